From an optimization exercise on the open Yosys and OpenROAD flow, aimed at small area and a short achievable clock period; shortcuts taken in it are not production practice. At most, simulation tests tie the RTL to the original design; equivalence was not proved. The runs stand in the order in which they began. Some may have run side by side, so a run need not build on the results above it, and the first need not be the original design. Some runs may be left out. An edit can pass the tests and still lose a function that they never use. No functional check of the RTL was part of runs 3 and 4. No activity file was given, so power comes from the tool's default toggle rates.

File: design/flow/design.v
`timescale 1ns/100ps
`default_nettype none
package game_pkg;
	typedef logic [3:0]  angle_t;     
	typedef logic [7:0]  dist_t;      
	typedef logic [16:0] score_t;
	typedef logic [4:0][3:0] bcd_digits_t;  
	typedef enum logic [1:0] {
		WPN_SPREAD = 2'd0,
		WPN_TRIPLE = 2'd1,
		WPN_HEAVY  = 2'd2
	} weapon_t;
	typedef enum logic [2:0] {
		KIND_0 = 3'd0,
		KIND_1 = 3'd1,
		KIND_2 = 3'd2,
		KIND_3 = 3'd3,
		KIND_4 = 3'd4
	} enemy_kind_t;
	function automatic logic [3:0] enemy_health(enemy_kind_t kind);
		case (kind)
			3'd0:  enemy_health = 4'd6;
			3'd1:  enemy_health = 4'd3;
			3'd2:  enemy_health = 4'd2;
			3'd3:  enemy_health = 4'd9;
			default: enemy_health = 4'd15;
		endcase
	endfunction
	function automatic dist_t enemy_speed(enemy_kind_t kind);
		case (kind)
			3'd0:  enemy_speed = 8'd3;
			3'd1:  enemy_speed = 8'd4;
			3'd2:  enemy_speed = 8'd5;
			3'd3:  enemy_speed = 8'd2;
			default: enemy_speed = 8'd1;
		endcase
	endfunction
	function automatic dist_t enemy_expiry(enemy_kind_t kind);
		case (kind)
			3'd0:  enemy_expiry = 8'd15;
			3'd1:  enemy_expiry = 8'd8;
			3'd2:  enemy_expiry = 8'd8;
			3'd3:  enemy_expiry = 8'd42;
			default: enemy_expiry = 8'd46;
		endcase
	endfunction
	function automatic logic [3:0] kill_points(enemy_kind_t kind);
		case (kind)
			3'd0:  kill_points = 4'd6;
			3'd1:  kill_points = 4'd3;
			3'd2:  kill_points = 4'd2;
			3'd3:  kill_points = 4'd9;
			default: kill_points = 4'd5;
		endcase
	endfunction
	function automatic dist_t bullet_speed(weapon_t wpn);
		case (wpn)
			2'd0: bullet_speed = 8'd7;
			2'd1: bullet_speed = 8'd5;
			default:    bullet_speed = 8'd4;
		endcase
	endfunction
	function automatic logic [3:0] bullet_damage(weapon_t wpn);
		case (wpn)
			2'd0: bullet_damage = 4'd2;
			2'd1: bullet_damage = 4'd3;
			default:    bullet_damage = 4'd9;
		endcase
	endfunction
	function automatic logic [2:0] fan_size(weapon_t wpn);
		case (wpn)
			2'd0: fan_size = 3'd5;
			2'd1: fan_size = 3'd3;
			default:    fan_size = 3'd1;
		endcase
	endfunction
endpackage
`default_nettype wire
`timescale 1ns/100ps
`default_nettype none
module game_control (
	input  logic   CLK,
	input  logic   RESET,
	input  logic   game_tick,                          
	input  logic   weapon_switch,                      
	input  logic   fire,
	input  logic   rotate_cw,
	input  logic   rotate_ccw,
	output game_pkg::angle_t ship_angle,
	output game_pkg::weapon_t weapon,
	output logic   busy,
	output logic   spawn_en,
	output logic   fire_en,
	output logic   enemy_step,
	output logic   sweep_en,
	output logic [$clog2(32) - 1:0] bullet_index
);
	localparam int BTN_CCW = 0;
	localparam int BTN_CW  = 1;
	localparam int BTN_FIRE = 2;
	localparam int BTN_WPN = 3;
	localparam int STEP_W = $clog2(35);
	localparam logic [STEP_W - 1:0] STEP_SPAWN = 0;
	localparam logic [STEP_W - 1:0] STEP_FIRE  = 1;
	localparam logic [STEP_W - 1:0] STEP_ENEMY = 2;
	localparam logic [STEP_W - 1:0] STEP_SWEEP = 3;    
	localparam logic [STEP_W - 1:0] STEP_LAST  = STEP_W'(35 - 1);
	logic [3:0] btn_pins;
	logic [3:0] sync_a;
	logic [3:0] sync_b;
	logic [3:0] sync_prev;
	logic [3:0] btn_fall;
	logic       fire_pending;
	logic [STEP_W - 1:0] step;
	logic [STEP_W - 1:0] sweep_pos;
	assign btn_pins = {weapon_switch, fire, rotate_cw, rotate_ccw};
	always_ff @(posedge CLK) begin
		if (RESET) begin
			sync_a    <= '1;                              
			sync_b    <= '1;
			sync_prev <= '1;
		end else begin
			sync_a    <= btn_pins;
			sync_b    <= sync_a;
			sync_prev <= sync_b;
		end
	end
	assign btn_fall = sync_prev & ~sync_b;
	always_ff @(posedge CLK) begin
		if (RESET)
			ship_angle <= '0;
		else
			ship_angle <= ship_angle + game_pkg::angle_t'(btn_fall[BTN_CCW])
				- game_pkg::angle_t'(btn_fall[BTN_CW]);
	end
	always_ff @(posedge CLK) begin
		if (RESET) begin
			weapon <= game_pkg::WPN_SPREAD;
		end else if (btn_fall[BTN_WPN]) begin
			case (weapon)
				game_pkg::WPN_SPREAD: weapon <= game_pkg::WPN_TRIPLE;
				game_pkg::WPN_TRIPLE: weapon <= game_pkg::WPN_HEAVY;
				default:    weapon <= game_pkg::WPN_SPREAD;
			endcase
		end
	end
	always_ff @(posedge CLK) begin
		if (RESET)
			fire_pending <= 1'b0;
		else
			fire_pending <= (fire_pending & ~fire_en) | btn_fall[BTN_FIRE];
	end
	always_ff @(posedge CLK) begin
		if (RESET) begin
			busy <= 1'b0;
			step <= '0;
		end else if (!busy) begin
			if (game_tick) begin
				busy <= 1'b1;
				step <= STEP_SPAWN;
			end
		end else begin
			step <= step + 1'b1;
			if (step == STEP_LAST)
				busy <= 1'b0;
		end
	end
	assign spawn_en   = busy & (step == STEP_SPAWN);
	assign fire_en    = busy & (step == STEP_FIRE) & fire_pending;
	assign enemy_step = busy & (step == STEP_ENEMY);
	assign sweep_en   = busy & (step >= STEP_SWEEP);
	assign sweep_pos    = step - STEP_SWEEP;
	assign bullet_index = sweep_pos[$clog2(32) - 1:0];
endmodule
`default_nettype wire
`timescale 1ns/100ps
`default_nettype none
module enemy_table (
	input  logic        CLK,
	input  logic        RESET,
	input  logic        game_tick,
	input  logic        spawn_en,
	input  logic        enemy_step,
	input  logic        probe_valid,                 
	input  game_pkg::angle_t      probe_angle,
	input  game_pkg::dist_t       probe_dist,
	input  logic [3:0]  hit_damage,
	output logic        hit,
	output logic        kill,
	output game_pkg::enemy_kind_t kill_kind,
	output logic [$clog2(8 + 1) - 1:0] enemy_count
);
	localparam int IW = $clog2(8);
	logic [15:0]       lfsr;
	logic [3:0]        kind_mod;
	game_pkg::enemy_kind_t       spawn_kind;
	logic [8 - 1:0] active;
	game_pkg::enemy_kind_t       slot_kind   [8];
	game_pkg::angle_t            slot_angle  [8];
	game_pkg::dist_t             slot_dist   [8];
	logic [3:0]        slot_health [8];
	logic              free_found;
	logic [IW - 1:0]   free_idx;
	logic              hit_found;
	logic [IW - 1:0]   hit_idx;
	always_ff @(posedge CLK) begin
		if (RESET)
			lfsr <= 16'hACE1;
		else if (game_tick)
			lfsr <= {lfsr[14:0], lfsr[15] ^ lfsr[13] ^ lfsr[12] ^ lfsr[10]};
	end
	assign kind_mod   = lfsr[11:8] % 4'd5;
	assign spawn_kind = game_pkg::enemy_kind_t'(kind_mod[2:0]);
	always_comb begin
		free_found = 1'b0;
		free_idx   = '0;
		for (int i = 8 - 1; i >= 0; i--) begin
			if (!active[i]) begin
				free_found = 1'b1;
				free_idx   = IW'(i);
			end
		end
	end
	always_comb begin
		hit_found = 1'b0;
		hit_idx   = '0;
		for (int i = 8 - 1; i >= 0; i--) begin
			if (active[i] && slot_angle[i] == probe_angle && slot_dist[i] <= probe_dist) begin
				hit_found = 1'b1;
				hit_idx   = IW'(i);
			end
		end
	end
	assign hit       = probe_valid & hit_found;
	assign kill      = hit & (hit_damage >= slot_health[hit_idx]);
	assign kill_kind = slot_kind[hit_idx];
	always_ff @(posedge CLK) begin
		if (RESET) begin
			active <= '0;
		end else begin
			if (spawn_en && free_found)
				active[free_idx] <= 1'b1;
			if (enemy_step) begin
				for (int i = 0; i < 8; i++) begin
					if (active[i] && slot_dist[i] < game_pkg::enemy_expiry(slot_kind[i]))
						active[i] <= 1'b0;            
				end
			end
			if (kill)
				active[hit_idx] <= 1'b0;
		end
	end
	always_ff @(posedge CLK) begin
		if (spawn_en && free_found) begin
			slot_kind[free_idx]   <= spawn_kind;
			slot_angle[free_idx]  <= lfsr[3:0];
			slot_dist[free_idx]   <= game_pkg::dist_t'(240);
			slot_health[free_idx] <= game_pkg::enemy_health(spawn_kind);
		end
		if (enemy_step) begin
			for (int i = 0; i < 8; i++) begin
				if (slot_dist[i] >= game_pkg::enemy_expiry(slot_kind[i]))
					slot_dist[i] <= slot_dist[i] - game_pkg::enemy_speed(slot_kind[i]);
			end
		end
		if (hit && !kill)
			slot_health[hit_idx] <= slot_health[hit_idx] - hit_damage;
	end
	always_comb begin
		enemy_count = '0;
		for (int i = 0; i < 8; i++)
			enemy_count = enemy_count + ($bits(enemy_count))'(active[i]);
	end
endmodule
`default_nettype wire
`timescale 1ns/100ps
`default_nettype none
module bullet_table (
	input  logic       CLK,
	input  logic       RESET,
	input  logic       fire_en,
	input  game_pkg::weapon_t    weapon,
	input  game_pkg::angle_t     ship_angle,
	input  logic       sweep_en,
	input  logic [$clog2(32) - 1:0] bullet_index,
	input  logic       hit,                           
	output logic       probe_valid,
	output game_pkg::angle_t     probe_angle,
	output game_pkg::dist_t      probe_dist,                    
	output logic [3:0] hit_damage,
	output logic [$clog2(32 + 1) - 1:0] bullet_count
);
	logic [32 - 1:0] active;
	game_pkg::angle_t     slot_angle [32];
	game_pkg::dist_t      slot_dist  [32];
	game_pkg::weapon_t    slot_wpn   [32];
	logic [2:0] fan_n;
	logic [32 - 1:0] fan_take;
	logic [2:0] fan_pos    [32];
	logic       cur_active;
	game_pkg::dist_t      cur_dist;
	game_pkg::weapon_t    cur_wpn;
	function automatic game_pkg::angle_t fan_offset(logic [2:0] pos);
		case (pos)
			3'd0:    fan_offset = 4'd2;
			3'd1:    fan_offset = 4'd14;                        
			3'd2:    fan_offset = 4'd1;
			3'd3:    fan_offset = 4'd15;                        
			default: fan_offset = 4'd0;
		endcase
	endfunction
	assign fan_n = game_pkg::fan_size(weapon);
	always_comb begin
		logic [2:0] placed;
		placed   = '0;
		fan_take = '0;
		for (int i = 0; i < 32; i++) begin
			fan_pos[i] = '0;
			if (!active[i] && placed < fan_n) begin
				fan_take[i] = 1'b1;
				fan_pos[i]  = placed + (3'd5 - fan_n);
				placed      = placed + 3'd1;
			end
		end
	end
	assign cur_active = active[bullet_index];
	assign cur_dist   = slot_dist[bullet_index];
	assign cur_wpn    = slot_wpn[bullet_index];
	assign probe_valid = sweep_en & cur_active & (cur_dist < game_pkg::dist_t'(240));
	assign probe_angle = slot_angle[bullet_index];
	assign probe_dist  = cur_dist + game_pkg::bullet_speed(cur_wpn);
	assign hit_damage  = game_pkg::bullet_damage(cur_wpn);
	always_ff @(posedge CLK) begin
		if (RESET) begin
			active <= '0;
		end else begin
			if (fire_en)
				active <= active | fan_take;
			if (sweep_en && cur_active && (!probe_valid || hit))
				active[bullet_index] <= 1'b0;     
		end
	end
	always_ff @(posedge CLK) begin
		if (fire_en) begin
			for (int i = 0; i < 32; i++) begin
				if (fan_take[i]) begin
					slot_angle[i] <= ship_angle + fan_offset(fan_pos[i]);
					slot_dist[i]  <= '0;
					slot_wpn[i]   <= weapon;
				end
			end
		end
		if (probe_valid)
			slot_dist[bullet_index] <= probe_dist;
	end
	always_comb begin
		bullet_count = '0;
		for (int i = 0; i < 32; i++)
			bullet_count = bullet_count + ($bits(bullet_count))'(active[i]);
	end
endmodule
`default_nettype wire
`timescale 1ns/100ps
`default_nettype none
module score_counter (
	input  logic        CLK,
	input  logic        RESET,
	input  logic        kill,
	input  game_pkg::enemy_kind_t kill_kind,
	output game_pkg::score_t      score,
	output game_pkg::bcd_digits_t score_digits
);
	logic [3:0]  points;
	logic [19:0] cur_digits;                    
	logic [19:0] next_digits;
	assign cur_digits = score_digits;
	assign points = game_pkg::kill_points(kill_kind);
	always_comb begin
		logic [4:0] sum;
		logic [4:0] carry;
		carry = {1'b0, points};
		for (int d = 0; d < 5; d++) begin
			sum = {1'b0, cur_digits[d * 4 +: 4]} + carry;
			if (sum > 5'd9) begin
				next_digits[d * 4 +: 4] = 4'(sum - 5'd10);
				carry          = 5'd1;
			end else begin
				next_digits[d * 4 +: 4] = sum[3:0];
				carry          = 5'd0;
			end
		end
	end
	always_ff @(posedge CLK) begin
		if (RESET) begin
			score        <= '0;
			score_digits <= '0;
		end else if (kill) begin
			score        <= score + game_pkg::score_t'(points);
			score_digits <= next_digits;            
		end
	end
endmodule
`default_nettype wire
`timescale 1ns/100ps
`default_nettype none
module shooter_top (
	input  logic        CLK,
	input  logic        RESET,
	input  logic        game_tick,
	input  logic        weapon_switch,
	input  logic        fire,
	input  logic        rotate_cw,
	input  logic        rotate_ccw,
	output game_pkg::angle_t      ship_angle,
	output game_pkg::weapon_t     weapon,
	output logic        busy,
	output game_pkg::score_t      score,
	output game_pkg::bcd_digits_t score_digits,
	output logic [$clog2(8 + 1) - 1:0]  enemy_count,
	output logic [$clog2(32 + 1) - 1:0] bullet_count
);
	logic        spawn_en;
	logic        fire_en;
	logic        enemy_step;
	logic        sweep_en;
	logic [$clog2(32) - 1:0] bullet_index;
	logic        probe_valid;
	game_pkg::angle_t      probe_angle;
	game_pkg::dist_t       probe_dist;
	logic [3:0]  hit_damage;
	logic        hit;
	logic        kill;
	game_pkg::enemy_kind_t kill_kind;
	game_control u_control (
		.CLK(CLK), .RESET(RESET), .game_tick(game_tick),
		.weapon_switch(weapon_switch), .fire(fire),
		.rotate_cw(rotate_cw), .rotate_ccw(rotate_ccw),
		.ship_angle(ship_angle), .weapon(weapon), .busy(busy),
		.spawn_en(spawn_en), .fire_en(fire_en), .enemy_step(enemy_step),
		.sweep_en(sweep_en), .bullet_index(bullet_index)
	);
	enemy_table u_enemies (
		.CLK(CLK), .RESET(RESET), .game_tick(game_tick),
		.spawn_en(spawn_en), .enemy_step(enemy_step),
		.probe_valid(probe_valid), .probe_angle(probe_angle),
		.probe_dist(probe_dist), .hit_damage(hit_damage),
		.hit(hit), .kill(kill), .kill_kind(kill_kind), .enemy_count(enemy_count)
	);
	bullet_table u_bullets (
		.CLK(CLK), .RESET(RESET), .fire_en(fire_en), .weapon(weapon),
		.ship_angle(ship_angle), .sweep_en(sweep_en), .bullet_index(bullet_index),
		.hit(hit), .probe_valid(probe_valid), .probe_angle(probe_angle),
		.probe_dist(probe_dist), .hit_damage(hit_damage), .bullet_count(bullet_count)
	);
	score_counter u_score (
		.CLK(CLK), .RESET(RESET), .kill(kill), .kill_kind(kill_kind),
		.score(score), .score_digits(score_digits)
	);
endmodule
`default_nettype wire
File: design/flow/run.sh
#!/bin/bash
# synth_recipe.tcl (not shown) runs the flow's synth.tcl, then flattens the netlist and writes it again
# the make line also repeats each setting of config.mk as NAME=value (left out here)
make -C /OpenROAD-flow-scripts/flow DESIGN_CONFIG=/design/flow/config.mk WORK_HOME=/design/flow/orfs CLKGATE_MAP_FILE= SYNTH_SCRIPT=/design/flow/synth_recipe.tcl finish
File: design/flow/config.mk
export PLATFORM = sky130hd
export DESIGN_NAME = shooter_top
export DESIGN_NICKNAME = shooter_top
export VERILOG_FILES = /design/flow/design.v
export SDC_FILE = /design/flow/constraint.sdc
export NUM_CORES = 4
export LEC_CHECK = 0
export CAP_MARGIN = 20
export CORE_MARGIN = 2
export CORE_UTILIZATION = 40
export SLEW_MARGIN = 20
File: design/flow/constraint.sdc
create_clock -name core_clock -period 48.0 [get_ports {CLK}]
set_input_delay 9.6000 -clock core_clock [delete_from_list [all_inputs] [get_ports {CLK}]]
set_output_delay 9.6000 -clock core_clock [all_outputs]
set_load 0.01 [all_outputs]
==> results of run 1 <==
==> cells in the mapped netlist, drive strengths merged (83+ instances only) <==
cell type and count:
inv 252, xor2 110, a21oi 184, xnor2 226, dfxtp 119, a21o 83
clkbuf 104, nor2 558, o21ai 145, mux2i 95, edfxtp 600, nand2 275
nor3 97, ha 425
==> cell type report <==
type	count	area, µm²	area share [%]
flip-flops and latches	719	20410	39.79
diodes	4	10.01	0.01951
well taps	1512	1892	3.687
inverters	253	949.7	1.851
repair buffers	150	1274	2.482
clock buffers	110	2278	4.440
clock inverters	44	626.9	1.222
multi-input cells	3046	23870	46.51
==> repair_timing <==
action                                 4_1_cts  5_1_grt
resized for setup                            0        7
setup endpoints to repair                    0       19
endpoints found under the hold margin        0        0
==> logic make-up (layout without fill, tap and decap cells) <==
kind of cell | after synthesis | count (layout) | share of synthesized area, %
xor gates and xnor gates | 338 | 338 | 6.875
other | 0 | 4 | 0
and+or+nand+nor | 1275 | 1275 | 12.78
muxes | 194 | 194 | 6.327
buffers and inverters | 400 | 557 | 3.483
DFF | 719 | 719 | 44.64
AOI/OAI and AO/OA | 741 | 741 | 11.06
adders and majority gates | 498 | 498 | 14.83
==> sequential cells by signal, summed over array words and instances (netlist names) <==
name / count
u_control.sync_b: 4
u_control.ship_angle: 4
u_control.busy: 1
u_score.score_digits: 20
u_score.score: 17
u_bullets.slot_wpn: 64
u_enemies.lfsr: 16
u_bullets.active: 32
u_control.sync_a: 4
u_enemies.slot_kind: 24
u_enemies.slot_health: 32
u_enemies.slot_dist: 64
u_control.sync_prev: 4
u_enemies.active: 8
u_control.weapon: 2
u_enemies.slot_angle: 32
u_control.fire_pending: 1
u_bullets.slot_dist: 256
u_bullets.slot_angle: 128
u_control.step: 6
==> path summary, 6_finish.rpt <==
kind / from / endpoint / slack (ns) / cells past startpoint
min reg2reg: u_control.sync_a[0] / u_control.sync_b[0] / 0.41 / 1
max reg2reg: u_control.weapon[1] / u_bullets.slot_angle[31][3] / 3.74 / 205
min: u_control.sync_a[0] / u_control.sync_b[0] / 0.41 / 1
max: u_control.weapon[1] / u_bullets.slot_angle[31][3] / 3.74 / 205
==> cell usage in the layout (no fill, tap or decap), types with 18 or more instances in the layout <==
cell type and count:
sky130_fd_sc_hd__clkbuf_16 83, sky130_fd_sc_hd__nor4_1 23, sky130_fd_sc_hd__mux2_2 23, sky130_fd_sc_hd__nand2b_1 58
sky130_fd_sc_hd__nor2b_1 59, sky130_fd_sc_hd__o22ai_1 19, sky130_fd_sc_hd__clkdlybuf4s50_1 59, sky130_fd_sc_hd__edfxtp_1 600
sky130_fd_sc_hd__a21oi_1 180, sky130_fd_sc_hd__o31ai_1 18, sky130_fd_sc_hd__fa_1 72, sky130_fd_sc_hd__mux2i_1 95
sky130_fd_sc_hd__dfxtp_1 111, sky130_fd_sc_hd__nor3_1 94, sky130_fd_sc_hd__xor2_1 109, sky130_fd_sc_hd__a21o_1 83
sky130_fd_sc_hd__nand3_1 60, sky130_fd_sc_hd__inv_1 249, sky130_fd_sc_hd__a21boi_0 18, sky130_fd_sc_hd__o21ai_0 128
sky130_fd_sc_hd__nand2_1 274, sky130_fd_sc_hd__buf_4 91, sky130_fd_sc_hd__a211oi_1 49, sky130_fd_sc_hd__xnor2_1 208
sky130_fd_sc_hd__a22oi_1 29, sky130_fd_sc_hd__nand4_1 25, sky130_fd_sc_hd__ha_1 423, sky130_fd_sc_hd__mux4_2 73
sky130_fd_sc_hd__nor2_1 555, sky130_fd_sc_hd__o21a_1 41
==> per-layer routing <==
layer	vias up	share of wire [%]	GRT usage, %
li1	15270	-	-
met3	331	8.9	4.333
met5	-	0.034	0
met4	8	4.3	9.987
met1	16770	43	36.26
met2	1567	44	38.74
==> critical path: cells and delay by family (launching register included) <==
kind,cells,cell delay [ns]
muxes,4,1.37
DFF,1,0.59
xor gates and xnor gates,30,7.75
buffers and inverters,25,3.90
adders and majority gates,32,9.77
and+or+nand+nor,57,9.29
AOI/OAI and AO/OA,57,11.23
==> per-stage QoR <==
step,hold WS [ns],area [µm²],worst slack (ns),std cells
floorplan,0.3895,45700,9.242,4165
global placement,0.4009,48360,5.405,5680
detailed placement,0.4040,48360,3.738,5680
CTS,0.4143,51270,3.526,5834
global route,0.4169,51300,-0.006992,5834
finish,0.4120,51310,3.737,5838
==> impl_metrics.py, run 1 <==
metrics = {
    "placement": {
        "detailed_place_hpwl_mm": 109.0,
        "count_of_input_and_output_buffers": 60,
        "globalplace.congestion": 1.015,
    },
    "global_route": {
        "total_congestion_overflow": 0,
        "antenna_found_initial": 6,
        "number_of_global_route_vias_before_repair": 32630,
        "largest_net_degree_at_the_start_of_global_routing": 58,
        "grt.total_usage_pct": 25.50,
        "grt_first_pass_wirelength_mm": 220.6,
    },
    "sta": {
        "finalCritPeriodShare_pct": 92.21,
        "number_of_setup_violations_in_the_final_report": 0,
        "worst_clock_skew_ns": 0.03691,
        "period_minus_slack_ns": 44.26,
        "slew_viols_final": 0,
        "tightestPinTransition_ns": 1.279,
        "hold_viol": 0,
        "timing.max_slew.rel_slack_pct": 14.42,
        "setup-tns-final_ns": 0,
        "max_freq_ghz": 0.02259,
    },
    "drt": {
        "detail_route.drc_violations": 0,
        "total_number_of_vias": 33950,
        "wl_mm": 149.9,
        "routedWlPerCell_um": 25.67,
        "routed_via_density": 5.815,
        "antenna_left": 0,
        "drt_pass1_iterations": 8,
        "initialDrtViolationCount": 3846,
    },
    "synth": {
        "netlist-cell-type-count": 107,
        "post-synth-top-area-cell": "sky130_fd_sc_hd__edfxtp_1",
        "netlist.area_leader.share_pct": 39.43,
        "synthArstFlopShare_pct": 0,
        "synth_warnings": 7,
        "yosys_register_bits": 719,
        "count_of_mapped_cells_out_of_synthesis": 4165,
        "ys.flop_type": "sky130_fd_sc_hd__edfxtp_1",
        "mappedNetlistArea_um2": 45700,
        "synth.area.top_cells": "sky130_fd_sc_hd__edfxtp_1 (39%), sky130_fd_sc_hd__ha_1 (12%), sky130_fd_sc_hd__dfxtp_1 (5.2%)",
        "sequential_to_total_area_share_from_yosys_stat_pct": 44.64,
        "synth-edff-count": 600,
        "synth_fp_nets": 4670,
        "synth.avg_cell_area_um2": 10.97,
    },
    "layout": {
        "finish.net_count": 4757,
        "drive_above_1_share_pct": 9.602,
        "flow.area_growth_from_synthesis_pct": 12.28,
        "postLayoutCoreUtil_pct": 45.06,
        "layout.filler_cells": 10710,
    },
    "critical_path": {
        "start_kind": "register",
        "end_kind": "register",
        "timing.critical_path.fanout_max": 22,
        "timing.critical_path.arrival_ns": 44.67,
        "timing.critical_path.slowest_stage_cell": "sky130_fd_sc_hd__dfxtp_4",
        "worst-endpoint-required_ns": 48.41,
        "max_stage_delay_ns": 0.59,
        "timing.setup.critical_path_class": "reg2reg",
        "cp_common_cell": "sky130_fd_sc_hd__nand2_1",
    },
    "clocking": {
        "clock-root-buffer": "sky130_fd_sc_hd__clkbuf_16",
        "path_clk_slew_ns": 0.06,
        "htreeDepth": 3,
        "cts_hold_repair_buffers": 0,
        "cts_max_path_buffers": 3,
        "clock_latency_ns": 0.69,
        "cts_sinks": 719,
        "tritoncts.num_buffers": 82,
        "tritoncts": "done",
        "cts.repair_timing.setup_buffer_count": 0,
    },
    "floorplanning": {
        "die_area_um2": 117000,
        "die_x_um": 342.0,
        "io_pins": 61,
        "start_util_pct": 40.13,
        "die_y_um": 342.0,
        "num_rows": 124,
        "design.core.area_um2": 113900,
    },
    "job": {
        "max_cap_violations": 0,
    },
    "hold_path": {
        "min_path_type": "reg2reg",
    },
    "outcome": {
        "status": "finished clean",
    },
}
Power of run 1 is left out: the tool's default activity adds up to more than one toggle a clock period on the data nets, which glitch-free logic cannot reach.
==> run 2: changes to the inputs <==
--- a/design/flow/design.v
+++ b/design/flow/design.v
@@ -90,10 +90,11 @@
 	output game_pkg::weapon_t weapon,
 	output logic   busy,
 	output logic   spawn_en,
+	output logic   fire_step,
 	output logic   fire_en,
 	output logic   enemy_step,
 	output logic   sweep_en,
-	output logic [$clog2(32) - 1:0] bullet_index
+	output logic   sweep_last
 );
 	localparam int BTN_CCW = 0;
 	localparam int BTN_CW  = 1;
@@ -112,7 +113,6 @@
 	logic [3:0] btn_fall;
 	logic       fire_pending;
 	logic [STEP_W - 1:0] step;
-	logic [STEP_W - 1:0] sweep_pos;
 	assign btn_pins = {weapon_switch, fire, rotate_cw, rotate_ccw};
 	always_ff @(posedge CLK) begin
 		if (RESET) begin
@@ -166,11 +166,11 @@
 		end
 	end
 	assign spawn_en   = busy & (step == STEP_SPAWN);
-	assign fire_en    = busy & (step == STEP_FIRE) & fire_pending;
+	assign fire_step  = busy & (step == STEP_FIRE);
+	assign fire_en    = fire_step & fire_pending;
 	assign enemy_step = busy & (step == STEP_ENEMY);
 	assign sweep_en   = busy & (step >= STEP_SWEEP);
-	assign sweep_pos    = step - STEP_SWEEP;
-	assign bullet_index = sweep_pos[$clog2(32) - 1:0];
+	assign sweep_last = (step == STEP_LAST);
 endmodule
 `default_nettype wire
 `timescale 1ns/100ps
@@ -195,6 +195,8 @@
 	logic [3:0]        kind_mod;
 	game_pkg::enemy_kind_t       spawn_kind;
 	logic [8 - 1:0] active;
+	logic [8 - 1:0] next_active;
+	logic [$clog2(8 + 1) - 1:0] next_count;
 	game_pkg::enemy_kind_t       slot_kind   [8];
 	game_pkg::angle_t            slot_angle  [8];
 	game_pkg::dist_t             slot_dist   [8];
@@ -234,21 +236,24 @@
 	assign hit       = probe_valid & hit_found;
 	assign kill      = hit & (hit_damage >= slot_health[hit_idx]);
 	assign kill_kind = slot_kind[hit_idx];
-	always_ff @(posedge CLK) begin
-		if (RESET) begin
-			active <= '0;
-		end else begin
-			if (spawn_en && free_found)
-				active[free_idx] <= 1'b1;
-			if (enemy_step) begin
-				for (int i = 0; i < 8; i++) begin
-					if (active[i] && slot_dist[i] < game_pkg::enemy_expiry(slot_kind[i]))
-						active[i] <= 1'b0;            
-				end
+	always_comb begin
+		next_active = active;
+		if (spawn_en && free_found)
+			next_active[free_idx] = 1'b1;
+		if (enemy_step) begin
+			for (int i = 0; i < 8; i++) begin
+				if (active[i] && slot_dist[i] < game_pkg::enemy_expiry(slot_kind[i]))
+					next_active[i] = 1'b0;            
 			end
-			if (kill)
-				active[hit_idx] <= 1'b0;
 		end
+		if (kill)
+			next_active[hit_idx] = 1'b0;
+	end
+	always_ff @(posedge CLK) begin
+		if (RESET)
+			active <= '0;
+		else
+			active <= next_active;
 	end
 	always_ff @(posedge CLK) begin
 		if (spawn_en && free_found) begin
@@ -267,9 +272,15 @@
 			slot_health[hit_idx] <= slot_health[hit_idx] - hit_damage;
 	end
 	always_comb begin
-		enemy_count = '0;
+		next_count = '0;
 		for (int i = 0; i < 8; i++)
-			enemy_count = enemy_count + ($bits(enemy_count))'(active[i]);
+			next_count = next_count + ($bits(next_count))'(next_active[i]);
+	end
+	always_ff @(posedge CLK) begin
+		if (RESET)
+			enemy_count <= '0;
+		else
+			enemy_count <= next_count;
 	end
 endmodule
 `default_nettype wire
@@ -278,11 +289,12 @@
 module bullet_table (
 	input  logic       CLK,
 	input  logic       RESET,
-	input  logic       fire_en,
+	input  logic       fire_step,                     
+	input  logic       fire_en,                       
 	input  game_pkg::weapon_t    weapon,
 	input  game_pkg::angle_t     ship_angle,
 	input  logic       sweep_en,
-	input  logic [$clog2(32) - 1:0] bullet_index,
+	input  logic       sweep_last,
 	input  logic       hit,                           
 	output logic       probe_valid,
 	output game_pkg::angle_t     probe_angle,
@@ -290,16 +302,27 @@
 	output logic [3:0] hit_damage,
 	output logic [$clog2(32 + 1) - 1:0] bullet_count
 );
-	logic [32 - 1:0] active;
-	game_pkg::angle_t     slot_angle [32];
-	game_pkg::dist_t      slot_dist  [32];
-	game_pkg::weapon_t    slot_wpn   [32];
+	localparam int N = 32;
+	localparam int CW = $clog2(32 + 1);
+	game_pkg::angle_t  ring_angle [N];
+	logic [1:0]        ring_wpn   [N];
+	logic [5:0]        ring_moves [N];
+	logic       stale;                                
+	logic [2:0] queued;                               
+	logic [2:0] fan_pos;
+	game_pkg::angle_t  fan_angle;
+	game_pkg::weapon_t fan_wpn;
 	logic [2:0] fan_n;
-	logic [32 - 1:0] fan_take;
-	logic [2:0] fan_pos    [32];
+	logic [CW - 1:0] free_slots;
+	logic [2:0] placed;
+	logic       head_active;
+	logic       insert;
 	logic       cur_active;
-	game_pkg::dist_t      cur_dist;
-	game_pkg::weapon_t    cur_wpn;
+	logic [1:0] cur_wpn;
+	logic [5:0] cur_moves;
+	logic [5:0] next_moves;
+	logic       spent;                                
+	logic [1:0] wb_wpn;
 	function automatic game_pkg::angle_t fan_offset(logic [2:0] pos);
 		case (pos)
 			3'd0:    fan_offset = 4'd2;
@@ -309,54 +332,69 @@
 			default: fan_offset = 4'd0;
 		endcase
 	endfunction
-	assign fan_n = game_pkg::fan_size(weapon);
+	assign fan_n      = game_pkg::fan_size(weapon);
+	assign free_slots = CW'(N) - bullet_count;
+	assign placed     = (free_slots >= CW'(fan_n)) ? fan_n : free_slots[2:0];
+	assign head_active = !stale && ring_wpn[0] != 2'd3;
+	assign insert      = !head_active && queued != 3'd0;
+	assign cur_active  = head_active | insert;
+	assign cur_wpn     = insert ? fan_wpn : ring_wpn[0];
+	assign cur_moves   = insert ? 6'd0 : ring_moves[0];
+	assign next_moves  = cur_moves + 6'd1;
+	assign probe_angle = insert ? game_pkg::angle_t'(fan_angle + fan_offset(fan_pos)) : ring_angle[0];
+	always_comb begin
+		case (cur_wpn)
+			2'd0:    spent = cur_moves >= 6'd35;          
+			2'd1:    spent = cur_moves >= 6'd48;          
+			default: spent = cur_moves >= 6'd60;          
+		endcase
+	end
 	always_comb begin
-		logic [2:0] placed;
-		placed   = '0;
-		fan_take = '0;
-		for (int i = 0; i < 32; i++) begin
-			fan_pos[i] = '0;
-			if (!active[i] && placed < fan_n) begin
-				fan_take[i] = 1'b1;
-				fan_pos[i]  = placed + (3'd5 - fan_n);
-				placed      = placed + 3'd1;
+		case (cur_wpn)
+			2'd0:    probe_dist = {next_moves, 3'b000} - {2'b00, next_moves};
+			2'd1:    probe_dist = {next_moves, 2'b00} + {2'b00, next_moves};
+			default: probe_dist = {next_moves, 2'b00};
+		endcase
+	end
+	assign probe_valid = sweep_en & cur_active & !spent;
+	assign hit_damage  = game_pkg::bullet_damage(game_pkg::weapon_t'(cur_wpn));
+	assign wb_wpn      = (probe_valid && !hit) ? cur_wpn : 2'd3;
+	always_ff @(posedge CLK) begin
+		if (sweep_en) begin
+			for (int i = 0; i < N - 1; i++) begin
+				ring_angle[i] <= ring_angle[i + 1];
+				ring_wpn[i]   <= ring_wpn[i + 1];
+				ring_moves[i] <= ring_moves[i + 1];
 			end
+			ring_angle[N - 1] <= probe_angle;
+			ring_wpn[N - 1]   <= wb_wpn;
+			ring_moves[N - 1] <= next_moves;
 		end
 	end
-	assign cur_active = active[bullet_index];
-	assign cur_dist   = slot_dist[bullet_index];
-	assign cur_wpn    = slot_wpn[bullet_index];
-	assign probe_valid = sweep_en & cur_active & (cur_dist < game_pkg::dist_t'(240));
-	assign probe_angle = slot_angle[bullet_index];
-	assign probe_dist  = cur_dist + game_pkg::bullet_speed(cur_wpn);
-	assign hit_damage  = game_pkg::bullet_damage(cur_wpn);
 	always_ff @(posedge CLK) begin
-		if (RESET) begin
-			active <= '0;
-		end else begin
-			if (fire_en)
-				active <= active | fan_take;
-			if (sweep_en && cur_active && (!probe_valid || hit))
-				active[bullet_index] <= 1'b0;     
-		end
+		if (RESET)
+			stale <= 1'b1;
+		else if (sweep_en && sweep_last)
+			stale <= 1'b0;
 	end
 	always_ff @(posedge CLK) begin
-		if (fire_en) begin
-			for (int i = 0; i < 32; i++) begin
-				if (fan_take[i]) begin
-					slot_angle[i] <= ship_angle + fan_offset(fan_pos[i]);
-					slot_dist[i]  <= '0;
-					slot_wpn[i]   <= weapon;
-				end
-			end
+		if (fire_step) begin
+			queued    <= fire_en ? placed : 3'd0;
+			fan_pos   <= 3'd5 - fan_n;
+			fan_angle <= ship_angle;
+			fan_wpn   <= weapon;
+		end else if (sweep_en && insert) begin
+			queued  <= queued - 3'd1;
+			fan_pos <= fan_pos + 3'd1;
 		end
-		if (probe_valid)
-			slot_dist[bullet_index] <= probe_dist;
 	end
-	always_comb begin
-		bullet_count = '0;
-		for (int i = 0; i < 32; i++)
-			bullet_count = bullet_count + ($bits(bullet_count))'(active[i]);
+	always_ff @(posedge CLK) begin
+		if (RESET)
+			bullet_count <= '0;
+		else if (fire_en)
+			bullet_count <= bullet_count + CW'(placed);
+		else if (sweep_en && cur_active && (!probe_valid || hit))
+			bullet_count <= bullet_count - 1'b1;
 	end
 endmodule
 `default_nettype wire
@@ -420,10 +458,11 @@
 	output logic [$clog2(32 + 1) - 1:0] bullet_count
 );
 	logic        spawn_en;
+	logic        fire_step;
 	logic        fire_en;
+	logic        sweep_last;
 	logic        enemy_step;
 	logic        sweep_en;
-	logic [$clog2(32) - 1:0] bullet_index;
 	logic        probe_valid;
 	game_pkg::angle_t      probe_angle;
 	game_pkg::dist_t       probe_dist;
@@ -436,8 +475,8 @@
 		.weapon_switch(weapon_switch), .fire(fire),
 		.rotate_cw(rotate_cw), .rotate_ccw(rotate_ccw),
 		.ship_angle(ship_angle), .weapon(weapon), .busy(busy),
-		.spawn_en(spawn_en), .fire_en(fire_en), .enemy_step(enemy_step),
-		.sweep_en(sweep_en), .bullet_index(bullet_index)
+		.spawn_en(spawn_en), .fire_step(fire_step), .fire_en(fire_en),
+		.enemy_step(enemy_step), .sweep_en(sweep_en), .sweep_last(sweep_last)
 	);
 	enemy_table u_enemies (
 		.CLK(CLK), .RESET(RESET), .game_tick(game_tick),
@@ -447,8 +486,9 @@
 		.hit(hit), .kill(kill), .kill_kind(kill_kind), .enemy_count(enemy_count)
 	);
 	bullet_table u_bullets (
-		.CLK(CLK), .RESET(RESET), .fire_en(fire_en), .weapon(weapon),
-		.ship_angle(ship_angle), .sweep_en(sweep_en), .bullet_index(bullet_index),
+		.CLK(CLK), .RESET(RESET), .fire_step(fire_step), .fire_en(fire_en),
+		.weapon(weapon), .ship_angle(ship_angle), .sweep_en(sweep_en),
+		.sweep_last(sweep_last),
 		.hit(hit), .probe_valid(probe_valid), .probe_angle(probe_angle),
 		.probe_dist(probe_dist), .hit_damage(hit_damage), .bullet_count(bullet_count)
 	);
--- a/design/flow/config.mk
+++ b/design/flow/config.mk
@@ -5,6 +5,7 @@
 export SDC_FILE = /design/flow/constraint.sdc
 export NUM_CORES = 4
 export LEC_CHECK = 0
+export ABC_AREA = 1
 export CAP_MARGIN = 20
 export CORE_MARGIN = 2
 export CORE_UTILIZATION = 40
==> impl_metrics.py, run 2 <==
metrics = {
    "drt": {
        "routed_met1_length_mm": 27.95,
        "wl_mm": 61.66,
        "dr_wl_met2_mm": 28.23,
        "routed_via_density": 5.073,
        "antenna_left": 0,
        "highest-signal-layer": "met4",
        "drt_pass1_iterations": 6,
        "total_number_of_vias": 18580,
        "initialDrtViolationCount": 1478,
        "routedWlPerCell_um": 16.84,
        "detail_route.drc_violations": 0,
        "met3_wirelength_mm": 2.869,
    },
    "critical_path": {
        "start_kind": "register",
        "cp_common_cell": "sky130_fd_sc_hd__ha_1",
        "timing.critical_path.fanout_max": 36,
        "worst-path-buf-inv": 13,
        "worst-endpoint-required_ns": 48.50,
        "timing.setup.critical_path_class": "reg2reg",
        "crit_family": "adder cells",
        "max_stage_delay_ns": 0.80,
        "end_kind": "register",
        "timing.critical_path.slowest_stage_cell": "sky130_fd_sc_hd__a21oi_1",
        "timing.critical_path.arrival_ns": 14.97,
    },
    "layout": {
        "finish.net_count": 2859,
        "registers.top_by_ff_count": "u_bullets.ring_moves",
        "biggestRegsByFlops": "u_bullets.ring_moves (192), u_bullets.ring_angle (128)",
        "largest_register_ff_count": 192,
        "most_used_cells_in_the_layout_excluding_fill_and_tap_cells": "sky130_fd_sc_hd__edfxtp_1 (548), sky130_fd_sc_hd__nand2_1 (385), sky130_fd_sc_hd__inv_1 (287)",
        "flow.area_growth_from_synthesis_pct": 14.09,
        "insertedDiodeCount": 0,
        "drive_above_1_share_pct": 7.362,
        "mostFrequentLayoutCell": "sky130_fd_sc_hd__edfxtp_1",
    },
    "clocking": {
        "tritoncts": "done",
        "cts.repair_timing.setup_buffer_count": 0,
        "clock_latency_ns": 0.61,
        "cts_repair_resized_insts": 0,
        "cts_sinks": 646,
        "htreeDepth": 3,
        "cts_max_path_buffers": 3,
        "cts_hold_repair_buffers": 0,
        "path_clk_slew_ns": 0.06,
        "tritoncts.num_buffers": 72,
        "clock-root-buffer": "sky130_fd_sc_hd__clkbuf_16",
    },
    "sta": {
        "slew_viols_final": 0,
        "max_freq_ghz": 0.06909,
        "timing.max_slew.rel_slack_pct": 15.42,
        "worst_clock_skew_ns": 0.02815,
        "final_critical_path_setup_slack_ns": 33.53,
        "setup-tns-final_ns": 0,
        "period_minus_slack_ns": 14.47,
        "number_of_setup_violations_in_the_final_report": 0,
        "finalCritPeriodShare_pct": 30.15,
        "tightestPinTransition_ns": 1.237,
        "hold_viol": 0,
        "rsz0062_at_grt": "no",
    },
    "global_route": {
        "antenna_found_initial": 0,
        "total_congestion_overflow": 0,
        "grt.total_usage_pct": 16.52,
        "grt_first_pass_wirelength_mm": 97.89,
        "largest_net_degree_at_the_start_of_global_routing": 161,
        "number_of_global_route_vias_before_repair": 18030,
    },
    "outcome": {
        "status": "finished clean",
    },
    "power": {
        "powerDensity_nw_per_um2": 36.96,
        "vdd_ir_drop_max_uv": 32.97,
        "power_leakage_nw": 12.79,
        "power.total_w": 0.001231,
    },
    "hold_path": {
        "min_path_type": "reg2reg",
    },
    "synth": {
        "synth.area.top_cells": "sky130_fd_sc_hd__edfxtp_1 (56%), sky130_fd_sc_hd__ha_1 (7.9%), sky130_fd_sc_hd__dfxtp_1 (6.7%)",
        "synthMostInstantiatedCell": "sky130_fd_sc_hd__edfxtp_1",
        "netlist-cell-type-count": 67,
        "synth.avg_cell_area_um2": 11.52,
        "synth_fp_nets": 2743,
        "post-synth-top-area-cell": "sky130_fd_sc_hd__edfxtp_1",
        "netlist.area_leader.share_pct": 56.37,
        "sequential_to_total_area_share_from_yosys_stat_pct": 63.09,
        "synthArstFlopShare_pct": 0,
        "count_of_mapped_cells_out_of_synthesis": 2534,
        "synth_warnings": 7,
        "mappedNetlistArea_um2": 29190,
        "ys.flop_type": "sky130_fd_sc_hd__edfxtp_1",
        "yosys_register_bits": 646,
        "synth.cells.most_frequent": "sky130_fd_sc_hd__edfxtp_1 (548), sky130_fd_sc_hd__nand2_1 (385), sky130_fd_sc_hd__inv_1 (288)",
        "synth-edff-count": 548,
    },
    "floorplanning": {
        "die_x_um": 274.2,
        "io_pins": 61,
        "start_util_pct": 40.22,
        "die_y_um": 274.2,
        "design.core.area_um2": 72590,
        "num_rows": 99,
        "die_area_um2": 75160,
    },
    "placement": {
        "detailed_place_hpwl_mm": 42.02,
        "count_of_input_and_output_buffers": 60,
        "globalplace.congestion": 0.8548,
        "placement.setup.worst_slack_ns": 33.64,
    },
    "job": {
        "max_cap_violations": 0,
    },
}
[run 2: cell type report]
class / instances / area [µm²]
Clock buffer: 92 / 1928
Timing Repair Buffer: 78 / 750.7
Clock inverter: 35 / 410.4
Tap cell: 959 / 1200
Inverter: 299 / 1135
Sequential cell: 646 / 18420
Fill cell: 6616 / 39280
Multi-Input combinational cell: 1553 / 9464
[run 2: path summary, 6_finish.rpt]
path / startpoint / endpoint / slack [ns] / depth (start not counted)
worst max-delay path: u_bullets.queued[0] / u_score.score_digits[19] / 33.53 / 79
worst min-delay path: u_bullets.ring_moves[18][0] / u_bullets.ring_moves[17][0] / 0.40 / 0
worst max register to register: u_bullets.queued[0] / u_score.score_digits[19] / 33.53 / 79
worst min register to register: u_bullets.ring_moves[18][0] / u_bullets.ring_moves[17][0] / 0.40 / 0
[run 2: logic make-up after synthesis]
kind of cell / share of synthesized area [%]
AO/OA/AOI/OAI: 7.496
flip-flops: 63.09
XOR/XNOR: 2.340
AND/OR/NAND/NOR: 13.27
buffers and inverters: 4.552
adder cells (fa/ha/maj): 9.121
multiplexers: 0.1372
[run 2: per-layer routing]
metal,GRT usage (%),vias up
met1,21.92,8929
met5,0,-
met2,26.56,458
met4,7.523,0
li1,-,9045
met3,2.820,147
[run 2: report_power, final]
part | total [W] | internal (W) | switching [W]
Sequential | 0.000621 | 0.000615 | 0.00000619
Clock | 0.000544 | 0.000324 | 0.000220
Combinational | 0.0000666 | 0.0000225 | 0.0000442
[run 2: metrics by stage]
stage / std cells / hold WS (ns) / instance area [µm²] / util (%)
5_1_grt: 3662 / 0.4037 / 33310 / 45.88
2_1_floorplan: 2534 / 0.3895 / 29190 / -
3_5_place_dp: 3534 / 0.3967 / 30930 / 42.61
4_1_cts: 3661 / 0.4035 / 33270 / 45.84
6_report: 3662 / 0.4022 / 33310 / 45.88
3_3_place_gp: 3534 / 0.3935 / 30930 / 42.61
==> run 3: changes to the inputs <==
--- a/design/flow/design.v
+++ b/design/flow/design.v
@@ -190,21 +190,30 @@
 	output game_pkg::enemy_kind_t kill_kind,
 	output logic [$clog2(8 + 1) - 1:0] enemy_count
 );
-	localparam int IW = $clog2(8);
+	localparam int N = 8;
 	logic [15:0]       lfsr;
 	logic [3:0]        kind_mod;
 	game_pkg::enemy_kind_t       spawn_kind;
-	logic [8 - 1:0] active;
-	logic [8 - 1:0] next_active;
-	logic [$clog2(8 + 1) - 1:0] next_count;
-	game_pkg::enemy_kind_t       slot_kind   [8];
-	game_pkg::angle_t            slot_angle  [8];
-	game_pkg::dist_t             slot_dist   [8];
-	logic [3:0]        slot_health [8];
-	logic              free_found;
-	logic [IW - 1:0]   free_idx;
-	logic              hit_found;
-	logic [IW - 1:0]   hit_idx;
+	logic [N - 1:0]    active;
+	logic [N - 1:0]    next_active;
+	game_pkg::enemy_kind_t       slot_kind   [N];
+	game_pkg::angle_t            slot_angle  [N];
+	game_pkg::dist_t             slot_dist   [N];
+	logic [3:0]        slot_health [N];
+	logic [N - 1:0]    spawn_sel;                    
+	logic [N - 1:0]    match;
+	logic [N - 1:0]    hit_sel;                      
+	logic [N - 1:0]    expired;
+	logic [3:0]        cur_health;
+	logic [3:0]        left_health;
+	logic [$clog2(N + 1) - 1:0] next_count;
+	function automatic logic le8(logic [7:0] a, logic [7:0] b);
+		logic gt;
+		gt = 1'b0;
+		for (int i = 0; i < 8; i++)
+			gt = (a[i] & ~b[i]) | (~(a[i] ^ b[i]) & gt);
+		le8 = ~gt;
+	endfunction
 	always_ff @(posedge CLK) begin
 		if (RESET)
 			lfsr <= 16'hACE1;
@@ -214,40 +223,34 @@
 	assign kind_mod   = lfsr[11:8] % 4'd5;
 	assign spawn_kind = game_pkg::enemy_kind_t'(kind_mod[2:0]);
 	always_comb begin
-		free_found = 1'b0;
-		free_idx   = '0;
-		for (int i = 8 - 1; i >= 0; i--) begin
-			if (!active[i]) begin
-				free_found = 1'b1;
-				free_idx   = IW'(i);
-			end
+		logic seen_free;
+		logic seen_hit;
+		seen_free = 1'b0;
+		seen_hit  = 1'b0;
+		for (int i = 0; i < N; i++) begin
+			match[i]     = active[i] && slot_angle[i] == probe_angle && le8(slot_dist[i], probe_dist);
+			spawn_sel[i] = spawn_en && !active[i] && !seen_free;
+			hit_sel[i]   = match[i] && !seen_hit;
+			seen_free    = seen_free | !active[i];
+			seen_hit     = seen_hit | match[i];
+			expired[i]   = slot_dist[i] < game_pkg::enemy_expiry(slot_kind[i]);
 		end
 	end
 	always_comb begin
-		hit_found = 1'b0;
-		hit_idx   = '0;
-		for (int i = 8 - 1; i >= 0; i--) begin
-			if (active[i] && slot_angle[i] == probe_angle && slot_dist[i] <= probe_dist) begin
-				hit_found = 1'b1;
-				hit_idx   = IW'(i);
-			end
-		end
-	end
-	assign hit       = probe_valid & hit_found;
-	assign kill      = hit & (hit_damage >= slot_health[hit_idx]);
-	assign kill_kind = slot_kind[hit_idx];
-	always_comb begin
-		next_active = active;
-		if (spawn_en && free_found)
-			next_active[free_idx] = 1'b1;
-		if (enemy_step) begin
-			for (int i = 0; i < 8; i++) begin
-				if (active[i] && slot_dist[i] < game_pkg::enemy_expiry(slot_kind[i]))
-					next_active[i] = 1'b0;            
-			end
-		end
-		if (kill)
-			next_active[hit_idx] = 1'b0;
+		cur_health = '0;
+		kill_kind  = game_pkg::enemy_kind_t'(3'd0);
+		for (int i = 0; i < N; i++) begin
+			cur_health = cur_health | (slot_health[i] & {4{hit_sel[i]}});
+			kill_kind  = game_pkg::enemy_kind_t'(kill_kind | (slot_kind[i] & {3{hit_sel[i]}}));
+		end
+	end
+	assign hit         = probe_valid & (|match);
+	assign kill        = hit & (hit_damage >= cur_health);
+	assign left_health = cur_health - hit_damage;
+	always_comb begin
+		for (int i = 0; i < N; i++)
+			next_active[i] = spawn_sel[i] |
+				(active[i] & !(enemy_step & expired[i]) & !(kill & hit_sel[i]));
 	end
 	always_ff @(posedge CLK) begin
 		if (RESET)
@@ -256,24 +259,23 @@
 			active <= next_active;
 	end
 	always_ff @(posedge CLK) begin
-		if (spawn_en && free_found) begin
-			slot_kind[free_idx]   <= spawn_kind;
-			slot_angle[free_idx]  <= lfsr[3:0];
-			slot_dist[free_idx]   <= game_pkg::dist_t'(240);
-			slot_health[free_idx] <= game_pkg::enemy_health(spawn_kind);
-		end
-		if (enemy_step) begin
-			for (int i = 0; i < 8; i++) begin
-				if (slot_dist[i] >= game_pkg::enemy_expiry(slot_kind[i]))
-					slot_dist[i] <= slot_dist[i] - game_pkg::enemy_speed(slot_kind[i]);
-			end
+		for (int i = 0; i < N; i++) begin
+			if (spawn_sel[i]) begin
+				slot_kind[i]   <= spawn_kind;
+				slot_angle[i]  <= lfsr[3:0];
+				slot_health[i] <= game_pkg::enemy_health(spawn_kind);
+			end else if (hit && !kill && hit_sel[i]) begin
+				slot_health[i] <= left_health;
+			end
+			if (spawn_sel[i])
+				slot_dist[i] <= game_pkg::dist_t'(240);
+			else if (enemy_step)
+				slot_dist[i] <= slot_dist[i] - game_pkg::enemy_speed(slot_kind[i]);
 		end
-		if (hit && !kill)
-			slot_health[hit_idx] <= slot_health[hit_idx] - hit_damage;
 	end
 	always_comb begin
 		next_count = '0;
-		for (int i = 0; i < 8; i++)
+		for (int i = 0; i < N; i++)
 			next_count = next_count + ($bits(next_count))'(next_active[i]);
 	end
 	always_ff @(posedge CLK) begin
@@ -415,17 +417,17 @@
 	assign points = game_pkg::kill_points(kill_kind);
 	always_comb begin
 		logic [4:0] sum;
-		logic [4:0] carry;
-		carry = {1'b0, points};
-		for (int d = 0; d < 5; d++) begin
-			sum = {1'b0, cur_digits[d * 4 +: 4]} + carry;
-			if (sum > 5'd9) begin
-				next_digits[d * 4 +: 4] = 4'(sum - 5'd10);
-				carry          = 5'd1;
-			end else begin
-				next_digits[d * 4 +: 4] = sum[3:0];
-				carry          = 5'd0;
-			end
+		logic       carry;
+		sum   = {1'b0, cur_digits[3:0]} + {1'b0, points};
+		carry = sum > 5'd9;
+		next_digits[3:0] = carry ? 4'(sum - 5'd10) : sum[3:0];
+		for (int d = 1; d < 5; d++) begin
+			if (carry)
+				next_digits[d * 4 +: 4] = (cur_digits[d * 4 +: 4] == 4'd9) ? 4'd0
+					: cur_digits[d * 4 +: 4] + 4'd1;
+			else
+				next_digits[d * 4 +: 4] = cur_digits[d * 4 +: 4];
+			carry = carry & (cur_digits[d * 4 +: 4] == 4'd9);
 		end
 	end
 	always_ff @(posedge CLK) begin
--- a/design/flow/config.mk
+++ b/design/flow/config.mk
@@ -8,5 +8,5 @@
 export ABC_AREA = 1
 export CAP_MARGIN = 20
 export CORE_MARGIN = 2
-export CORE_UTILIZATION = 40
+export CORE_UTILIZATION = 60
 export SLEW_MARGIN = 20
==> impl_metrics.py, run 3 <==
metrics = {
    "sta": {
        "setup-tns-final_ns": 0,
        "timing.hold.ws_ns": 0.4063,
        "period_minus_slack_ns": 11.43,
        "rsz0062_at_grt": "no",
        "max_freq_ghz": 0.08752,
        "tightestPinTransition_ns": 1.173,
        "worst_clock_skew_ns": 0.01544,
        "slew_viols_final": 0,
        "number_of_setup_violations_in_the_final_report": 0,
        "hold_viol": 0,
        "timing.max_slew.rel_slack_pct": 21.83,
        "finalCritPeriodShare_pct": 23.80,
    },
    "hold_path": {
        "min_path_type": "reg2reg",
    },
    "synth": {
        "synth.avg_cell_area_um2": 11.43,
        "synth.cells.most_frequent": "sky130_fd_sc_hd__edfxtp_1 (484), sky130_fd_sc_hd__nand2_1 (350), sky130_fd_sc_hd__inv_1 (311)",
        "netlist-cell-type-count": 62,
        "netlist.area_leader.share_pct": 51.98,
        "mappedNetlistArea_um2": 27960,
        "yosys_register_bits": 646,
        "synthMostInstantiatedCell": "sky130_fd_sc_hd__edfxtp_1",
        "post-synth-top-area-cell": "sky130_fd_sc_hd__edfxtp_1",
        "synthArstFlopShare_pct": 0,
        "synth-edff-count": 484,
        "synth_fp_nets": 2626,
        "synth.area.top_cells": "sky130_fd_sc_hd__edfxtp_1 (52%), sky130_fd_sc_hd__dfxtp_1 (12%), sky130_fd_sc_hd__ha_1 (6.8%)",
        "ys.flop_type": "sky130_fd_sc_hd__edfxtp_1",
        "sequential_to_total_area_share_from_yosys_stat_pct": 63.57,
        "synth_warnings": 11,
        "count_of_mapped_cells_out_of_synthesis": 2447,
    },
    "floorplanning": {
        "die_area_um2": 48350,
        "die_x_um": 219.9,
        "die_y_um": 219.9,
        "design.core.area_um2": 46260,
        "start_util_pct": 60.45,
        "io_pins": 61,
        "num_rows": 79,
    },
    "drt": {
        "routedWlPerCell_um": 17.88,
        "total_number_of_vias": 17740,
        "wl_mm": 57.37,
        "initialDrtViolationCount": 1605,
        "detail_route.drc_violations": 0,
        "routed_via_density": 5.527,
        "antenna_left": 0,
        "drt_pass1_iterations": 6,
    },
    "layout": {
        "postLayoutCoreUtil_pct": 67.81,
        "registers.top_by_ff_count": "u_bullets.ring_moves",
        "mostFrequentLayoutCell": "sky130_fd_sc_hd__edfxtp_1",
        "drive_above_1_share_pct": 7.802,
        "flow.area_growth_from_synthesis_pct": 12.18,
        "largest_register_ff_count": 192,
        "finish.net_count": 2730,
        "most_used_cells_in_the_layout_excluding_fill_and_tap_cells": "sky130_fd_sc_hd__edfxtp_1 (484), sky130_fd_sc_hd__nand2_1 (350), sky130_fd_sc_hd__inv_1 (309)",
        "final-instance-count-excl-fill": 3209,
        "register_area_um2": 17780,
        "multi_input_gate_area_um2": 8808,
        "insertedDiodeCount": 0,
        "layout.filler_cells": 3397,
        "biggestRegsByFlops": "u_bullets.ring_moves (192), u_bullets.ring_angle (128)",
    },
    "global_route": {
        "antenna_found_initial": 1,
        "grt.total_usage_pct": 24.30,
        "number_of_global_route_vias_before_repair": 16930,
        "largest_net_degree_at_the_start_of_global_routing": 140,
        "grt_first_pass_wirelength_mm": 90.65,
        "total_congestion_overflow": 0,
    },
    "power": {
        "power.total_w": 0.001275,
        "power.combinational.fraction_pct": 11.2,
        "vdd_ir_drop_max_uv": 36.15,
        "switching_part_of_the_total_pct": 25.02,
        "power_leakage_nw": 12.17,
        "power.share.sequential_pct": 50.7,
        "p_sw_w": 0.0003190,
        "p_clk_share_pct": 38.1,
        "internal_power_w": 0.0009560,
        "powerDensity_nw_per_um2": 40.65,
    },
    "critical_path": {
        "end_kind": "register",
        "start_kind": "primary input",
        "timing.critical_path.arrival_ns": 11.89,
        "timing.critical_path.fanout_max": 60,
        "timing.setup.critical_path_class": "in2reg",
        "worst-endpoint-required_ns": 48.46,
    },
    "placement": {
        "detailed_place_hpwl_mm": 36.43,
        "dp.cells": 3089,
        "count_of_input_and_output_buffers": 60,
        "globalplace.congestion": 0.8543,
    },
    "clocking": {
        "tritoncts": "done",
        "htreeDepth": 3,
        "cts_max_path_buffers": 3,
        "path_clk_slew_ns": 0.06,
        "cts.repair_timing.setup_buffer_count": 0,
        "cts_hold_repair_buffers": 0,
        "cts_sinks": 646,
        "clock-root-buffer": "sky130_fd_sc_hd__clkbuf_16",
        "clock_latency_ns": 0.60,
        "cts_repair_resized_insts": 0,
        "tritoncts.num_buffers": 66,
    },
    "outcome": {
        "status": "finished clean",
    },
    "job": {
        "max_cap_violations": 0,
    },
}
==> run 3: cell count changes after synthesis, sizes merged, moves of 12 or more <==
cell | previous run | this run
nand3b | 6 | 18
dfxtp | 98 | 162
nand2 | 406 | 359
nand3 | 132 | 105
ha | 184 | 153
edfxtp | 548 | 484
inv | 295 | 319
nor3 | 16 | 36
nor2 | 261 | 213
clkbuf | 17 | 29
==> run 3: critical path: stages <==
cell	delay [ns]
sky130_fd_sc_hd__buf_2	0.09
sky130_fd_sc_hd__buf_4	0.61
sky130_fd_sc_hd__clkinv_1	1.04
sky130_fd_sc_hd__nand2_1	0.42
sky130_fd_sc_hd__o31ai_1	0.12
==> run 3: path summary, 6_finish.rpt <==
kind	from	end	slack, ns	cells past startpoint
max	RESET	u_control.step[4]	36.57	5
min	u_control.sync_a[3]	u_control.sync_b[3]	0.41	1
max reg2reg	u_bullets.queued[0]	u_enemies.enemy_count[2]	37.02	51
min reg2reg	u_control.sync_a[3]	u_control.sync_b[3]	0.41	1
==> run 3: kinds of logic (layout without fill, tap and decap cells) <==
group	after synthesis	count (layout)	synth area share (%)
AO/OA/AOI/OAI	385	385	7.933
XOR/XNOR	69	69	2.161
adder cells (fa/ha/maj)	172	172	8.206
buffers and inverters	368	523	5.155
flip-flops	646	646	63.57
multiplexers	1	1	0.03580
AND/OR/NAND/NOR	806	806	12.94
==> run 3: through the flow <==
step	cell area, µm²	setup WS (ns)
finish	31370	36.57
global route	31370	36.04
CTS	31360	36.71
detailed placement	29310	36.38
global placement	29310	36.46
floorplan	27960	37.42
==> run 3: layout make-up <==
cell class	count	area share, %
Clock buffer	90	5.784
Clock inverter	29	0.7379
Inverter	323	3.905
Multi-Input combinational cell	1433	28.08
Sequential cell	646	56.67
Tap cell	607	2.421
Timing Repair Buffer	81	2.401
==> run 3: power groups by stage <==
stage	clock [W]	sequential (W)	combinational (W)
after floorplan	0	0.000651	0.000105
after global placement	0	0.000657	0.000135
after detailed placement	0	0.000658	0.000141
after CTS	0.000497	0.000646	0.000143
after global routing	0.000518	0.000650	0.000168
final	0.000486	0.000647	0.000143
==> run 3: routing by layer <==
layer / share of wire, % / routed length (µm) / vias up / GRT usage, %
met5: 0 / 0 / - / 0
met4: 2.3 / 1309 / 0 / 7.114
li1: - / - / 8677 / -
met1: 45 / 26060 / 8493 / 34.03
met3: 5.7 / 3288 / 99 / 4.265
met2: 47 / 26710 / 466 / 39.12
==> run 4: changes to the inputs <==
--- a/design/flow/config.mk
+++ b/design/flow/config.mk
@@ -8,5 +8,6 @@
 export ABC_AREA = 1
 export CAP_MARGIN = 20
 export CORE_MARGIN = 2
-export CORE_UTILIZATION = 60
+export CORE_UTILIZATION = 70
+export CTS_BUF_LIST = sky130_fd_sc_hd__clkbuf_4 sky130_fd_sc_hd__clkbuf_8
 export SLEW_MARGIN = 20
==> impl_metrics.py, run 4 <==
metrics = {
    "outcome": {
        "status": "finished clean",
    },
    "critical_path": {
        "timing.setup.critical_path_class": "reg2out",
        "worst-path-stages": 1,
        "r2r_setup_slack_ns": 37.19,
        "max_stage_delay_ns": 0.62,
        "r2r.worst_path.cells": 50,
        "worst-path-buf-inv": 1,
        "worst_setup_path_endpoint": "bullet_count[3]",
        "start_kind": "register",
        "crit_family": "buffers and inverters",
        "regToRegEndpoint": "u_enemies.enemy_count[2]",
        "timing.rr.start": "u_bullets.queued[0]",
        "timing.critical_path.slowest_stage_cell": "sky130_fd_sc_hd__clkdlybuf4s50_1",
        "timing.critical_path.cells": "clkdlybuf4s50_1",
        "timing.critical_path.fanout_max": 7,
        "timing.critical_path.arrival_ns": 1.81,
        "worst-endpoint-required_ns": 38.40,
        "critPathLaunch": "u_bullets.bullet_count[3]",
        "end_kind": "primary output",
    },
    "layout": {
        "registers.top_by_ff_count": "u_bullets.ring_moves",
        "layout.filler_cells": 2385,
        "most_used_cells_in_the_layout_excluding_fill_and_tap_cells": "sky130_fd_sc_hd__edfxtp_1 (484), sky130_fd_sc_hd__nand2_1 (350), sky130_fd_sc_hd__inv_1 (309)",
        "biggestRegsByFlops": "u_bullets.ring_moves (192), u_bullets.ring_angle (128)",
        "largest_register_ff_count": 192,
        "mostFrequentLayoutCell": "sky130_fd_sc_hd__edfxtp_1",
        "final-instance-count-excl-fill": 3194,
        "flow.area_growth_from_synthesis_pct": 11.64,
        "finalInstanceArea_um2": 31220,
        "finish.net_count": 2763,
        "drive_above_1_share_pct": 10.46,
    },
    "power": {
        "power_leakage_nw": 12.26,
        "power.share.sequential_pct": 51.9,
        "switching_part_of_the_total_pct": 25.87,
        "power.combinational.fraction_pct": 11.7,
        "internal_power_w": 0.0009237,
        "p_sw_w": 0.0003224,
        "p_clk_share_pct": 36.4,
        "powerDensity_nw_per_um2": 39.92,
        "vdd_ir_drop_max_uv": 32.40,
    },
    "synth": {
        "post-synth-top-area-cell": "sky130_fd_sc_hd__edfxtp_1",
        "synth-edff-count": 484,
        "synthMostInstantiatedCell": "sky130_fd_sc_hd__edfxtp_1",
        "synth.avg_cell_area_um2": 11.43,
        "ys.flop_type": "sky130_fd_sc_hd__edfxtp_1",
        "mappedNetlistArea_um2": 27960,
        "synthArstFlopShare_pct": 0,
        "synth_fp_nets": 2626,
        "netlist.area_leader.share_pct": 51.98,
        "sequential_to_total_area_share_from_yosys_stat_pct": 63.57,
        "netlist-cell-type-count": 62,
        "synth_warnings": 11,
        "count_of_mapped_cells_out_of_synthesis": 2447,
        "synth.area.top_cells": "sky130_fd_sc_hd__edfxtp_1 (52%), sky130_fd_sc_hd__dfxtp_1 (12%), sky130_fd_sc_hd__ha_1 (6.8%)",
        "yosys_register_bits": 646,
        "synth.cells.most_frequent": "sky130_fd_sc_hd__edfxtp_1 (484), sky130_fd_sc_hd__nand2_1 (350), sky130_fd_sc_hd__inv_1 (311)",
    },
    "placement": {
        "globalplace.congestion": 0.8856,
        "dp.cells": 3009,
        "placed_cell_area_um2": 29220,
        "detailed_place_hpwl_mm": 38.44,
        "count_of_input_and_output_buffers": 60,
    },
    "clocking": {
        "tritoncts": "done",
        "cts.repair_timing.setup_buffer_count": 0,
        "clock_latency_ns": 0.70,
        "cts_sinks": 646,
        "cts_max_path_buffers": 3,
        "clock-root-buffer": "sky130_fd_sc_hd__clkbuf_8",
        "htreeDepth": 3,
        "path_clk_slew_ns": 0.06,
        "tritoncts.num_buffers": 98,
        "cts_hold_repair_buffers": 0,
        "cts_repair_resized_insts": 0,
    },
    "drt": {
        "drt_pass1_iterations": 6,
        "wl_mm": 59.62,
        "antenna_left": 0,
        "total_number_of_vias": 18480,
        "routedWlPerCell_um": 18.66,
        "initialDrtViolationCount": 1624,
        "routed_via_density": 5.785,
        "detail_route.drc_violations": 0,
    },
    "job": {
        "max_cap_violations": 0,
    },
    "sta": {
        "finalCritPeriodShare_pct": 23.76,
        "period_minus_slack_ns": 11.41,
        "max_freq_ghz": 0.08767,
        "worst_clock_skew_ns": 0.02578,
        "rsz0062_at_grt": "no",
        "setup-tns-final_ns": 0,
        "number_of_setup_violations_in_the_final_report": 0,
        "timing.max_slew.rel_slack_pct": 29.23,
        "hold_viol": 0,
        "tightestPinTransition_ns": 1.055,
        "slew_viols_final": 0,
    },
    "global_route": {
        "antenna_found_initial": 1,
        "total_congestion_overflow": 0,
        "grt.total_usage_pct": 29.29,
        "number_of_global_route_vias_before_repair": 18150,
        "grt_first_pass_wirelength_mm": 93.51,
        "largest_net_degree_at_the_start_of_global_routing": 127,
    },
    "floorplanning": {
        "design.core.area_um2": 39550,
        "die_y_um": 203.9,
        "start_util_pct": 70.70,
        "die_area_um2": 41560,
        "io_pins": 61,
        "num_rows": 73,
        "die_x_um": 203.9,
    },
    "hold_path": {
        "min-delay-start": "u_control.sync_a[0]",
        "min_path_type": "reg2reg",
        "hold_depth": 1,
    },
}
## run 4: changes by cell type in the layout (fill, tap and decap cells not counted), moves of 2 or more
cell                         previous run  this run
sky130_fd_sc_hd__clkbuf_1              19         0
sky130_fd_sc_hd__clkbuf_16             68         0
sky130_fd_sc_hd__clkbuf_4               0        39
sky130_fd_sc_hd__clkbuf_8               3       105
sky130_fd_sc_hd__clkinv_1              15        24
sky130_fd_sc_hd__clkinv_2               9        15
sky130_fd_sc_hd__clkinv_8               3         0
sky130_fd_sc_hd__clkinvlp_4             3         1
sky130_fd_sc_hd__inv_8                  1         3
## run 4: per-layer routing
metal	GRT usage [%]	wire, µm	vias to the layer above
met5	0	0	-
met2	47.69	28360	703
li1	-	-	8758
met4	14.10	2477	0
met1	37.68	24270	8830
met3	6.393	4507	186
## run 4: area by class of cell
type | instances | area, µm² | area share [%]
antenna | 1 | 2.502 | 0.008016
tap | 525 | 656.9 | 2.104
sequential | 646 | 17780 | 56.95
multi-input combinational | 1433 | 8808 | 28.22
timing repair buffer | 82 | 764.5 | 2.449
clock inverter | 40 | 245.2 | 0.7856
inverter | 323 | 1225 | 3.924
clock buffer | 144 | 1738 | 5.567
## run 4: power by group through the flow
stage	clock [W]	combinational [W]	sequential (W)
2_1_floorplan	0	0.000105	0.000651
3_3_place_gp	0	0.000133	0.000657
3_5_place_dp	0	0.000142	0.000658
4_1_cts	0.000462	0.000145	0.000647
5_1_grt	0.000487	0.000170	0.000650
6_report	0.000453	0.000146	0.000647
## run 4: metrics by stage
step           hold slack [ns]  setup slack (ns)  util, %  total power (W)
3_5_place_dp            0.3965             36.40    73.87        0.0008007
6_report                0.3973             36.59    78.93         0.001246
3_3_place_gp            0.3913             36.54    73.87        0.0007898
4_1_cts                 0.3947             36.55    78.89         0.001254
5_1_grt                 0.4141             36.30    78.93         0.001306
2_1_floorplan           0.3895             37.42        -        0.0007564
## run 4: worst min path at each step
stage	endpoint	slack, ns
floorplan	u_control.sync_b[0]	0.39
CTS	u_control.sync_b[0]	0.39
global route	u_bullets.ring_angle[5][2]	0.41
global placement	u_control.sync_b[1]	0.39
detailed placement	u_control.sync_b[2]	0.40
finish	u_control.sync_b[0]	0.40
## run 4: cell families (layout without fill, tap and decap cells)
| kind of cell | after synthesis | in the layout | synth area share [%] |
|---|---|---|---|
| flip-flops | 646 | 646 | 63.57 |
| AND/OR/NAND/NOR | 806 | 806 | 12.94 |
| AO/OA/AOI/OAI | 385 | 385 | 7.933 |
| adder cells (fa/ha/maj) | 172 | 172 | 8.206 |
| XOR/XNOR | 69 | 69 | 2.161 |
| buffers and inverters | 368 | 589 | 5.155 |
| multiplexers | 1 | 1 | 0.03580 |
| other | 0 | 1 | 0 |
==> run 5: changes to the inputs <==
--- a/design/flow/design.v
+++ b/design/flow/design.v
@@ -94,7 +94,9 @@
 	output logic   fire_en,
 	output logic   enemy_step,
 	output logic   sweep_en,
-	output logic   sweep_last
+	output logic   turn_en,
+	output logic   load_en,
+	output logic   load_last
 );
 	localparam int BTN_CCW = 0;
 	localparam int BTN_CW  = 1;
@@ -151,26 +153,27 @@
 			fire_pending <= (fire_pending & ~fire_en) | btn_fall[BTN_FIRE];
 	end
 	always_ff @(posedge CLK) begin
-		if (RESET) begin
+		if (RESET)
 			busy <= 1'b0;
-			step <= '0;
-		end else if (!busy) begin
-			if (game_tick) begin
-				busy <= 1'b1;
-				step <= STEP_SPAWN;
-			end
-		end else begin
+		else if (!busy)
+			busy <= game_tick;
+		else if (step == STEP_LAST)
+			busy <= 1'b0;
+	end
+	always_ff @(posedge CLK) begin
+		if (!busy)
+			step <= STEP_SPAWN;
+		else
 			step <= step + 1'b1;
-			if (step == STEP_LAST)
-				busy <= 1'b0;
-		end
 	end
 	assign spawn_en   = busy & (step == STEP_SPAWN);
 	assign fire_step  = busy & (step == STEP_FIRE);
 	assign fire_en    = fire_step & fire_pending;
 	assign enemy_step = busy & (step == STEP_ENEMY);
 	assign sweep_en   = busy & (step >= STEP_SWEEP);
-	assign sweep_last = (step == STEP_LAST);
+	assign turn_en    = busy & (step >= STEP_ENEMY);
+	assign load_en    = turn_en & (step != STEP_LAST);
+	assign load_last  = busy & (step == STEP_LAST - 1'b1);
 endmodule
 `default_nettype wire
 `timescale 1ns/100ps
@@ -206,6 +209,7 @@
 	logic [N - 1:0]    expired;
 	logic [3:0]        cur_health;
 	logic [3:0]        left_health;
+	logic [3:0]        health_bus;
 	logic [$clog2(N + 1) - 1:0] next_count;
 	function automatic logic le8(logic [7:0] a, logic [7:0] b);
 		logic gt;
@@ -233,7 +237,13 @@
 			hit_sel[i]   = match[i] && !seen_hit;
 			seen_free    = seen_free | !active[i];
 			seen_hit     = seen_hit | match[i];
-			expired[i]   = slot_dist[i] < game_pkg::enemy_expiry(slot_kind[i]);
+			case (slot_kind[i])
+				3'd0:    expired[i] = slot_dist[i] == 8'd12;
+				3'd1:    expired[i] = slot_dist[i] == 8'd4;
+				3'd2:    expired[i] = slot_dist[i] == 8'd5;
+				3'd3:    expired[i] = slot_dist[i] == 8'd40;
+				default: expired[i] = slot_dist[i] == 8'd45;
+			endcase
 		end
 	end
 	always_comb begin
@@ -258,19 +268,18 @@
 		else
 			active <= next_active;
 	end
+	assign health_bus = spawn_en ? game_pkg::enemy_health(spawn_kind) : left_health;
 	always_ff @(posedge CLK) begin
 		for (int i = 0; i < N; i++) begin
 			if (spawn_sel[i]) begin
-				slot_kind[i]   <= spawn_kind;
-				slot_angle[i]  <= lfsr[3:0];
-				slot_health[i] <= game_pkg::enemy_health(spawn_kind);
-			end else if (hit && !kill && hit_sel[i]) begin
-				slot_health[i] <= left_health;
+				slot_kind[i]  <= spawn_kind;
+				slot_angle[i] <= lfsr[3:0];
 			end
-			if (spawn_sel[i])
-				slot_dist[i] <= game_pkg::dist_t'(240);
-			else if (enemy_step)
-				slot_dist[i] <= slot_dist[i] - game_pkg::enemy_speed(slot_kind[i]);
+			if (spawn_sel[i] || (hit && !kill && hit_sel[i]))
+				slot_health[i] <= health_bus;
+			if (spawn_sel[i] || enemy_step)
+				slot_dist[i] <= spawn_en ? game_pkg::dist_t'(240)
+					: slot_dist[i] - game_pkg::enemy_speed(slot_kind[i]);
 		end
 	end
 	always_comb begin
@@ -295,8 +304,10 @@
 	input  logic       fire_en,                       
 	input  game_pkg::weapon_t    weapon,
 	input  game_pkg::angle_t     ship_angle,
-	input  logic       sweep_en,
-	input  logic       sweep_last,
+	input  logic       turn_en,                       
+	input  logic       load_en,                       
+	input  logic       load_last,                     
+	input  logic       sweep_en,                      
 	input  logic       hit,                           
 	output logic       probe_valid,
 	output game_pkg::angle_t     probe_angle,
@@ -317,13 +328,21 @@
 	logic [2:0] fan_n;
 	logic [CW - 1:0] free_slots;
 	logic [2:0] placed;
-	logic       head_active;
+	logic       in_active;
 	logic       insert;
-	logic       cur_active;
-	logic [1:0] cur_wpn;
-	logic [5:0] cur_moves;
-	logic [5:0] next_moves;
-	logic       spent;                                
+	logic       new_active;
+	logic [1:0] new_wpn;
+	logic [5:0] new_moves;
+	logic [5:0] new_next;
+	logic       new_spent;                            
+	game_pkg::dist_t  new_dist;
+	game_pkg::angle_t new_angle;
+	logic       head_active;
+	logic       head_live;                            
+	logic [1:0] head_wpn;
+	logic [5:0] head_next;
+	game_pkg::angle_t head_angle;
+	game_pkg::dist_t  head_dist;
 	logic [1:0] wb_wpn;
 	function automatic game_pkg::angle_t fan_offset(logic [2:0] pos);
 		case (pos)
@@ -337,46 +356,56 @@
 	assign fan_n      = game_pkg::fan_size(weapon);
 	assign free_slots = CW'(N) - bullet_count;
 	assign placed     = (free_slots >= CW'(fan_n)) ? fan_n : free_slots[2:0];
-	assign head_active = !stale && ring_wpn[0] != 2'd3;
-	assign insert      = !head_active && queued != 3'd0;
-	assign cur_active  = head_active | insert;
-	assign cur_wpn     = insert ? fan_wpn : ring_wpn[0];
-	assign cur_moves   = insert ? 6'd0 : ring_moves[0];
-	assign next_moves  = cur_moves + 6'd1;
-	assign probe_angle = insert ? game_pkg::angle_t'(fan_angle + fan_offset(fan_pos)) : ring_angle[0];
+	assign in_active  = !stale && ring_wpn[0] != 2'd3;
+	assign insert     = !in_active && queued != 3'd0;
+	assign new_active = in_active | insert;
+	assign new_wpn    = insert ? fan_wpn : ring_wpn[0];
+	assign new_moves  = insert ? 6'd0 : ring_moves[0];
+	assign new_next   = new_moves + 6'd1;
+	assign new_angle  = insert ? game_pkg::angle_t'(fan_angle + fan_offset(fan_pos)) : ring_angle[0];
 	always_comb begin
-		case (cur_wpn)
-			2'd0:    spent = cur_moves >= 6'd35;          
-			2'd1:    spent = cur_moves >= 6'd48;          
-			default: spent = cur_moves >= 6'd60;          
+		case (new_wpn)
+			2'd0:    new_spent = new_moves >= 6'd35;      
+			2'd1:    new_spent = new_moves >= 6'd48;      
+			default: new_spent = new_moves >= 6'd60;      
 		endcase
 	end
 	always_comb begin
-		case (cur_wpn)
-			2'd0:    probe_dist = {next_moves, 3'b000} - {2'b00, next_moves};
-			2'd1:    probe_dist = {next_moves, 2'b00} + {2'b00, next_moves};
-			default: probe_dist = {next_moves, 2'b00};
+		case (new_wpn)
+			2'd0:    new_dist = {new_next, 3'b000} - {2'b00, new_next};
+			2'd1:    new_dist = {new_next, 2'b00} + {2'b00, new_next};
+			default: new_dist = {new_next, 2'b00};
 		endcase
 	end
-	assign probe_valid = sweep_en & cur_active & !spent;
-	assign hit_damage  = game_pkg::bullet_damage(game_pkg::weapon_t'(cur_wpn));
-	assign wb_wpn      = (probe_valid && !hit) ? cur_wpn : 2'd3;
 	always_ff @(posedge CLK) begin
-		if (sweep_en) begin
+		head_active <= new_active;
+		head_live   <= new_active & !new_spent;
+		head_wpn    <= new_wpn;
+		head_next   <= new_next;
+		head_angle  <= new_angle;
+		head_dist   <= new_dist;
+	end
+	assign probe_valid = sweep_en & head_live;
+	assign probe_angle = head_angle;
+	assign probe_dist  = head_dist;
+	assign hit_damage  = game_pkg::bullet_damage(game_pkg::weapon_t'(head_wpn));
+	assign wb_wpn      = (probe_valid && !hit) ? head_wpn : 2'd3;
+	always_ff @(posedge CLK) begin
+		if (turn_en) begin
 			for (int i = 0; i < N - 1; i++) begin
 				ring_angle[i] <= ring_angle[i + 1];
 				ring_wpn[i]   <= ring_wpn[i + 1];
 				ring_moves[i] <= ring_moves[i + 1];
 			end
-			ring_angle[N - 1] <= probe_angle;
+			ring_angle[N - 1] <= head_angle;
 			ring_wpn[N - 1]   <= wb_wpn;
-			ring_moves[N - 1] <= next_moves;
+			ring_moves[N - 1] <= head_next;
 		end
 	end
 	always_ff @(posedge CLK) begin
 		if (RESET)
 			stale <= 1'b1;
-		else if (sweep_en && sweep_last)
+		else if (load_last)
 			stale <= 1'b0;
 	end
 	always_ff @(posedge CLK) begin
@@ -385,7 +414,7 @@
 			fan_pos   <= 3'd5 - fan_n;
 			fan_angle <= ship_angle;
 			fan_wpn   <= weapon;
-		end else if (sweep_en && insert) begin
+		end else if (load_en && insert) begin
 			queued  <= queued - 3'd1;
 			fan_pos <= fan_pos + 3'd1;
 		end
@@ -395,7 +424,7 @@
 			bullet_count <= '0;
 		else if (fire_en)
 			bullet_count <= bullet_count + CW'(placed);
-		else if (sweep_en && cur_active && (!probe_valid || hit))
+		else if (sweep_en && head_active && (!probe_valid || hit))
 			bullet_count <= bullet_count - 1'b1;
 	end
 endmodule
@@ -462,7 +491,9 @@
 	logic        spawn_en;
 	logic        fire_step;
 	logic        fire_en;
-	logic        sweep_last;
+	logic        turn_en;
+	logic        load_en;
+	logic        load_last;
 	logic        enemy_step;
 	logic        sweep_en;
 	logic        probe_valid;
@@ -478,7 +509,8 @@
 		.rotate_cw(rotate_cw), .rotate_ccw(rotate_ccw),
 		.ship_angle(ship_angle), .weapon(weapon), .busy(busy),
 		.spawn_en(spawn_en), .fire_step(fire_step), .fire_en(fire_en),
-		.enemy_step(enemy_step), .sweep_en(sweep_en), .sweep_last(sweep_last)
+		.enemy_step(enemy_step), .sweep_en(sweep_en), .turn_en(turn_en),
+		.load_en(load_en), .load_last(load_last)
 	);
 	enemy_table u_enemies (
 		.CLK(CLK), .RESET(RESET), .game_tick(game_tick),
@@ -490,7 +522,7 @@
 	bullet_table u_bullets (
 		.CLK(CLK), .RESET(RESET), .fire_step(fire_step), .fire_en(fire_en),
 		.weapon(weapon), .ship_angle(ship_angle), .sweep_en(sweep_en),
-		.sweep_last(sweep_last),
+		.turn_en(turn_en), .load_en(load_en), .load_last(load_last),
 		.hit(hit), .probe_valid(probe_valid), .probe_angle(probe_angle),
 		.probe_dist(probe_dist), .hit_damage(hit_damage), .bullet_count(bullet_count)
 	);
==> design/flow/flow/run.sh (new file) <==
#!/bin/bash
# Standard synthesis, then the standard layout with repair_timing asked for
# extra setup slack, so the resizer also works on the paths that set the
# achieved period (ports and the reset fan-out) instead of stopping at 48 ns.
set -euo pipefail
bash standard.sh synth > synth.log 2>&1
SETUP_SLACK_MARGIN=37.5 bash standard.sh > layout.log 2>&1
==> design/flow/standard.sh (new file) <==
#!/bin/bash
# synth_recipe.tcl (not shown) runs the flow's synth.tcl, then flattens the netlist and writes it again
# the make line also repeats each setting of config.mk as NAME=value (left out here)
make -C /OpenROAD-flow-scripts/flow DESIGN_CONFIG=/design/flow/config.mk WORK_HOME=/design/flow/orfs CLKGATE_MAP_FILE= SYNTH_SCRIPT=/design/flow/synth_recipe.tcl "${@:-finish}"
--- a/design/flow/config.mk
+++ b/design/flow/config.mk
@@ -9,5 +9,6 @@
 export CAP_MARGIN = 20
 export CORE_MARGIN = 2
 export CORE_UTILIZATION = 70
-export CTS_BUF_LIST = sky130_fd_sc_hd__clkbuf_4 sky130_fd_sc_hd__clkbuf_8
+export CTS_CLUSTER_DIAMETER = 80
+export CTS_CLUSTER_SIZE = 22
 export SLEW_MARGIN = 20
removed: design/flow/run.sh
==> impl_metrics.py, run 5 <==
metrics = {
    "hold_path": {
        "min_path_type": "reg2reg",
    },
    "sta": {
        "hold_viol": 0,
        "slew_viols_final": 0,
        "tightestPinTransition_ns": 1.065,
        "max_freq_ghz": 0.09369,
        "timing.max_slew.rel_slack_pct": 28.42,
        "number_of_setup_violations_in_the_final_report": 0,
        "rsz0062_at_grt": "yes",
        "worst_clock_skew_ns": 0.01746,
        "finalCritPeriodShare_pct": 22.24,
        "timing.hold.ws_ns": 0.4177,
        "setup-tns-final_ns": 0,
        "period_minus_slack_ns": 10.67,
    },
    "floorplanning": {
        "start_util_pct": 71.34,
        "die_y_um": 205.7,
        "io_pins": 61,
        "die_x_um": 205.7,
        "die_area_um2": 42310,
        "design.core.area_um2": 39910,
        "num_rows": 73,
    },
    "synth": {
        "synthMostInstantiatedCell": "sky130_fd_sc_hd__edfxtp_1",
        "synth_fp_nets": 2576,
        "synth.avg_cell_area_um2": 11.79,
        "count_of_mapped_cells_out_of_synthesis": 2416,
        "synth_warnings": 11,
        "synth.area.top_cells": "sky130_fd_sc_hd__edfxtp_1 (58%), sky130_fd_sc_hd__dfxtp_1 (8.4%), sky130_fd_sc_hd__ha_1 (5.9%)",
        "synthArstFlopShare_pct": 0,
        "yosys_register_bits": 668,
        "ys.flop_type": "sky130_fd_sc_hd__edfxtp_1",
        "synth-edff-count": 548,
        "sequential_to_total_area_share_from_yosys_stat_pct": 66.22,
        "netlist-cell-type-count": 62,
        "mappedNetlistArea_um2": 28480,
        "synth.cells.most_frequent": "sky130_fd_sc_hd__edfxtp_1 (548), sky130_fd_sc_hd__nand2_1 (380), sky130_fd_sc_hd__inv_1 (334)",
        "post-synth-top-area-cell": "sky130_fd_sc_hd__edfxtp_1",
        "netlist.area_leader.share_pct": 57.79,
    },
    "drt": {
        "antenna_left": 0,
        "detail_route.drc_violations": 0,
        "initialDrtViolationCount": 2251,
        "dr_wl_met2_mm": 29.25,
        "met3_wirelength_mm": 5.026,
        "routedWlPerCell_um": 20.01,
        "routed_met1_length_mm": 24.91,
        "highest-signal-layer": "met4",
        "drt_pass1_iterations": 5,
        "wl_mm": 61.92,
        "total_number_of_vias": 18270,
        "routed_via_density": 5.906,
    },
    "layout": {
        "mostFrequentLayoutCell": "sky130_fd_sc_hd__edfxtp_1",
        "drive_above_1_share_pct": 11.99,
        "flow.area_growth_from_synthesis_pct": 10.40,
        "most_used_cells_in_the_layout_excluding_fill_and_tap_cells": "sky130_fd_sc_hd__edfxtp_1 (548), sky130_fd_sc_hd__nand2_1 (380), sky130_fd_sc_hd__inv_1 (331)",
        "finalInstanceArea_um2": 31440,
        "insertedDiodeCount": 0,
        "registers.top_by_ff_count": "u_bullets.ring_moves",
        "largest_register_ff_count": 192,
        "biggestRegsByFlops": "u_bullets.ring_moves (192), u_bullets.ring_angle (128)",
        "finish.net_count": 2701,
    },
    "clocking": {
        "tritoncts": "done",
        "cts_sinks": 668,
        "cts_max_path_buffers": 3,
        "clock-root-buffer": "sky130_fd_sc_hd__clkbuf_16",
        "htreeDepth": 2,
        "clock_latency_ns": 0.59,
        "path_clk_slew_ns": 0.09,
        "tritoncts.num_buffers": 38,
        "cts_hold_repair_buffers": 0,
    },
    "outcome": {
        "status": "finished clean",
    },
    "critical_path": {
        "r2r_setup_slack_ns": 40.33,
        "timing.critical_path.fanout_max": 4,
        "worst_setup_path_endpoint": "score[8]",
        "timing.critical_path.arrival_ns": 1.07,
        "timing.rr.start": "u_bullets.head_dist[1]",
        "regToRegEndpoint": "u_enemies.enemy_count[2]",
        "r2r.worst_path.cells": 40,
        "max_stage_delay_ns": 0.37,
        "timing.critical_path.slowest_stage_cell": "sky130_fd_sc_hd__dfxtp_4",
        "end_kind": "primary output",
        "crit_family": "flip-flops",
        "worst-path-stages": 1,
        "timing.setup.critical_path_class": "reg2out",
        "worst-endpoint-required_ns": 38.40,
        "worst-path-buf-inv": 1,
        "timing.critical_path.cells": "buf_6",
        "critPathLaunch": "u_score.score[8]",
        "start_kind": "register",
    },
    "power": {
        "powerDensity_nw_per_um2": 34.77,
        "vdd_ir_drop_max_uv": 35.58,
        "internal_power_w": 0.0008415,
        "p_sw_w": 0.0002517,
        "power.total_w": 0.001093,
        "switching_part_of_the_total_pct": 23.02,
        "p_clk_share_pct": 32.3,
        "power.combinational.fraction_pct": 7.2,
        "power.share.sequential_pct": 60.5,
        "power_leakage_nw": 12.42,
    },
    "placement": {
        "placed_cell_area_um2": 29630,
        "count_of_input_and_output_buffers": 60,
        "detailed_place_hpwl_mm": 37.63,
        "globalplace.congestion": 0.8979,
    },
    "global_route": {
        "number_of_global_route_vias_before_repair": 17860,
        "grt_first_pass_wirelength_mm": 95.61,
        "total_congestion_overflow": 0,
        "antenna_found_initial": 1,
        "largest_net_degree_at_the_start_of_global_routing": 229,
        "grt.total_usage_pct": 29.85,
    },
    "job": {
        "max_cap_violations": 0,
    },
}
[run 5: timing repair]
item / CTS / global route
setup endpoints to repair: 80 / 55
pin swaps: 0 / 0
setup buffers: 49 / 4
gates resized for setup: 348 / 4
[run 5: logic make-up (layout without fill, tap and decap cells)]
kind of cell	Yosys count	after routing	synth area share (%)
compound gates	287	287	6.046
xor+xnor	62	62	1.907
fa+ha+maj	153	153	7.224
buf+inv	383	536	5.224
flops	668	668	66.22
simple gates	863	863	13.37
[run 5: metal layers]
layer	up-vias	GRT usage [%]
met5	-	0
met4	0	13.90
met3	182	5.195
met2	868	48.22
met1	8724	39.87
li1	8498	-
[run 5: worst min-delay path by stage]
stage	startpoint	to	slack, ns	cells after the start
2_1_floorplan	u_bullets.head_next[0]	u_bullets.ring_moves[31][0]	0.39	0
3_3_place_gp	u_bullets.head_next[3]	u_bullets.ring_moves[31][3]	0.39	0
3_5_place_dp	u_bullets.head_next[3]	u_bullets.ring_moves[31][3]	0.39	0
4_1_cts	u_bullets.ring_moves[16][5]	u_bullets.ring_moves[15][5]	0.42	0
5_1_grt	u_bullets.ring_moves[16][5]	u_bullets.ring_moves[15][5]	0.42	0
6_report	u_control.sync_a[2]	u_control.sync_b[2]	0.42	1
[run 5: power by group through the flow]
stage                     Clock [W]  Combinational, W  Sequential [W]
after floorplan                   0         0.0000512        0.000674
after global placement            0         0.0000704        0.000674
after detailed placement          0         0.0000740        0.000675
after CTS                  0.000358         0.0000771        0.000662
after global routing       0.000376         0.0000882        0.000663
final                      0.000353         0.0000788        0.000662
[run 5: area by class of cell]
cell class / instances / area (µm²)
Timing Repair Buffer: 124 / 1159
Fill cell: 2329 / 8478
Clock buffer: 57 / 1054
Multi-Input combinational cell: 1365 / 8139
Sequential cell: 668 / 18970
Tap cell: 525 / 656.9
Clock inverter: 11 / 155.1
Inverter: 344 / 1303
[run 5: through the flow]
| step | setup WS, ns | util [%] | std cells |
|---|---|---|---|
| after global routing | 37.30 | 78.76 | 3094 |
| after detailed placement | 36.69 | 74.24 | 2972 |
| after global placement | 36.73 | 74.23 | 2972 |
| after CTS | 37.30 | 78.60 | 3089 |
| final | 37.33 | 78.76 | 3094 |
| after floorplan | 37.59 | - | 2416 |
==> run 6: changes to the inputs <==
==> design/flow/run.sh (new file) <==
#!/bin/bash
# synth_recipe.tcl (not shown) runs the flow's synth.tcl, then flattens the netlist and writes it again
# the make line also repeats each setting of config.mk as NAME=value (left out here)
make -C /OpenROAD-flow-scripts/flow DESIGN_CONFIG=/design/flow/config.mk WORK_HOME=/design/flow/orfs CLKGATE_MAP_FILE= SYNTH_SCRIPT=/design/flow/synth_recipe.tcl finish
removed: design/flow/flow/run.sh
removed: design/flow/standard.sh
==> impl_metrics.py, run 6 <==
metrics = {
    "clocking": {
        "clock-root-buffer": "sky130_fd_sc_hd__clkbuf_16",
        "cts_repair_resized_insts": 0,
        "clock_latency_ns": 0.59,
        "cts_sinks": 668,
        "tritoncts": "done",
        "htreeDepth": 2,
        "cts_hold_repair_buffers": 0,
        "tritoncts.num_buffers": 38,
        "path_clk_slew_ns": 0.08,
        "cts.repair_timing.setup_buffer_count": 0,
        "cts_max_path_buffers": 3,
    },
    "placement": {
        "detailed_place_hpwl_mm": 37.63,
        "globalplace.congestion": 0.8979,
        "count_of_input_and_output_buffers": 60,
    },
    "global_route": {
        "grt.total_usage_pct": 29.20,
        "total_congestion_overflow": 0,
        "antenna_found_initial": 1,
        "largest_net_degree_at_the_start_of_global_routing": 229,
        "number_of_global_route_vias_before_repair": 17420,
        "grt_first_pass_wirelength_mm": 93.58,
    },
    "critical_path": {
        "max_stage_delay_ns": 0.62,
        "crit_family": "buffers and inverters",
        "worst_setup_path_endpoint": "busy",
        "worst-path-stages": 1,
        "critPathLaunch": "u_control.busy",
        "worst-path-buf-inv": 1,
        "r2r.worst_path.cells": 40,
        "timing.critical_path.arrival_ns": 1.71,
        "timing.critical_path.cells": "clkdlybuf4s50_1",
        "start_kind": "register",
        "r2r_setup_slack_ns": 40.38,
        "end_kind": "primary output",
        "timing.critical_path.fanout_max": 10,
        "regToRegEndpoint": "u_enemies.enemy_count[2]",
        "worst-endpoint-required_ns": 38.40,
        "timing.rr.start": "u_bullets.head_dist[1]",
        "timing.critical_path.slowest_stage_cell": "sky130_fd_sc_hd__clkdlybuf4s50_1",
        "timing.setup.critical_path_class": "reg2out",
    },
    "layout": {
        "mostFrequentLayoutCell": "sky130_fd_sc_hd__edfxtp_1",
        "registers.top_by_ff_count": "u_bullets.ring_moves",
        "drive_above_1_share_pct": 5.843,
        "most_used_cells_in_the_layout_excluding_fill_and_tap_cells": "sky130_fd_sc_hd__edfxtp_1 (548), sky130_fd_sc_hd__nand2_1 (380), sky130_fd_sc_hd__inv_1 (332)",
        "flow.area_growth_from_synthesis_pct": 8.423,
        "biggestRegsByFlops": "u_bullets.ring_moves (192), u_bullets.ring_angle (128)",
        "finish.net_count": 2648,
        "largest_register_ff_count": 192,
    },
    "synth": {
        "synth-edff-count": 548,
        "netlist-cell-type-count": 62,
        "synthArstFlopShare_pct": 0,
        "netlist.area_leader.share_pct": 57.79,
        "ys.flop_type": "sky130_fd_sc_hd__edfxtp_1",
        "synth_warnings": 11,
        "synth.avg_cell_area_um2": 11.79,
        "yosys_register_bits": 668,
        "count_of_mapped_cells_out_of_synthesis": 2416,
        "sequential_to_total_area_share_from_yosys_stat_pct": 66.22,
        "synth.cells.most_frequent": "sky130_fd_sc_hd__edfxtp_1 (548), sky130_fd_sc_hd__nand2_1 (380), sky130_fd_sc_hd__inv_1 (334)",
        "synth.area.top_cells": "sky130_fd_sc_hd__edfxtp_1 (58%), sky130_fd_sc_hd__dfxtp_1 (8.4%), sky130_fd_sc_hd__ha_1 (5.9%)",
        "synth_fp_nets": 2576,
        "synthMostInstantiatedCell": "sky130_fd_sc_hd__edfxtp_1",
        "post-synth-top-area-cell": "sky130_fd_sc_hd__edfxtp_1",
        "mappedNetlistArea_um2": 28480,
    },
    "job": {
        "max_cap_violations": 0,
    },
    "floorplanning": {
        "die_x_um": 205.7,
        "die_y_um": 205.7,
        "start_util_pct": 71.34,
        "num_rows": 73,
        "io_pins": 61,
        "design.core.area_um2": 39910,
        "die_area_um2": 42310,
    },
    "sta": {
        "slew_viols_final": 0,
        "max_freq_ghz": 0.08846,
        "tightestPinTransition_ns": 1.128,
        "finalCritPeriodShare_pct": 23.55,
        "hold_viol": 0,
        "timing.max_slew.rel_slack_pct": 24.22,
        "rsz0062_at_grt": "no",
        "period_minus_slack_ns": 11.31,
        "worst_clock_skew_ns": 0.01599,
        "setup-tns-final_ns": 0,
        "number_of_setup_violations_in_the_final_report": 0,
    },
    "power": {
        "power_leakage_nw": 11.96,
        "vdd_ir_drop_max_uv": 35.54,
        "power.total_w": 0.001092,
        "powerDensity_nw_per_um2": 35.36,
    },
    "drt": {
        "drt_pass1_iterations": 7,
        "routed_via_density": 5.863,
        "wl_mm": 60.42,
        "routedWlPerCell_um": 19.86,
        "initialDrtViolationCount": 2058,
        "total_number_of_vias": 17830,
        "detail_route.drc_violations": 0,
        "antenna_left": 0,
    },
    "hold_path": {
        "min_path_type": "reg2reg",
    },
    "outcome": {
        "status": "finished clean",
    },
}
==> run 6: cell counts after synthesis <==
No cell type changed its count.
==> run 6: worst min path at each step <==
stage	startpoint	depth (start not counted)	end
after floorplan	u_bullets.head_next[0]	0	u_bullets.ring_moves[31][0]
after global placement	u_bullets.head_next[3]	0	u_bullets.ring_moves[31][3]
after detailed placement	u_bullets.head_next[3]	0	u_bullets.ring_moves[31][3]
after CTS	u_bullets.ring_moves[16][5]	0	u_bullets.ring_moves[15][5]
after global routing	u_bullets.ring_moves[16][5]	0	u_bullets.ring_moves[15][5]
final	u_control.sync_a[2]	1	u_control.sync_b[2]
==> run 6: where the power goes <==
group / switching, W / leakage [nW] / internal, W
Clock: 0.000185 / 0.582 / 0.000168
Combinational: 0.0000527 / 5.42 / 0.0000237
Sequential: 0.0000128 / 5.95 / 0.000650
==> run 6: cells by family after synthesis <==
| logic type | share of synthesized area (%) |
|---|---|
| adders and majority gates | 7.224 |
| DFF | 66.22 |
| xor gates and xnor gates | 1.907 |
| and+or+nand+nor | 13.37 |
| buffers and inverters | 5.224 |
| AOI/OAI and AO/OA | 6.046 |
==> run 6: cell type report <==
type,instances,area [µm²]
tap,525,656.9
clock buffer,57,1054
sequential,668,18860
clock inverter,11,155.1
antenna,1,2.502
fill,2398,9040
multi-input combinational,1365,8139
inverter,344,1299
timing repair buffer,71,710.7
==> run 6: per-layer routing <==
metal	routed length (µm)	track usage, %	share of wire (%)	up-vias
met1	24620	39.38	41	8538
met5	17	0	0.028	-
met2	28280	46.57	47	742
met3	4713	5.401	7.8	176
met4	2789	13.54	4.6	2
li1	-	-	-	8376
==> run 6: per-stage QoR <==
step / cells / setup WS, ns / cell area (µm²) / util (%) / hold WS [ns]
after floorplan: 2416 / 37.59 / 28480 / - / 0.3855
after global placement: 2972 / 36.73 / 29630 / 74.23 / 0.3900
after detailed placement: 2972 / 36.69 / 29630 / 74.24 / 0.3897
after CTS: 3040 / 36.66 / 30840 / 77.26 / 0.4153
after global routing: 3041 / 36.57 / 30870 / 77.35 / 0.4209
final: 3042 / 36.70 / 30870 / 77.35 / 0.4158

==> port drivers added, routing unchanged <==
Ports are ideal in the flow. The routed layouts listed here were re-timed in OpenROAD.
Step 1 sets driving cells, clkbuf_16 on the clock port and buf_2 on the other inputs (assumed; they add their load-dependent delay and slew).
Step 2, shift: input delay + t, output delay - t, t = (earliest + latest rising clock arrival at the registers) / 2. This alone moves slack from input paths to output paths.
a / b / c = ideal / step 1 / step 2; a / b = the first two.
run | shift t [ns] | setup WS [ns] | worst hold slack (ns) | worst setup path at the end
run 1 | 0.738 | 3.737 / 3.737 / 3.737 | 0.412 / 0.412 / 0.412 | register to register
run 2 | 0.663 | 33.527 / 33.527 / 33.527 | 0.402 / 0.402 / 0.402 | register to register
run 3 | 0.647 | 36.574 / 36.612 / 35.965 | 0.406 / 0.406 / 0.406 | input to register
run 4 | 0.738 | 36.594 / 36.539 / 35.991 | 0.397 / 0.397 / 0.397 | input to register
run 5 | 0.637 | 37.327 / 37.266 / 37.031 | 0.418 / 0.418 / 0.418 | input to register
run 6 | 0.635 | 36.695 / 36.636 / 36.702 | 0.416 / 0.416 / 0.416 | input to register
After both steps setup and hold are still met in every run listed. The setup slack of run 3, which loses most, moves by +0.038 ns with the drivers and by -0.609 ns with both steps.
